Background: an optimization exercise with open tools, aiming at a short achievable clock period and few clock cycles per item. Do not read the settings as production practice. Where RTL was checked, it was by simulation tests only, not by an equivalence proof against the original. Runs are listed by start time; runs that overlapped did not see each other's results, and the first one shown may already differ from the original design. Not every run is shown, and edits may drop behaviour that the tests do not exercise. No functional check of the RTL was part of runs 1 to 7. No activity file was given, so power comes from the tool's default toggle rates.

==> flow/design.v <==
`timescale 1ns / 1ps
package wrg_pkg;
  localparam int POOL_DEPTH = 16;
  localparam int ADDR_W     = $clog2(POOL_DEPTH);
  localparam int WORD_W     = 32;
  typedef logic [ADDR_W-1:0] addr_t;
  typedef logic [WORD_W-1:0] word_t;
  localparam word_t SEED_RESET  = 32'd1;
  localparam word_t TEMPER_MASK = 32'hDA44_2D24;
endpackage
`timescale 1ns / 1ps
module wrg_pool (
  input  logic            clk,
  input  logic            rst,
  input  logic            seed_we,
  input  wrg_pkg::word_t  seed_wdata,
  input  logic            draw,        
  output logic            busy,        
  output wrg_pkg::word_t  word         
);
  localparam int N = wrg_pkg::POOL_DEPTH;
  wrg_pkg::word_t seed_q;
  wrg_pkg::word_t cs_s [1:N-1];
  wrg_pkg::word_t cs_c [1:N-1];
  wrg_pkg::word_t mult [1:N-1];
  logic pend1, pend2, pend3;
  wrg_pkg::word_t sr [1:N-1];
  wrg_pkg::word_t cur;
  always_ff @(posedge clk) begin
    if (rst) begin
      seed_q <= wrg_pkg::SEED_RESET;
    end else if (seed_we) begin
      seed_q <= seed_wdata;
    end
  end
  always_ff @(posedge clk) begin
    pend1 <= rst || seed_we;
    pend2 <= pend1;
    pend3 <= pend2;
  end
  assign busy = pend1;
  for (genvar k = 1; k < N; k++) begin : g_mult
    wrg_pkg::word_t t0, t1, t2, t3, s1, c1;
    assign t0 = (k & 1) ? seed_q        : '0;
    assign t1 = (k & 2) ? (seed_q << 1) : '0;
    assign t2 = (k & 4) ? (seed_q << 2) : '0;
    assign t3 = (k & 8) ? (seed_q << 3) : '0;
    assign s1 = t0 ^ t1 ^ t2;
    assign c1 = ((t0 & t1) | (t0 & t2) | (t1 & t2)) << 1;
    always_ff @(posedge clk) begin
      cs_s[k] <= s1 ^ c1 ^ t3;
      cs_c[k] <= ((s1 & c1) | (s1 & t3) | (c1 & t3)) << 1;
    end
  end
  always_ff @(posedge clk) begin
    for (int k = 1; k < N; k++) begin
      mult[k] <= cs_s[k] + cs_c[k];
    end
  end
  wrg_pkg::word_t a, far, mid, prev, b, c, a_new, d, w;
  always_comb begin
    a     = cur;
    far   = sr[13];
    mid   = sr[9];
    prev  = sr[15];
    b     = a ^ far ^ (a << 16) ^ (far << 15);
    c     = mid ^ (mid >> 11);
    a_new = b ^ c;
    d     = a_new ^ ((a_new << 5) & wrg_pkg::TEMPER_MASK);
    w     = prev ^ b ^ d ^ (prev << 2) ^ (b << 18) ^ (c << 28);
  end
  assign word = w;
  always_ff @(posedge clk) begin
    if (pend3) begin
      cur <= '0;
      for (int k = 1; k < N; k++) sr[k] <= mult[k];
    end else if (draw) begin
      cur   <= w;
      sr[1] <= a_new;
      for (int k = 2; k < N; k++) sr[k] <= sr[k-1];
    end
  end
endmodule
`timescale 1ns / 1ps
module wrg_core (
  input  logic              clk,
  input  logic              rst,
  input  logic              clear,       
  input  logic              busy,        
  input  logic              req_valid,
  input  logic              req_draw,
  output logic              in_ready,
  output logic              draw,        
  input  wrg_pkg::word_t    word,        
  output logic              out_valid,
  input  logic              out_ready,
  output wrg_pkg::word_t    out_word
);
  localparam int DEPTH = 3;
  wrg_pkg::word_t   e [0:DEPTH-1];
  logic [DEPTH-1:0] v;
  logic             ready_q;
  logic             draw_q;
  logic             pop, acc;
  logic [2:0]       cnt, cnt_next;
  assign pop = v[0] && out_ready;
  assign acc = req_valid && ready_q && req_draw && !clear && !rst;
  always_comb begin
    cnt = 3'(v[0]) + 3'(v[1]) + 3'(v[2]);
    cnt_next = cnt + 3'(draw_q) - 3'(pop);
  end
  always_ff @(posedge clk) begin
    if (rst || clear) begin
      v       <= '0;
      draw_q  <= 1'b0;
      ready_q <= 1'b0;
    end else begin
      for (int i = 0; i < DEPTH; i++) v[i] <= (cnt_next > 3'(i));
      draw_q  <= acc;
      ready_q <= !busy && (cnt_next + 3'(acc) < 3'(DEPTH));
    end
  end
  for (genvar i = 0; i < DEPTH; i++) begin : g_e
    wrg_pkg::word_t nxt;
    if (i < DEPTH - 1) begin : g_mid
      assign nxt = v[i+1] ? e[i+1] : word;
    end else begin : g_last
      assign nxt = word;
    end
    always_ff @(posedge clk) begin
      if (pop || !v[i]) e[i] <= nxt;
    end
  end
  assign in_ready  = ready_q;
  assign draw      = draw_q;
  assign out_valid = v[0];
  assign out_word  = e[0];
endmodule
`timescale 1ns / 1ps
module well512_random_generator_unit (
  input  logic        clk,
  input  logic        rst,
  input  logic        s_axis_tvalid,
  output logic        s_axis_tready,
  input  logic [7:0]  s_axis_tdata,    
  output logic        m_axis_tvalid,
  input  logic        m_axis_tready,
  output logic [31:0] m_axis_tdata,    
  input  logic        seed_we,
  input  logic [31:0] seed_wdata
);
  logic           busy;
  logic           draw;
  wrg_pkg::word_t word;
  wrg_pool u_pool (
    .clk        (clk),
    .rst        (rst),
    .seed_we    (seed_we),
    .seed_wdata (seed_wdata),
    .draw       (draw),
    .busy       (busy),
    .word       (word)
  );
  wrg_core u_core (
    .clk       (clk),
    .rst       (rst),
    .clear     (seed_we),
    .busy      (busy),
    .req_valid (s_axis_tvalid),
    .req_draw  (s_axis_tdata[0]),
    .in_ready  (s_axis_tready),
    .draw      (draw),
    .word      (word),
    .out_valid (m_axis_tvalid),
    .out_ready (m_axis_tready),
    .out_word  (m_axis_tdata)
  );
endmodule
==> flow/run.sh <==
#!/bin/bash
# synth_recipe.tcl (not shown) runs the flow's synth.tcl, then flattens the netlist and writes it again
# the make line also repeats each setting of config.mk as NAME=value (left out here)
make -C /OpenROAD-flow-scripts/flow DESIGN_CONFIG=/design/flow/config.mk WORK_HOME=/design/flow/orfs CLKGATE_MAP_FILE= SYNTH_SCRIPT=/design/flow/synth_recipe.tcl finish
==> flow/config.mk <==
export PLATFORM = sky130hd
export DESIGN_NAME = well512_random_generator_unit
export DESIGN_NICKNAME = well512_random_generator_unit
export VERILOG_FILES = /design/flow/design.v
export SDC_FILE = /design/flow/constraint.sdc
export NUM_CORES = 4
export LEC_CHECK = 0
export CAP_MARGIN = 20
export CORE_MARGIN = 2
export CORE_UTILIZATION = 40
export SLEW_MARGIN = 20
==> flow/constraint.sdc <==
create_clock -name core_clock -period 5.2 [get_ports {clk}]
set_input_delay 1.0400 -clock core_clock [delete_from_list [all_inputs] [get_ports {clk}]]
set_output_delay 1.0400 -clock core_clock [all_outputs]
set_load 0.01 [all_outputs]
==> results.toml, run 1 <==
[status]
run_status = "no timing/DRC/antenna violations"

[sta]
endpoints_failing_hold = 0
max_clock_freq_mhz = 263.9
min_period_ns = 3.789
grt_setup_unrepaired = "no"
timing.setup.tns_ns = 0
drv_slew = 0
worstMarginPinSlew_ns = 1.116
final.period_utilization_pct = 72.87
final_layout_worst_hold_slack_ns = 0.3182
max-slew-margin-rel_pct = 25.62
clock_skew_ns = 0.03507
setup-violations-final = 0

[route]
drtAntennaViolNets = 0
route.detailed.vias_per_inst = 5.037
total_number_of_vias = 38610
drtIter0Drc = 2669
drt_first_pass_iters = 5
post-route-drc-count = 0
routed_length_per_placed_instance_um = 20.21
routed_wire_length_um = 154900

[clock_network]
postCtsResizedCells = 0
clock_transition_at_the_registers_of_the_reported_paths_ns = 0.06
cts_buffers = 160
clock_sinks = 1578
clock_tree_from_tritoncts = "done"
cts-root-buf = "clkbuf_16"
clock_tree.htree_level_count = 4
cts_hold_repair.buffers = 0
post-cts-setup-buffer-count = 0
clkLatencyLatePin_ns = 0.79
cts-root-to-sink-buffers = 3

[synth]
seq_area_frac_synth_pct = 57.40
postSynthCellCount = 5185
yosys_warnings = 7
post_synth_instance_area_sq_um = 64970
synth_async_sr_flop_share_pct = 0
syn-num-nets = 5806
netlist-cell-type-count = 73
postSynthAreaPerCell_sq_um = 12.53
synth-edff-count = 570
postSynth.topFlopCell = "dfxtp_1"
synth_seq_cells = 1578

[hold_path]
min_delay_path_depth = 0
min-delay-path-class = "flop to flop"

[setup_path]
critPathLaunchType = "flop"
worst_r2r_path_depth = 10
cp_top_family = "compound AO/OA/AOI/OAI gates"
critPathMostFrequentCell = "a21o_1"
r2r_start = "u_pool.cs_c[11][4]"
chain_of_cells_forming_the_critical_path = "ha_1 > a21o_1 > a21oi_1 > o21ai_0 > a2111oi_2 > o31ai_1 > a21o_1 > o41ai_2 > or4b_1 > o211ai_1"
critical-path-slowest-cell = "a2111oi_2"
critical_path.n_buffers_inverters = 0
worstSetupPathType = "flop to flop"
crit_arrival_ns = 4.47
regToRegEndpoint = "u_pool.mult[11][30]"
worst-path-stages = 10
critPathMaxFanout = 3
required_ns = 5.88
end_kind = "flop"
critical_path.endpoint = "u_pool.mult[11][30]"
worst_path_largest_cell_delay_ns = 0.84
critical_path.startpoint = "u_pool.cs_c[11][4]"
ff2ff_setup_slack_ns = 1.41

[die]
dieArea_sq_um = 165700
initial_utilization_pct = 40.37
die_height_um = 407.0
core.rowCount = 147
placeableCoreArea_sq_um = 160900
boundaryPins = 79
die_wd_um = 407.0

[global_route]
grt_pass1_vias = 38520
track_usage_pct = 18.79
grt_first_pass_wirelength_um = 232600
overflow = 0
number_of_antenna_violations_at_the_first_check_in_global_routing = 23
grt_start_max_net_pins = 179

[power_and_ir_drop]
power.density_nw_per_um2 = 465.7
vdd_ir_drop_max_mv = 0.3863
power_leakage_nw = 32.39

[cells_and_area]
nNetsFinal = 5991
post_route_cells_drive_above_1_share_pct = 11.84
fillerInstances = 14370
layout-area-overhead-vs-synth_pct = 13.81

[placement]
dp.final_hpwl_um = 114600
port_buf_inserts = 71
globalplace.congestion = 0.8961

[job]
max_cap_viol_count = 0
==> layer usage <==
metal	share of wire [%]	global-route usage, %
met5	0.0065	0
met4	4.0	7.771
met3	4.3	2.541
met2	44	28.98
met1	48	26.52
==> state kept, by name (all words and copies together) (netlist names) <==
signal and cells:
u_core.draw_q 1, u_core.e 96, u_core.ready_q 1, u_core.v 3, u_pool.cs_c 282, u_pool.cs_s 324
u_pool.cur 32, u_pool.mult 324, u_pool.pend1 1, u_pool.pend2 1, u_pool.pend3 1, u_pool.seed_q 32
u_pool.sr 480
==> per-stage QoR <==
step | power (W) | setup WS (ns) | cells | utilization [%] | cell area (sq um)
detailed placement | 0.02287 | 1.432 | 7368 | 42.56 | 68500
CTS | 0.03474 | 1.421 | 7665 | 45.94 | 73940
global placement | 0.02272 | 1.423 | 7368 | 42.56 | 68500
finish | 0.03443 | 1.411 | 7666 | 45.95 | 73940
global route | 0.03597 | 1.356 | 7665 | 45.94 | 73940
floorplan | 0.02046 | 0.001313 | 5185 | - | 64980
==> cell usage after synthesis, types with 103 or more instances <==
master    instances  area [sq um]
nor2_1          249         934.7
dfxtp_1        1008         20180
edfxtp_1        570         17120
xnor2_1         329          2882
xor2_1          184          1612
mux2_2          320          3603
a21oi_1         219          1096
ha_1            479          5993
o21ai_0         226          1131
inv_1           318          1194
nand2_1         278          1044
a21o_1          103         773.2
==> placed cells by master (no fill, tap or decap), types with 219 or more instances in the layout <==
cell type,synthesis,routed
mux2_2,320,320
nand2_1,278,278
xnor2_1,329,329
o21ai_0,226,226
a21oi_1,219,219
inv_1,318,318
dfxtp_1,1008,1007
edfxtp_1,570,570
ha_1,479,479
nor2_1,249,248
==> kinds of logic (layout without fill, tap and decap cells) <==
logic type / count (synthesis) / in the layout / share of synthesized area, %
DFF: 1578 / 1578 / 57.40
and+or+nand+nor: 881 / 881 / 6.257
AOI/OAI and AO/OA: 856 / 856 / 8.626
adders and majority gates: 576 / 576 / 12.21
xor gates and xnor gates: 513 / 513 / 6.915
buffers and inverters: 422 / 742 / 2.438
muxes: 359 / 359 / 6.147
other: 0 / 1 / 0
==> where the power goes <==
part           switching [W]  leakage [nW]  internal, W  total [W]
Sequential           0.00115          14.4       0.0155     0.0166
Clock                0.00483          2.65      0.00696     0.0118
Combinational        0.00327          15.3      0.00276    0.00603
Total                0.00925          32.4       0.0252     0.0344
==> final cells by class <==
type	count	area (sq um)	share of cell area (%)
well taps	2160	2703	3.655
flip-flops and latches	1578	37300	50.44
clock buffers	227	4702	6.359
diodes	1	2.502	0.003384
inverters	319	1197	1.619
multi-input cells	3185	26100	35.30
repair buffers	126	1201	1.624
clock inverters	70	737.0	0.9967
==> how the worst min path moves through the flow <==
stage	start	to	slack, ns
4_1_cts	u_pool.cs_s[1][21]	u_pool.mult[1][21]	0.31
3_3_place_gp	u_pool.cs_s[1][14]	u_pool.mult[1][14]	0.31
3_5_place_dp	u_pool.cs_s[3][2]	u_pool.mult[11][2]	0.31
6_report	u_pool.cs_s[1][21]	u_pool.mult[1][21]	0.32
5_1_grt	u_pool.cs_s[1][21]	u_pool.mult[1][21]	0.32
2_1_floorplan	u_pool.cs_s[3][2]	u_pool.mult[11][2]	0.31
==> inputs of run 2 (changes only) <==
--- a/flow/design.v
+++ b/flow/design.v
@@ -15,47 +15,41 @@
   input  logic            seed_we,
   input  wrg_pkg::word_t  seed_wdata,
   input  logic            draw,        
-  output logic            busy,        
   output wrg_pkg::word_t  word         
 );
   localparam int N = wrg_pkg::POOL_DEPTH;
-  wrg_pkg::word_t seed_q;
-  wrg_pkg::word_t cs_s [1:N-1];
-  wrg_pkg::word_t cs_c [1:N-1];
-  wrg_pkg::word_t mult [1:N-1];
-  logic pend1, pend2, pend3;
+  wrg_pkg::word_t sd, s11_s, s11_c, s13_s, s13_c;
+  logic           ld_rst, ld_seed;
   wrg_pkg::word_t sr [1:N-1];
   wrg_pkg::word_t cur;
+  wrg_pkg::word_t mult [1:N-1];
   always_ff @(posedge clk) begin
-    if (rst) begin
-      seed_q <= wrg_pkg::SEED_RESET;
-    end else if (seed_we) begin
-      seed_q <= seed_wdata;
-    end
+    ld_rst  <= rst;
+    ld_seed <= seed_we && !rst;
+    sd      <= seed_wdata;
+    s11_s   <= seed_wdata ^ (seed_wdata << 1) ^ (seed_wdata << 3);
+    s11_c   <= ((seed_wdata & (seed_wdata << 1)) | (seed_wdata & (seed_wdata << 3)) |
+                ((seed_wdata << 1) & (seed_wdata << 3))) << 1;
+    s13_s   <= seed_wdata ^ (seed_wdata << 2) ^ (seed_wdata << 3);
+    s13_c   <= ((seed_wdata & (seed_wdata << 2)) | (seed_wdata & (seed_wdata << 3)) |
+                ((seed_wdata << 2) & (seed_wdata << 3))) << 1;
   end
-  always_ff @(posedge clk) begin
-    pend1 <= rst || seed_we;
-    pend2 <= pend1;
-    pend3 <= pend2;
-  end
-  assign busy = pend1;
-  for (genvar k = 1; k < N; k++) begin : g_mult
-    wrg_pkg::word_t t0, t1, t2, t3, s1, c1;
-    assign t0 = (k & 1) ? seed_q        : '0;
-    assign t1 = (k & 2) ? (seed_q << 1) : '0;
-    assign t2 = (k & 4) ? (seed_q << 2) : '0;
-    assign t3 = (k & 8) ? (seed_q << 3) : '0;
-    assign s1 = t0 ^ t1 ^ t2;
-    assign c1 = ((t0 & t1) | (t0 & t2) | (t1 & t2)) << 1;
-    always_ff @(posedge clk) begin
-      cs_s[k] <= s1 ^ c1 ^ t3;
-      cs_c[k] <= ((s1 & c1) | (s1 & t3) | (c1 & t3)) << 1;
-    end
-  end
-  always_ff @(posedge clk) begin
-    for (int k = 1; k < N; k++) begin
-      mult[k] <= cs_s[k] + cs_c[k];
-    end
+  always_comb begin
+    mult[1]  = sd;
+    mult[2]  = sd << 1;
+    mult[3]  = sd + (sd << 1);
+    mult[4]  = sd << 2;
+    mult[5]  = sd + (sd << 2);
+    mult[6]  = (sd << 1) + (sd << 2);
+    mult[7]  = (sd << 3) - sd;
+    mult[8]  = sd << 3;
+    mult[9]  = sd + (sd << 3);
+    mult[10] = (sd << 1) + (sd << 3);
+    mult[11] = s11_s + s11_c;
+    mult[12] = (sd << 2) + (sd << 3);
+    mult[13] = s13_s + s13_c;
+    mult[14] = (sd << 4) - (sd << 1);
+    mult[15] = (sd << 4) - sd;
   end
   wrg_pkg::word_t a, far, mid, prev, b, c, a_new, d, w;
   always_comb begin
@@ -71,7 +65,10 @@
   end
   assign word = w;
   always_ff @(posedge clk) begin
-    if (pend3) begin
+    if (ld_rst) begin
+      cur <= '0;
+      for (int k = 1; k < N; k++) sr[k] <= wrg_pkg::word_t'(k);
+    end else if (ld_seed) begin
       cur <= '0;
       for (int k = 1; k < N; k++) sr[k] <= mult[k];
     end else if (draw) begin
@@ -86,7 +83,6 @@
   input  logic              clk,
   input  logic              rst,
   input  logic              clear,       
-  input  logic              busy,        
   input  logic              req_valid,
   input  logic              req_draw,
   output logic              in_ready,
@@ -113,11 +109,11 @@
     if (rst || clear) begin
       v       <= '0;
       draw_q  <= 1'b0;
-      ready_q <= 1'b0;
+      ready_q <= 1'b1;
     end else begin
       for (int i = 0; i < DEPTH; i++) v[i] <= (cnt_next > 3'(i));
       draw_q  <= acc;
-      ready_q <= !busy && (cnt_next + 3'(acc) < 3'(DEPTH));
+      ready_q <= (cnt_next + 3'(acc) < 3'(DEPTH));
     end
   end
   for (genvar i = 0; i < DEPTH; i++) begin : g_e
@@ -149,7 +145,6 @@
   input  logic        seed_we,
   input  logic [31:0] seed_wdata
 );
-  logic           busy;
   logic           draw;
   wrg_pkg::word_t word;
   wrg_pool u_pool (
@@ -158,14 +153,12 @@
     .seed_we    (seed_we),
     .seed_wdata (seed_wdata),
     .draw       (draw),
-    .busy       (busy),
     .word       (word)
   );
   wrg_core u_core (
     .clk       (clk),
     .rst       (rst),
     .clear     (seed_we),
-    .busy      (busy),
     .req_valid (s_axis_tvalid),
     .req_draw  (s_axis_tdata[0]),
     .in_ready  (s_axis_tready),
--- a/flow/config.mk
+++ b/flow/config.mk
@@ -5,7 +5,10 @@
 export SDC_FILE = /design/flow/constraint.sdc
 export NUM_CORES = 4
 export LEC_CHECK = 0
+export ABC_CLOCK_PERIOD_IN_PS = 1800
 export CAP_MARGIN = 20
 export CORE_MARGIN = 2
 export CORE_UTILIZATION = 40
+export SETUP_SLACK_MARGIN = 3.3
 export SLEW_MARGIN = 20
+export TNS_END_PERCENT = 100
==> run 2 against run 1 <==
Against the previous run: still clean; hold slack improved by 0.17 ns; maximum frequency rose by 25%; sequential share of layout area fell by 20 points; clock power fell by 47%; worst setup slack improved by 0.76 ns; synthesized cell count fell by 19%; sequential cell count fell by 811; sequential power fell by 56%.
==> results.toml, run 2 <==
[placement]
port_buf_inserts = 71
globalplace.congestion = 0.9469
place_worst_setup_slack_ns = 1.540
dp.final_hpwl_um = 88010

[global_route]
grt_pass1_vias = 31760
overflow = 0
grt_start_max_net_pins = 131
number_of_antenna_violations_at_the_first_check_in_global_routing = 2
track_usage_pct = 25.12
grt_first_pass_wirelength_um = 199400

[synth]
synth-edff-count = 96
yosys_warnings = 5
seq_area_frac_synth_pct = 39.84
synthDominantAreaCellType = "dfxtp_1"
synth_top_cells_by_count = "dfxtp_1 (671), mux2i_1 (327), a21oi_1 (319), nor2_1 (297), xnor2_1 (274)"
synth_top_area_share_pct = 32.80
synth_seq_cells = 767
post_synth_instance_area_sq_um = 40950
synth_async_sr_flop_share_pct = 0
synth_top_cells_by_area = "dfxtp_1 (33%), mux2i_1 (8.0%), edfxtp_1 (7.0%)"
postSynthAreaPerCell_sq_um = 9.759
netlist-cell-type-count = 92
synth.most_common_cell = "dfxtp_1"
syn-num-nets = 4513
postSynthCellCount = 4196
postSynth.topFlopCell = "dfxtp_1"

[cells_and_area]
fillerInstances = 8883
most_common_library_cell_in_the_layout_ignoring_fill_and_taps = "dfxtp_1"
nNetsFinal = 4800
layout-area-overhead-vs-synth_pct = 31.34
regArea_sq_um = 16530
post_route_cells_drive_above_1_share_pct = 29.72
area_taken_by_multi_input_logic_gates_sq_um = 27830
top_register = "u_pool.sr"
max_ffs_per_register = 480
mostFrequentLayoutCells = "dfxtp_1 (583), mux2i_1 (323), nor2_1 (277)"

[clock_network]
clock_transition_at_the_registers_of_the_reported_paths_ns = 0.06
clock_tree.htree_level_count = 3
cts-root-to-sink-buffers = 3
cts-root-buf = "clkbuf_16"
clkLatencyLatePin_ns = 0.67
clock_tree_from_tritoncts = "done"
clock_sinks = 767
cts_hold_repair.buffers = 0
cts_buffers = 86

[sta]
worstMarginPinSlew_ns = 0.8069
final.period_utilization_pct = 58.27
clock_skew_ns = 0.02798
grt_setup_unrepaired = "yes"
postLayoutSetupSlackWorst_ns = 2.170
timing.setup.tns_ns = 0
setup-violations-final = 0
max-slew-margin-rel_pct = 46.21
drv_slew = 0
endpoints_failing_hold = 0
max_clock_freq_mhz = 330.1
min_period_ns = 3.030

[power_and_ir_drop]
power_leakage_nw = 20.03
power.density_nw_per_um2 = 353.4
vdd_ir_drop_max_mv = 0.2946
post-layout-total-power_w = 0.01900

[die]
dieArea_sq_um = 104900
core.rowCount = 117
die_height_um = 324.0
die_wd_um = 324.0
boundaryPins = 79
placeableCoreArea_sq_um = 101600
initial_utilization_pct = 40.31

[route]
drtIter0Drc = 2822
routed_wire_length_um = 137100
drtAntennaViolNets = 0
route.detailed.vias_per_inst = 5.663
total_number_of_vias = 33540
routed_length_per_placed_instance_um = 23.14
drt_first_pass_iters = 5
post-route-drc-count = 0

[setup_path]
worstSetupPathType = "flop to flop"
crit_arrival_ns = 3.62
critPathMostFrequentCell = "a21oi_4"
critPathLaunchType = "flop"
critical-path-slowest-cell = "or4_4"
ff2ff_setup_slack_ns = 2.17
worst_path_largest_cell_delay_ns = 0.48
required_ns = 5.79
chain_of_cells_forming_the_critical_path = "buf_12 > inv_8 > ha_4 > nand4_1 > o2111a_2 > or4_4 > a21oi_4 > buf_6 > o21ai_4 > xnor2_2 > a21oi_4 > a21boi_2"
end_kind = "flop"
critPathMaxFanout = 7

[hold_path]
min-delay-path-class = "flop to flop"

[job]
max_cap_viol_count = 0

[status]
run_status = "no timing/DRC/antenna violations"
run 2: changes by cell type in the layout (fill, tap and decap cells not counted), moves of 102 or more:
cell | before | now
a211oi_1 | 17 | 182
nand2_1 | 278 | 123
mux2_2 | 320 | 54
a21oi_2 | 2 | 104
ha_1 | 479 | 117
xnor2_1 | 329 | 201
inv_1 | 318 | 77
buf_4 | 48 | 219
mux2i_1 | 39 | 323
edfxtp_1 | 570 | 96
dfxtp_1 | 1007 | 583
buf_6 | 0 | 116
o21ai_0 | 226 | 83
run 2: final timing paths:
| check | start | cells after the start | endpoint |
|---|---|---|---|
| worst min register to register | u_pool.sr[4][8] | 2 | u_pool.sr[5][8] |
| worst max-delay path | u_pool.sd[3] | 12 | u_pool.sr[6][27] |
| worst min-delay path | u_pool.sr[4][8] | 2 | u_pool.sr[5][8] |
| worst max register to register | u_pool.sd[3] | 12 | u_pool.sr[6][27] |
run 2: what timing repair did:
action | 4_1_cts | 5_1_grt
gates cloned | 9 | 3
gates resized for setup | 657 | 316
setup buffers | 219 | 106
pin swaps | 244 | 225
setup endpoints to repair | 566 | 415
run 2: layer usage:
metal  global-route usage, %  wire (um)
met1                   36.12      63320
met2                   37.62      58700
met3                   3.715       9086
met4                   10.07       5978
met5                       0          0
run 2: cell type report:
class | count | share of cell area, %
Multi-Input combinational cell | 3079 | 51.74
Sequential cell | 767 | 30.73
Timing Repair Buffer | 440 | 8.048
Clock buffer | 123 | 4.662
Tap cell | 1368 | 3.183
Inverter | 109 | 0.8934
Clock inverter | 34 | 0.7259
Antenna cell | 3 | 0.01396
run 2: power breakdown:
part	internal, W	switching, W	total, W
registers	0.00685	0.000506	0.00735
clock network	0.00371	0.00258	0.00629
logic	0.00244	0.00292	0.00536
run 2: metrics by stage:
step	hold slack, ns	instances	area (sq um)	utilization [%]
after floorplan	0.4253	4196	42510	-
after CTS	0.4681	5811	51390	50.58
after detailed placement	0.4580	5426	44280	43.58
after global routing	0.4857	5920	53770	52.93
after global placement	0.4517	5426	44280	43.58
final	0.4837	5923	53780	52.93
run 2: cell families after synthesis:
logic type / after synthesis / synth area share (%)
DFF: 767 / 39.84
xor gates and xnor gates: 380 / 8.128
AOI/OAI and AO/OA: 1244 / 20.47
adders and majority gates: 272 / 9.466
and+or+nand+nor: 799 / 9.326
muxes: 382 / 9.506
buffers and inverters: 352 / 3.260
run 2: critical path: cells and delay by family (launching register included):
| kind | cells | cell delay [ns] |
|---|---|---|
| AO/OA/AOI/OAI | 5 | 1.04 |
| AND/OR/NAND/NOR | 2 | 0.66 |
| flip-flops | 1 | 0.46 |
| buffers and inverters | 3 | 0.32 |
| adder cells (fa/ha/maj) | 1 | 0.32 |
| XOR/XNOR | 1 | 0.15 |
==> inputs of run 3 (changes only) <==
--- a/flow/design.v
+++ b/flow/design.v
@@ -3,10 +3,30 @@
   localparam int POOL_DEPTH = 16;
   localparam int ADDR_W     = $clog2(POOL_DEPTH);
   localparam int WORD_W     = 32;
+  localparam int HALF_W     = WORD_W / 2;
   typedef logic [ADDR_W-1:0] addr_t;
   typedef logic [WORD_W-1:0] word_t;
+  typedef logic [HALF_W-1:0] half_t;
   localparam word_t SEED_RESET  = 32'd1;
   localparam word_t TEMPER_MASK = 32'hDA44_2D24;
+  function automatic logic [HALF_W:0] add_half(half_t a, half_t b, logic ci);
+    half_t g, p, gn, pn, c;
+    g = a & b;
+    p = a ^ b;
+    g[0] = g[0] | (p[0] & ci);
+    for (int d = 1; d < HALF_W; d = d * 2) begin
+      gn = g;
+      pn = p;
+      for (int i = d; i < HALF_W; i++) begin
+        gn[i] = g[i] | (p[i] & g[i-d]);
+        pn[i] = p[i] & p[i-d];
+      end
+      g = gn;
+      p = pn;
+    end
+    c = {g[HALF_W-2:0], ci};
+    add_half = {g[HALF_W-1], (a ^ b) ^ c};
+  endfunction
 endpackage
 `timescale 1ns / 1ps
 module wrg_pool (
@@ -18,38 +38,62 @@
   output wrg_pkg::word_t  word         
 );
   localparam int N = wrg_pkg::POOL_DEPTH;
-  wrg_pkg::word_t sd, s11_s, s11_c, s13_s, s13_c;
-  logic           ld_rst, ld_seed;
+  wrg_pkg::word_t sd_in, sd, s11_s, s11_c, s13_s, s13_c;
+  logic           ld1, ld2;
+  assign sd_in = rst ? wrg_pkg::SEED_RESET : seed_wdata;
+  always_ff @(posedge clk) begin
+    ld1 <= rst || seed_we;
+    ld2 <= ld1;
+    if (rst || seed_we) begin
+      sd    <= sd_in;
+      s11_s <= sd_in ^ (sd_in << 1) ^ (sd_in << 3);
+      s11_c <= ((sd_in & (sd_in << 1)) | (sd_in & (sd_in << 3)) |
+                ((sd_in << 1) & (sd_in << 3))) << 1;
+      s13_s <= sd_in ^ (sd_in << 2) ^ (sd_in << 3);
+      s13_c <= ((sd_in & (sd_in << 2)) | (sd_in & (sd_in << 3)) |
+                ((sd_in << 2) & (sd_in << 3))) << 1;
+    end
+  end
+  wrg_pkg::word_t op_a [1:N-1];
+  wrg_pkg::word_t op_b [1:N-1];
+  logic           op_c [1:N-1];
+  logic [wrg_pkg::HALF_W:0] lo [1:N-1];
   wrg_pkg::word_t sr [1:N-1];
   wrg_pkg::word_t cur;
   wrg_pkg::word_t mult [1:N-1];
-  always_ff @(posedge clk) begin
-    ld_rst  <= rst;
-    ld_seed <= seed_we && !rst;
-    sd      <= seed_wdata;
-    s11_s   <= seed_wdata ^ (seed_wdata << 1) ^ (seed_wdata << 3);
-    s11_c   <= ((seed_wdata & (seed_wdata << 1)) | (seed_wdata & (seed_wdata << 3)) |
-                ((seed_wdata << 1) & (seed_wdata << 3))) << 1;
-    s13_s   <= seed_wdata ^ (seed_wdata << 2) ^ (seed_wdata << 3);
-    s13_c   <= ((seed_wdata & (seed_wdata << 2)) | (seed_wdata & (seed_wdata << 3)) |
-                ((seed_wdata << 2) & (seed_wdata << 3))) << 1;
-  end
   always_comb begin
-    mult[1]  = sd;
-    mult[2]  = sd << 1;
-    mult[3]  = sd + (sd << 1);
-    mult[4]  = sd << 2;
-    mult[5]  = sd + (sd << 2);
-    mult[6]  = (sd << 1) + (sd << 2);
-    mult[7]  = (sd << 3) - sd;
-    mult[8]  = sd << 3;
-    mult[9]  = sd + (sd << 3);
-    mult[10] = (sd << 1) + (sd << 3);
-    mult[11] = s11_s + s11_c;
-    mult[12] = (sd << 2) + (sd << 3);
-    mult[13] = s13_s + s13_c;
-    mult[14] = (sd << 4) - (sd << 1);
-    mult[15] = (sd << 4) - sd;
+    for (int k = 1; k < N; k++) begin
+      op_b[k] = '0;
+      op_c[k] = 1'b0;
+    end
+    op_a[1]  = sd;
+    op_a[2]  = sd << 1;
+    op_a[3]  = sd;        op_b[3]  = sd << 1;
+    op_a[4]  = sd << 2;
+    op_a[5]  = sd;        op_b[5]  = sd << 2;
+    op_a[6]  = sd << 1;   op_b[6]  = sd << 2;
+    op_a[7]  = sd << 3;   op_b[7]  = ~sd;          op_c[7]  = 1'b1;
+    op_a[8]  = sd << 3;
+    op_a[9]  = sd;        op_b[9]  = sd << 3;
+    op_a[10] = sd << 1;   op_b[10] = sd << 3;
+    op_a[11] = s11_s;     op_b[11] = s11_c;
+    op_a[12] = sd << 2;   op_b[12] = sd << 3;
+    op_a[13] = s13_s;     op_b[13] = s13_c;
+    op_a[14] = sd << 4;   op_b[14] = ~(sd << 1);   op_c[14] = 1'b1;
+    op_a[15] = sd << 4;   op_b[15] = ~sd;          op_c[15] = 1'b1;
+  end
+  always_ff @(posedge clk) begin
+    for (int k = 1; k < N; k++) begin
+      lo[k] <= wrg_pkg::add_half(op_a[k][wrg_pkg::HALF_W-1:0], op_b[k][wrg_pkg::HALF_W-1:0],
+                                 op_c[k]);
+    end
+  end
+  for (genvar k = 1; k < N; k++) begin : g_hi
+    logic [wrg_pkg::HALF_W:0] hi;
+    assign hi = wrg_pkg::add_half(op_a[k][wrg_pkg::WORD_W-1:wrg_pkg::HALF_W],
+                                  op_b[k][wrg_pkg::WORD_W-1:wrg_pkg::HALF_W],
+                                  lo[k][wrg_pkg::HALF_W]);
+    assign mult[k] = {hi[wrg_pkg::HALF_W-1:0], lo[k][wrg_pkg::HALF_W-1:0]};
   end
   wrg_pkg::word_t a, far, mid, prev, b, c, a_new, d, w;
   always_comb begin
@@ -65,10 +109,7 @@
   end
   assign word = w;
   always_ff @(posedge clk) begin
-    if (ld_rst) begin
-      cur <= '0;
-      for (int k = 1; k < N; k++) sr[k] <= wrg_pkg::word_t'(k);
-    end else if (ld_seed) begin
+    if (ld2) begin
       cur <= '0;
       for (int k = 1; k < N; k++) sr[k] <= mult[k];
     end else if (draw) begin
@@ -109,7 +150,7 @@
     if (rst || clear) begin
       v       <= '0;
       draw_q  <= 1'b0;
-      ready_q <= 1'b1;
+      ready_q <= 1'b0;
     end else begin
       for (int i = 0; i < DEPTH; i++) v[i] <= (cnt_next > 3'(i));
       draw_q  <= acc;
==> run 3 against run 2 <==
Against the previous run: still clean; clock skew up 0.018 ns; routed wire length up 0.48%; sequential power up 51%; global-route usage down 2.5 points; hold slack worse by 0.16 ns; sequential cell count up 126; final area up 18%; count of clock-buffer cells in the layout up 5; maximum frequency up 1.9%; clock power up 12%; register-to-register slack better by 0.06 ns; critical endpoint is now u_pool.sr[15][30].
==> results.toml, run 3 <==
[clock_network]
cts_buffers = 97
clkLatencyLatePin_ns = 0.70
cts-root-to-sink-buffers = 3
clock_tree.htree_level_count = 3
clock_tree_from_tritoncts = "done"
clock_transition_at_the_registers_of_the_reported_paths_ns = 0.06
clock_sinks = 893
cts_hold_repair.buffers = 0
cts-root-buf = "clkbuf_16"

[sta]
worstMarginPinSlew_ns = 0.8183
endpoints_failing_hold = 0
max-slew-margin-rel_pct = 45.45
postLayoutSetupSlackWorst_ns = 2.226
timing.setup.tns_ns = 0
final.period_utilization_pct = 57.20
setup-violations-final = 0
grt_setup_unrepaired = "yes"
max_clock_freq_mhz = 336.2
drv_slew = 0
min_period_ns = 2.974
clock_skew_ns = 0.04641

[global_route]
overflow = 0
grt_pass1_vias = 31180
grt_start_max_net_pins = 92
grt_first_pass_wirelength_um = 197500
number_of_antenna_violations_at_the_first_check_in_global_routing = 5
track_usage_pct = 22.58

[cells_and_area]
nNetsFinal = 4795
layout-area-overhead-vs-synth_pct = 38.67
mostFrequentLayoutCells = "edfxtp_1 (722), buf_4 (348), nand2_1 (283)"
max_ffs_per_register = 480
final_area_sq_um = 63200
post_route_cells_drive_above_1_share_pct = 39.58
stdcell_count = 6044
most_common_library_cell_in_the_layout_ignoring_fill_and_taps = "edfxtp_1"
top_register = "u_pool.sr"

[synth]
postSynthCellCount = 3797
synthDominantAreaCellType = "edfxtp_1"
synth-compound-area-share_pct = 10.55
combinational_family_with_the_most_area_after_synthesis = "compound AO/OA/AOI/OAI gates"
synth-adder-area-share_pct = 9.361
synth_seq_cells = 893
yosys_warnings = 9
postSynthAreaPerCell_sq_um = 12.00
seq_area_frac_synth_pct = 55.08
yosys.area_share.simple_pct = 7.657
synth_top_cells_by_area = "edfxtp_1 (48%), dfxtp_1 (7.5%), xnor2_1 (6.1%)"
syn-num-nets = 4132
synth_top_cells_by_count = "edfxtp_1 (722), xnor2_1 (319), nand2_1 (309), o21ai_0 (282), inv_1 (247)"
postSynth.topFlopCell = "edfxtp_1"
netlist-cell-type-count = 77
post_synth_xor_area_fraction_pct = 8.167
synth_top_area_share_pct = 47.57
synth.most_common_cell = "edfxtp_1"
mux_contribution_to_synthesized_area_pct = 5.864
post_synth_instance_area_sq_um = 45580
synth-edff-count = 722
synth_async_sr_flop_share_pct = 0

[power_and_ir_drop]
post-layout-total-power_w = 0.02926
power.density_nw_per_um2 = 462.9
power_leakage_nw = 25.27
vdd_ir_drop_max_mv = 0.3145

[die]
dieArea_sq_um = 116700
initial_utilization_pct = 40.40
core.rowCount = 123
die_height_um = 341.6
die_wd_um = 341.6
placeableCoreArea_sq_um = 112800
boundaryPins = 79

[setup_path]
end_kind = "flop"
critPathLaunchType = "flop"
crit_arrival_ns = 3.42
required_ns = 5.64
critPathMaxFanout = 2
worstSetupPathType = "flop to flop"
ff2ff_setup_slack_ns = 2.23

[placement]
port_buf_inserts = 71
placement.cell_area_sq_um = 48570
globalplace.congestion = 0.9148
place.detailed.instances = 5275
dp.final_hpwl_um = 83800
place_worst_setup_slack_ns = 1.649

[route]
post-route-drc-count = 0
routed_length_per_placed_instance_um = 22.79
total_number_of_vias = 32620
drtIter0Drc = 2821
routed_wire_length_um = 137700
drtAntennaViolNets = 0
drt_first_pass_iters = 6
route.detailed.vias_per_inst = 5.396

[hold_path]
min-delay-path-class = "flop to flop"

[status]
run_status = "no timing/DRC/antenna violations"

[job]
max_cap_viol_count = 0
run 3: per-stage QoR:
| stage | hold WS [ns] | utilization [%] |
|---|---|---|
| after floorplan | 0.3095 | - |
| after global placement | 0.3116 | 43.06 |
| after detailed placement | 0.3118 | 43.06 |
| after CTS | 0.3217 | 52.54 |
| after global routing | 0.3339 | 56.02 |
| final | 0.3189 | 56.03 |
run 3: cells by family after synthesis:
kind of cell               after synthesis
buffers and inverters                  390
adders and majority gates              290
and+or+nand+nor                        776
DFF                                    893
xor gates and xnor gates               425
muxes                                  239
AOI/OAI and AO/OA                      784
run 3: area by class of cell:
type | count | area [sq um]
clock inverters | 54 | 556.8
clock buffers | 128 | 2688
fillers | 8884 | 49610
flip-flops and latches | 893 | 25120
well taps | 1500 | 1877
inverters | 250 | 1051
diodes | 1 | 2.502
multi-input cells | 2519 | 24660
repair buffers | 699 | 7247
run 3: worst paths after layout:
path | from | to | cells after the start
min | u_pool.ld1 | u_pool.ld2 | 0
max | u_pool.sd[12] | u_pool.sr[15][30] | 12
max reg2reg | u_pool.sd[12] | u_pool.sr[15][30] | 12
min reg2reg | u_pool.ld1 | u_pool.ld2 | 0
run 3: worst max-delay path, stage by stage, from the launching register on:
cell,delay [ns]
edfxtp_1,0.38
buf_6,0.15
clkinvlp_4,0.09
fa_2,0.22
inv_2,0.04
fa_2,0.37
a211oi_4,0.31
o21ai_2,0.10
a31oi_4,0.24
o21ai_2,0.11
o21a_1,0.18
or3_1,0.30
a31o_2,0.23
run 3: metal layers:
| metal | vias to the layer above | routed length (um) | GRT usage (%) |
|---|---|---|---|
| met5 | - | 23 | 0 |
| met4 | 4 | 5751 | 8.196 |
| met3 | 269 | 9064 | 3.106 |
| met2 | 1085 | 61440 | 34.61 |
| met1 | 16380 | 61470 | 32.69 |
| li1 | 14880 | - | - |
run 3: timing repair:
item	4_1_cts	5_1_grt
pin swaps	375	316
resized for setup	1016	417
setup endpoints to repair	1159	599
setup buffers	378	191
cloned	15	2
run 3: power breakdown:
group	total, W	internal [W]	switching [W]
combinational	0.0112	0.00544	0.00572
clock	0.00703	0.00402	0.00302
sequential	0.0111	0.0102	0.000869
total	0.0293	0.0196	0.00961
==> inputs of run 4 (changes only) <==
--- a/flow/design.v
+++ b/flow/design.v
@@ -139,22 +139,26 @@
   logic             ready_q;
   logic             draw_q;
   logic             pop, acc;
-  logic [2:0]       cnt, cnt_next;
+  logic [DEPTH-1:0] v_push, v_next;
+  logic [DEPTH:0]   occ;        
   assign pop = v[0] && out_ready;
   assign acc = req_valid && ready_q && req_draw && !clear && !rst;
-  always_comb begin
-    cnt = 3'(v[0]) + 3'(v[1]) + 3'(v[2]);
-    cnt_next = cnt + 3'(draw_q) - 3'(pop);
-  end
+  assign v_push = draw_q ? {v[DEPTH-2:0], 1'b1} : v;
+  assign v_next = pop ? {1'b0, v_push[DEPTH-1:1]} : v_push;
+  assign occ    = {v_push, 1'b1};
   always_ff @(posedge clk) begin
     if (rst || clear) begin
       v       <= '0;
       draw_q  <= 1'b0;
       ready_q <= 1'b0;
     end else begin
-      for (int i = 0; i < DEPTH; i++) v[i] <= (cnt_next > 3'(i));
+      v       <= v_next;
       draw_q  <= acc;
-      ready_q <= (cnt_next + 3'(acc) < 3'(DEPTH));
+      case ({acc, pop})
+        2'b10:   ready_q <= !occ[DEPTH-1];
+        2'b01:   ready_q <= 1'b1;
+        default: ready_q <= !occ[DEPTH];
+      endcase
     end
   end
   for (genvar i = 0; i < DEPTH; i++) begin : g_e
--- a/flow/config.mk
+++ b/flow/config.mk
@@ -8,7 +8,9 @@
 export ABC_CLOCK_PERIOD_IN_PS = 1800
 export CAP_MARGIN = 20
 export CORE_MARGIN = 2
-export CORE_UTILIZATION = 40
+export CORE_UTILIZATION = 55
+export CTS_CLUSTER_DIAMETER = 80
+export CTS_CLUSTER_SIZE = 30
 export SETUP_SLACK_MARGIN = 3.3
 export SLEW_MARGIN = 20
 export TNS_END_PERCENT = 100
==> run 4 against run 3 <==
Against the previous run: area after synthesis barely moved; final area decreased by 6.7%; sequential share of layout area increased by 2.8 points; synthesized cell count down 0.76%; hold slack better by 0.012 ns; worst setup slack worse by 0.036 ns; register-to-register slack lost 0.04 ns; critical path type unchanged; critical endpoint is now u_pool.sr[6][29]; highest routed layer unchanged.
==> results.toml, run 4 <==
[status]
run_status = "no timing/DRC/antenna violations"

[setup_path]
critical-path-slowest-cell = "edfxtp_1"
end_kind = "flop"
required_ns = 5.58
worstSetupPathType = "flop to flop"
worst-path-stages = 14
chain_of_cells_forming_the_critical_path = "buf_4 > buf_6 > buf_6 > buf_6 > buf_6 > ha_4 > buf_6 > nand2_1 > nor2_4 > a21o_1 > nand2_1 > o211ai_1 > xor2_2 > mux2_4"
critPathMaxFanout = 5
worst_r2r_path_depth = 14
critical_path.n_buffers_inverters = 6
worst_path_largest_cell_delay_ns = 0.53
critPathLaunchType = "flop"
cp_top_family = "buffers and inverters"
critPathMostFrequentCell = "buf_6"
crit_arrival_ns = 3.40

[sta]
setup-violations-final = 0
clock_skew_ns = 0.04347
endpoints_failing_hold = 0
final.period_utilization_pct = 57.89
grt_setup_unrepaired = "yes"
worstMarginPinSlew_ns = 0.7350
min_period_ns = 3.010
max_clock_freq_mhz = 332.2
final_layout_worst_hold_slack_ns = 0.3307
max-slew-margin-rel_pct = 50.65
timing.setup.tns_ns = 0
drv_slew = 0

[route]
drtAntennaViolNets = 0
routed_wire_length_um = 136100
routed_length_per_placed_instance_um = 25.18
drt_first_pass_iters = 6
total_number_of_vias = 32130
route.detailed.vias_per_inst = 5.942
post-route-drc-count = 0
drtIter0Drc = 2685

[cells_and_area]
diodes = 0
post_route_cells_drive_above_1_share_pct = 35.74
max_ffs_per_register = 480
layout-area-overhead-vs-synth_pct = 29.47
top_register = "u_pool.sr"
nNetsFinal = 4632
mostFrequentLayoutCells = "edfxtp_1 (722), buf_4 (341), nand2_1 (291)"
most_common_library_cell_in_the_layout_ignoring_fill_and_taps = "edfxtp_1"

[synth]
synth_top_area_share_pct = 47.59
postSynthCellCount = 3768
yosys_warnings = 9
synth_top_cells_by_area = "edfxtp_1 (48%), dfxtp_1 (7.5%), xnor2_1 (6.0%)"
synth-edff-count = 722
synth_top_cells_by_count = "edfxtp_1 (722), nand2_1 (315), xnor2_1 (310), o21ai_0 (246), inv_1 (232)"
synth_seq_cells = 893
seq_area_frac_synth_pct = 55.11
synth_async_sr_flop_share_pct = 0
syn-num-nets = 4099
postSynthAreaPerCell_sq_um = 12.09
synthDominantAreaCellType = "edfxtp_1"
post_synth_instance_area_sq_um = 45550
postSynth.topFlopCell = "edfxtp_1"
netlist-cell-type-count = 84
synth.most_common_cell = "edfxtp_1"

[die]
boundaryPins = 79
placeableCoreArea_sq_um = 81980
dieArea_sq_um = 85140
core.rowCount = 105
initial_utilization_pct = 55.57
die_wd_um = 291.8
die_height_um = 291.8

[power_and_ir_drop]
power.sequential.fraction_pct = 42.3
post-layout-total-power_w = 0.02613
netSwitchingFraction_pct = 34.70
power_leakage_nw = 23.61
vdd_ir_drop_max_mv = 0.3101
clock_power_share_pct = 16.8
power.density_nw_per_um2 = 443.1
total_switching_power_w = 0.009068
power_report.internal_total_w = 0.01706
power.share.combinational_pct = 40.9

[clock_network]
clock_tree_from_tritoncts = "done"
clock_tree.htree_level_count = 2
cts_buffers = 45
clock_transition_at_the_registers_of_the_reported_paths_ns = 0.10
cts-root-to-sink-buffers = 3
cts-root-buf = "clkbuf_16"
clock_sinks = 893
clkLatencyLatePin_ns = 0.66

[placement]
port_buf_inserts = 71
globalplace.congestion = 0.8844
dp.final_hpwl_um = 84560

[global_route]
grt_pass1_vias = 31430
grt_first_pass_wirelength_um = 198100
track_usage_pct = 30.96
number_of_antenna_violations_at_the_first_check_in_global_routing = 4
grt_start_max_net_pins = 95
overflow = 0

[job]
max_cap_viol_count = 0

[hold_path]
min-delay-path-class = "flop to flop"
min_delay_path_depth = 0
run 4: cell types whose count changed after synthesis, sizes merged, moves of 11 or more:
cell	before	now
o21a	40	20
xor2	106	125
o21ai	286	268
inv	248	235
o211ai	9	21
buf	49	38
run 4: area by class of cell:
| cell class | count | area [sq um] |
|---|---|---|
| Clock buffer | 54 | 1191 |
| Clock inverter | 29 | 377.9 |
| Fill cell | 5419 | 23000 |
| Inverter | 237 | 970.9 |
| Multi-Input combinational cell | 2507 | 23780 |
| Sequential cell | 893 | 25120 |
| Tap cell | 1070 | 1339 |
| Timing Repair Buffer | 617 | 6207 |
run 4: worst register-to-register path, stage by stage, from the launching register on:
cell and delay [ns]:
edfxtp_1 0.53, buf_4 0.20, buf_6 0.12, buf_6 0.11, buf_6 0.10, buf_6 0.13, ha_4 0.28, buf_6 0.12
nand2_1 0.09, nor2_4 0.15, a21o_1 0.22, nand2_1 0.09, o211ai_1 0.14, xor2_2 0.19, mux2_4 0.30
run 4: cells by family after synthesis:
group	count (synthesis)	synth area share [%]
adder cells (fa/ha/maj)	286	9.223
AND/OR/NAND/NOR	774	7.581
XOR/XNOR	435	8.364
multiplexers	247	6.070
AO/OA/AOI/OAI	758	10.41
flip-flops	893	55.11
buffers and inverters	375	3.241
run 4: repair_timing:
item	4_1_cts	5_1_grt
endpoints found under the setup margin	1473	426
endpoints found under the hold margin	0	0
hold buffers	0	0
setup buffers	360	128
pin swaps	325	248
gates cloned	17	0
resized for setup	985	290
run 4: power groups by stage:
stage          clock, W  sequential [W]  combinational (W)
6_report        0.00440          0.0110             0.0107
5_1_grt         0.00470          0.0112             0.0113
4_1_cts         0.00446          0.0110            0.00940
3_5_place_dp          0          0.0114            0.00723
3_3_place_gp          0          0.0114            0.00706
2_1_floorplan         0          0.0109            0.00493
run 4: path summary, 6_finish.rpt:
kind / endpoint / startpoint / slack [ns]
min: u_pool.ld2 / u_pool.ld1 / 0.33
max reg2reg: u_pool.sr[6][29] / u_pool.sd[16] / 2.19
max: u_pool.sr[6][29] / u_pool.sd[16] / 2.19
min reg2reg: u_pool.ld2 / u_pool.ld1 / 0.33
run 4: metal layers:
metal	routed length, um	global-route usage (%)
met4	5515	10.94
met5	13	0
met1	58750	46.19
met2	60730	46.52
met3	11110	4.323
run 4: per-stage QoR:
step                util, %  std cells  setup WS, ns  area, sq um
global route          71.94       5407         2.156        58980
global placement      58.07       4819         1.444        47600
floorplan                 -       3768         2.224        45720
finish                71.94       5407         2.190        58980
CTS                   68.88       5279         2.262        56460
detailed placement    58.07       4819         1.352        47600
==> inputs of run 5 (changes only) <==
--- a/flow/config.mk
+++ b/flow/config.mk
@@ -5,7 +5,7 @@
 export SDC_FILE = /design/flow/constraint.sdc
 export NUM_CORES = 4
 export LEC_CHECK = 0
-export ABC_CLOCK_PERIOD_IN_PS = 1800
+export ABC_CLOCK_PERIOD_IN_PS = 600
 export CAP_MARGIN = 20
 export CORE_MARGIN = 2
 export CORE_UTILIZATION = 55
==> run 5 against run 4 <==
Against the previous run: still clean on timing, DRC and antenna; register-to-register slack about the same; synthesized cell count unchanged; sequential power about the same; die area unchanged; final area unchanged; via count unchanged; total power unchanged; count of clock-buffer cells in the layout unchanged; critical path type unchanged; combinational power about the same; critical path depth unchanged.
==> results.toml, run 5 <==
[status]
run_status = "no timing/DRC/antenna violations"

[setup_path]
critical-path-slowest-cell = "edfxtp_1"
crit_arrival_ns = 3.40
worst_path_largest_cell_delay_ns = 0.53
critPathMaxFanout = 5
end_kind = "flop"
chain_of_cells_forming_the_critical_path = "buf_4 > buf_6 > buf_6 > buf_6 > buf_6 > ha_4 > buf_6 > nand2_1 > nor2_4 > a21o_1 > nand2_1 > o211ai_1 > xor2_2 > mux2_4"
critical_path.startpoint = "u_pool.sd[16]"
required_ns = 5.58
critPathLaunchType = "flop"
ff2ff_setup_slack_ns = 2.19
worstSetupPathType = "flop to flop"
critPathMostFrequentCell = "buf_6"
r2r_start = "u_pool.sd[16]"

[power_and_ir_drop]
total_switching_power_w = 0.009068
power_leakage_nw = 23.61
power.density_nw_per_um2 = 443.1
power_report.internal_total_w = 0.01706
netSwitchingFraction_pct = 34.70
power.share.combinational_pct = 40.9
vdd_ir_drop_max_mv = 0.3101
power.sequential.fraction_pct = 42.3
clock_power_share_pct = 16.8

[clock_network]
clock_sinks = 893
clkLatencyLatePin_ns = 0.66
cts_buffers = 45
clock_tree.htree_level_count = 2
cts_hold_repair.buffers = 0
cts-root-to-sink-buffers = 3
clock_transition_at_the_registers_of_the_reported_paths_ns = 0.10
cts-root-buf = "clkbuf_16"
clock_tree_from_tritoncts = "done"

[job]
max_cap_viol_count = 0

[die]
boundaryPins = 79
placeableCoreArea_sq_um = 81980
core.rowCount = 105
initial_utilization_pct = 55.57
die_height_um = 291.8
dieArea_sq_um = 85140
die_wd_um = 291.8

[cells_and_area]
regArea_sq_um = 25120
post_route_cells_drive_above_1_share_pct = 35.74
post-route-util_pct = 71.94
top_register = "u_pool.sr"
mostFrequentLayoutCells = "edfxtp_1 (722), buf_4 (341), nand2_1 (291)"
layout-area-overhead-vs-synth_pct = 29.47
diodes = 0
max_ffs_per_register = 480
fillerInstances = 5419
nNetsFinal = 4632
most_common_library_cell_in_the_layout_ignoring_fill_and_taps = "edfxtp_1"
area_taken_by_multi_input_logic_gates_sq_um = 23780

[synth]
synth_seq_cells = 893
postSynth.topFlopCell = "edfxtp_1"
synth-edff-count = 722
yosys_warnings = 9
seq_area_frac_synth_pct = 55.11
synth_top_area_share_pct = 47.59
post_synth_instance_area_sq_um = 45550
synthDominantAreaCellType = "edfxtp_1"
synth_top_cells_by_count = "edfxtp_1 (722), nand2_1 (315), xnor2_1 (310), o21ai_0 (246), inv_1 (232)"
postSynthCellCount = 3768
synth.most_common_cell = "edfxtp_1"
netlist-cell-type-count = 84
syn-num-nets = 4099
synth_top_cells_by_area = "edfxtp_1 (48%), dfxtp_1 (7.5%), xnor2_1 (6.0%)"
postSynthAreaPerCell_sq_um = 12.09
synth_async_sr_flop_share_pct = 0

[route]
drt_first_pass_iters = 6
drtAntennaViolNets = 0
drtIter0Drc = 2685
routed_wire_length_um = 136100
route.detailed.vias_per_inst = 5.942
total_number_of_vias = 32130
post-route-drc-count = 0
routed_length_per_placed_instance_um = 25.18

[global_route]
grt_start_max_net_pins = 95
track_usage_pct = 30.96
grt_pass1_vias = 31430
grt_first_pass_wirelength_um = 198100
overflow = 0
number_of_antenna_violations_at_the_first_check_in_global_routing = 4

[sta]
worstMarginPinSlew_ns = 0.7350
drv_slew = 0
final.period_utilization_pct = 57.89
min_period_ns = 3.010
endpoints_failing_hold = 0
postLayoutSetupSlackWorst_ns = 2.190
clock_skew_ns = 0.04347
max_clock_freq_mhz = 332.2
timing.setup.tns_ns = 0
setup-violations-final = 0
grt_setup_unrepaired = "yes"
max-slew-margin-rel_pct = 50.65

[placement]
port_buf_inserts = 71
place_worst_setup_slack_ns = 1.352
globalplace.congestion = 0.8844
dp.final_hpwl_um = 84560

[hold_path]
min-delay-path-class = "flop to flop"
timing.hold.worst.start = "u_pool.ld1"
-- run 5: cell counts in the layout (fill, tap and decap cells not counted) --
No cell type changed its count.
-- run 5: layer usage --
metal	vias to the layer above	part of all wire (%)	track usage (%)	wire length, um
li1	14490	-	-	-
met1	16190	43	46.19	58750
met2	1217	45	46.52	60730
met3	232	8.2	4.323	11110
met4	2	4.1	10.94	5515
met5	-	0.0095	0	13
-- run 5: through the flow --
stage | area [sq um] | instances | hold WS (ns) | total power, W
after CTS | 56460 | 5279 | 0.3330 | 0.02490
after global placement | 47600 | 4819 | 0.3092 | 0.01841
final | 58980 | 5407 | 0.3307 | 0.02613
after floorplan | 45720 | 3768 | 0.3089 | 0.01583
after global routing | 58980 | 5407 | 0.3377 | 0.02721
after detailed placement | 47600 | 4819 | 0.3138 | 0.01864
-- run 5: worst max-delay path: cells and delay by family (launching register included) --
| family | cells | cell delay (ns) |
|---|---|---|
| AO/OA/AOI/OAI | 2 | 0.35 |
| flip-flops | 1 | 0.53 |
| AND/OR/NAND/NOR | 3 | 0.33 |
| adder cells (fa/ha/maj) | 1 | 0.28 |
| buffers and inverters | 6 | 0.78 |
| multiplexers | 1 | 0.29 |
| XOR/XNOR | 1 | 0.19 |
-- run 5: timing repair --
action / in CTS / in global routing
pin swaps: 325 / 248
hold endpoints to repair: 0 / 0
gates cloned: 17 / 0
endpoints found under the setup margin: 1473 / 426
resized for setup: 985 / 290
setup buffers: 360 / 128
-- run 5: path summary, 6_finish.rpt --
kind | end | cells past startpoint
worst max register to register | u_pool.sr[6][29] | 14
worst min register to register | u_pool.ld2 | 0
worst max-delay path | u_pool.sr[6][29] | 14
worst min-delay path | u_pool.ld2 | 0
-- run 5: final cells by class --
cell class / instances / area share (%)
Inverter: 237 / 1.646
Multi-Input combinational cell: 2507 / 40.31
Clock buffer: 54 / 2.020
Timing Repair Buffer: 617 / 10.52
Tap cell: 1070 / 2.270
Clock inverter: 29 / 0.6407
Sequential cell: 893 / 42.59
-- run 5: cell families (layout without fill, tap and decap cells) --
group	Yosys count	count (layout)	synth area share, %
AOI/OAI and AO/OA	758	758	10.41
xor gates and xnor gates	435	435	8.364
adders and majority gates	286	286	9.223
buffers and inverters	375	937	3.241
DFF	893	893	55.11
muxes	247	247	6.070
and+or+nand+nor	774	781	7.581
-- run 5: power groups by stage --
stage / clock, W / combinational, W / sequential, W
after floorplan: 0 / 0.00493 / 0.0109
after global placement: 0 / 0.00706 / 0.0114
after detailed placement: 0 / 0.00723 / 0.0114
after CTS: 0.00446 / 0.00940 / 0.0110
after global routing: 0.00470 / 0.0113 / 0.0112
final: 0.00440 / 0.0107 / 0.0110
==> inputs of run 6 (changes only) <==
--- a/flow/design.v
+++ b/flow/design.v
@@ -3,29 +3,59 @@
   localparam int POOL_DEPTH = 16;
   localparam int ADDR_W     = $clog2(POOL_DEPTH);
   localparam int WORD_W     = 32;
-  localparam int HALF_W     = WORD_W / 2;
-  typedef logic [ADDR_W-1:0] addr_t;
-  typedef logic [WORD_W-1:0] word_t;
-  typedef logic [HALF_W-1:0] half_t;
+  localparam int CHUNK_W    = 8;
+  localparam int CHUNKS     = WORD_W / CHUNK_W;
+  typedef logic [ADDR_W-1:0]  addr_t;
+  typedef logic [WORD_W-1:0]  word_t;
+  typedef logic [CHUNK_W-1:0] chunk_t;
+  typedef logic [CHUNKS-1:1]  carry_t;
   localparam word_t SEED_RESET  = 32'd1;
   localparam word_t TEMPER_MASK = 32'hDA44_2D24;
-  function automatic logic [HALF_W:0] add_half(half_t a, half_t b, logic ci);
-    half_t g, p, gn, pn, c;
+  function automatic logic [CHUNK_W:0] add_chunk(chunk_t a, chunk_t b, logic ci);
+    chunk_t g, p, gn, pn, c;
     g = a & b;
     p = a ^ b;
     g[0] = g[0] | (p[0] & ci);
-    for (int d = 1; d < HALF_W; d = d * 2) begin
+    for (int d = 1; d < CHUNK_W; d = d * 2) begin
       gn = g;
       pn = p;
-      for (int i = d; i < HALF_W; i++) begin
+      for (int i = d; i < CHUNK_W; i++) begin
         gn[i] = g[i] | (p[i] & g[i-d]);
         pn[i] = p[i] & p[i-d];
       end
       g = gn;
       p = pn;
     end
-    c = {g[HALF_W-2:0], ci};
-    add_half = {g[HALF_W-1], (a ^ b) ^ c};
+    c = {g[CHUNK_W-2:0], ci};
+    add_chunk = {g[CHUNK_W-1], (a ^ b) ^ c};
+  endfunction
+  function automatic logic [WORD_W+CHUNKS-2:0] add_split(word_t a, word_t b, logic ci);
+    word_t  s;
+    carry_t cy;
+    logic [CHUNK_W:0] r;
+    for (int j = 0; j < CHUNKS; j++) begin
+      r = add_chunk(a[j*CHUNK_W +: CHUNK_W], b[j*CHUNK_W +: CHUNK_W], (j == 0) ? ci : 1'b0);
+      s[j*CHUNK_W +: CHUNK_W] = r[CHUNK_W-1:0];
+      if (j < CHUNKS - 1) cy[j+1] = r[CHUNK_W];
+    end
+    add_split = {cy, s};
+  endfunction
+  function automatic word_t carry_in(word_t x, carry_t cy);
+    logic [CHUNKS-1:0] cin;
+    chunk_t            xc;
+    word_t             s;
+    cin[0] = 1'b0;
+    for (int j = 1; j < CHUNKS; j++) begin
+      cin[j] = cy[j] | (cin[j-1] & (&x[(j-1)*CHUNK_W +: CHUNK_W]));
+    end
+    for (int j = 0; j < CHUNKS; j++) begin
+      xc = x[j*CHUNK_W +: CHUNK_W];
+      s[j*CHUNK_W] = xc[0] ^ cin[j];
+      for (int i = 1; i < CHUNK_W; i++) begin
+        s[j*CHUNK_W + i] = xc[i] ^ (cin[j] & (&(xc | ~chunk_t'((1 << i) - 1))));
+      end
+    end
+    carry_in = s;
   endfunction
 endpackage
 `timescale 1ns / 1ps
@@ -42,25 +72,19 @@
   logic           ld1, ld2;
   assign sd_in = rst ? wrg_pkg::SEED_RESET : seed_wdata;
   always_ff @(posedge clk) begin
-    ld1 <= rst || seed_we;
-    ld2 <= ld1;
-    if (rst || seed_we) begin
-      sd    <= sd_in;
-      s11_s <= sd_in ^ (sd_in << 1) ^ (sd_in << 3);
-      s11_c <= ((sd_in & (sd_in << 1)) | (sd_in & (sd_in << 3)) |
-                ((sd_in << 1) & (sd_in << 3))) << 1;
-      s13_s <= sd_in ^ (sd_in << 2) ^ (sd_in << 3);
-      s13_c <= ((sd_in & (sd_in << 2)) | (sd_in & (sd_in << 3)) |
-                ((sd_in << 2) & (sd_in << 3))) << 1;
-    end
+    ld1   <= rst || seed_we;
+    ld2   <= ld1;
+    sd    <= sd_in;
+    s11_s <= sd_in ^ (sd_in << 1) ^ (sd_in << 3);
+    s11_c <= ((sd_in & (sd_in << 1)) | (sd_in & (sd_in << 3)) |
+              ((sd_in << 1) & (sd_in << 3))) << 1;
+    s13_s <= sd_in ^ (sd_in << 2) ^ (sd_in << 3);
+    s13_c <= ((sd_in & (sd_in << 2)) | (sd_in & (sd_in << 3)) |
+              ((sd_in << 2) & (sd_in << 3))) << 1;
   end
   wrg_pkg::word_t op_a [1:N-1];
   wrg_pkg::word_t op_b [1:N-1];
   logic           op_c [1:N-1];
-  logic [wrg_pkg::HALF_W:0] lo [1:N-1];
-  wrg_pkg::word_t sr [1:N-1];
-  wrg_pkg::word_t cur;
-  wrg_pkg::word_t mult [1:N-1];
   always_comb begin
     for (int k = 1; k < N; k++) begin
       op_b[k] = '0;
@@ -82,19 +106,9 @@
     op_a[14] = sd << 4;   op_b[14] = ~(sd << 1);   op_c[14] = 1'b1;
     op_a[15] = sd << 4;   op_b[15] = ~sd;          op_c[15] = 1'b1;
   end
-  always_ff @(posedge clk) begin
-    for (int k = 1; k < N; k++) begin
-      lo[k] <= wrg_pkg::add_half(op_a[k][wrg_pkg::HALF_W-1:0], op_b[k][wrg_pkg::HALF_W-1:0],
-                                 op_c[k]);
-    end
-  end
-  for (genvar k = 1; k < N; k++) begin : g_hi
-    logic [wrg_pkg::HALF_W:0] hi;
-    assign hi = wrg_pkg::add_half(op_a[k][wrg_pkg::WORD_W-1:wrg_pkg::HALF_W],
-                                  op_b[k][wrg_pkg::WORD_W-1:wrg_pkg::HALF_W],
-                                  lo[k][wrg_pkg::HALF_W]);
-    assign mult[k] = {hi[wrg_pkg::HALF_W-1:0], lo[k][wrg_pkg::HALF_W-1:0]};
-  end
+  wrg_pkg::word_t sr [1:N-1];
+  wrg_pkg::carry_t cy [1:N-1];
+  wrg_pkg::word_t cur;
   wrg_pkg::word_t a, far, mid, prev, b, c, a_new, d, w;
   always_comb begin
     a     = cur;
@@ -109,9 +123,11 @@
   end
   assign word = w;
   always_ff @(posedge clk) begin
-    if (ld2) begin
+    if (ld1) begin
       cur <= '0;
-      for (int k = 1; k < N; k++) sr[k] <= mult[k];
+      for (int k = 1; k < N; k++) {cy[k], sr[k]} <= wrg_pkg::add_split(op_a[k], op_b[k], op_c[k]);
+    end else if (ld2) begin
+      for (int k = 1; k < N; k++) sr[k] <= wrg_pkg::carry_in(sr[k], cy[k]);
     end else if (draw) begin
       cur   <= w;
       sr[1] <= a_new;
--- a/flow/config.mk
+++ b/flow/config.mk
@@ -5,7 +5,6 @@
 export SDC_FILE = /design/flow/constraint.sdc
 export NUM_CORES = 4
 export LEC_CHECK = 0
-export ABC_CLOCK_PERIOD_IN_PS = 600
 export CAP_MARGIN = 20
 export CORE_MARGIN = 2
 export CORE_UTILIZATION = 55
==> run 6 against run 5 <==
Against the previous run: hold slack gained 0.13 ns; die area grew 3.0%; via count rose by 21%.
==> results.toml, run 6 <==
[synth]
synth_top_cells_by_area = "edfxtp_1 (39%), dfxtp_1 (8.4%), xnor2_1 (7.6%)"
synth_async_sr_flop_share_pct = 0
postSynthCellCount = 4508
netlist-cell-type-count = 89
synthDominantAreaCellType = "edfxtp_1"
postSynth.topFlopCell = "edfxtp_1"
syn-num-nets = 4887
synth_top_cells_by_count = "edfxtp_1 (603), nand2_1 (586), xnor2_1 (410), o21ai_0 (389), a21oi_1 (296)"
synth_top_area_share_pct = 38.57
post_synth_instance_area_sq_um = 46950
synth-edff-count = 603
seq_area_frac_synth_pct = 46.97
postSynthAreaPerCell_sq_um = 10.42
synth_seq_cells = 800
yosys_warnings = 8
synth.most_common_cell = "edfxtp_1"

[setup_path]
worst_r2r_path_depth = 11
end_kind = "flop"
required_ns = 5.57
regToRegEndpoint = "u_pool.sr[14][15]"
ff2ff_setup_slack_ns = 2.63
r2r_start = "u_pool.sd[8]"
crit_arrival_ns = 2.94
worstSetupPathType = "flop to flop"
critPathMaxFanout = 3
critPathLaunchType = "flop"

[status]
run_status = "no timing/DRC/antenna violations"

[cells_and_area]
fillerInstances = 5641
nNetsFinal = 5532
layout-area-overhead-vs-synth_pct = 35.32
top_register = "u_pool.sr"
final_area_sq_um = 63530
stdcell_count = 6337
post_route_cells_drive_above_1_share_pct = 35.21
max_ffs_per_register = 480
most_common_library_cell_in_the_layout_ignoring_fill_and_taps = "edfxtp_1"
mostFrequentLayoutCells = "edfxtp_1 (603), nand2_1 (570), buf_4 (472)"
area_taken_by_multi_input_logic_gates_sq_um = 28890
regArea_sq_um = 22190

[placement]
port_buf_inserts = 71
placement.cell_area_sq_um = 48620
globalplace.congestion = 0.8823
dp.final_hpwl_um = 90340
place.detailed.instances = 5515
place_worst_setup_slack_ns = 1.841

[sta]
final.period_utilization_pct = 49.43
min_period_ns = 2.571
clock_skew_ns = 0.04468
worstMarginPinSlew_ns = 0.6750
max_clock_freq_mhz = 389.0
setup-violations-final = 0
timing.setup.tns_ns = 0
postLayoutSetupSlackWorst_ns = 2.629
drv_slew = 0
max-slew-margin-rel_pct = 54.68
endpoints_failing_hold = 0
grt_setup_unrepaired = "yes"

[clock_network]
cts-root-buf = "clkbuf_16"
cts_buffers = 47
clock_transition_at_the_registers_of_the_reported_paths_ns = 0.11
cts_hold_repair.buffers = 0
clkLatencyLatePin_ns = 0.65
clock_tree.htree_level_count = 2
clock_sinks = 800
clock_tree_from_tritoncts = "done"
cts-root-to-sink-buffers = 3

[global_route]
number_of_antenna_violations_at_the_first_check_in_global_routing = 6
grt_pass1_vias = 36250
grt_start_max_net_pins = 98
track_usage_pct = 34.40
grt_first_pass_wirelength_um = 227400
overflow = 0

[die]
boundaryPins = 79
dieArea_sq_um = 87720
die_height_um = 296.2
die_wd_um = 296.2
placeableCoreArea_sq_um = 84880
initial_utilization_pct = 55.32
core.rowCount = 107

[power_and_ir_drop]
power.sequential.fraction_pct = 40.6
netSwitchingFraction_pct = 35.60
power.density_nw_per_um2 = 371.7
power.share.combinational_pct = 39.2
power_report.internal_total_w = 0.01521
total_switching_power_w = 0.008406
vdd_ir_drop_max_mv = 0.3770
post-layout-total-power_w = 0.02361
clock_power_share_pct = 20.2
power_leakage_nw = 25.70

[hold_path]
timing.hold.worst.start = "u_pool.sr[4][0]"
min-delay-path-class = "flop to flop"
min_delay_path_depth = 2
worstHoldEndpoint = "u_pool.sr[4][0]"

[route]
post-route-drc-count = 0
routed_wire_length_um = 162200
drtAntennaViolNets = 0
route.detailed.vias_per_inst = 6.147
total_number_of_vias = 38950
routed_length_per_placed_instance_um = 25.60
drt_first_pass_iters = 7
drtIter0Drc = 4509

[job]
max_cap_viol_count = 0
run 6: cell types whose count changed after synthesis, sizes merged, moves of 76 or more:
cell	delta
o21ai	+121
mux2	-177
inv	-76
xnor2	+100
clkbuf	+105
xor2	+91
a21oi	+92
edfxtp	-119
nand2	+272
run 6: critical path, stage by stage (launching register included):
cell and delay, ns:
dfxtp_2 0.34, buf_8 0.13, clkinvlp_4 0.12, ha_4 0.18, fa_2 0.39, a31oi_4 0.18, nor2b_1 0.09, o21a_1 0.21
o31a_1 0.28, nor2_2 0.14, xnor2_1 0.10, a21o_1 0.16
run 6: logic make-up (layout without fill, tap and decap cells):
group / Yosys count / in the layout / share of synthesized area (%)
AO/OA/AOI/OAI: 1091 / 1091 / 14.21
XOR/XNOR: 626 / 626 / 11.68
adder cells (fa/ha/maj): 334 / 334 / 10.40
buffers and inverters: 413 / 1092 / 3.403
flip-flops: 800 / 800 / 46.97
multiplexers: 98 / 98 / 2.241
other: 0 / 2 / 0
AND/OR/NAND/NOR: 1146 / 1150 / 11.10
run 6: worst max path at each step:
| stage | to | slack, ns | start |
|---|---|---|---|
| 2_1_floorplan | u_pool.sr[10][10] | 1.71 | u_pool.ld1 |
| 3_3_place_gp | u_pool.sr[14][23] | 1.87 | u_pool.sd[16] |
| 3_5_place_dp | u_pool.s13_s[23] | 1.84 | rst |
| 4_1_cts | u_pool.sr[7][31] | 2.76 | u_pool.sd[22] |
| 5_1_grt | u_pool.sr[14][15] | 2.59 | u_pool.sd[8] |
| 6_report | u_pool.sr[14][15] | 2.63 | u_pool.sd[8] |
run 6: power groups by stage:
| stage | sequential [W] | clock [W] | combinational [W] |
|---|---|---|---|
| after floorplan | 0.00942 | 0 | 0.00411 |
| after global placement | 0.00987 | 0 | 0.00580 |
| after detailed placement | 0.00990 | 0 | 0.00587 |
| after CTS | 0.00951 | 0.00480 | 0.00798 |
| after global routing | 0.00970 | 0.00501 | 0.00979 |
| final | 0.00959 | 0.00476 | 0.00926 |
run 6: cell type report:
class / instances / area share [%]
antenna: 2 / 0.007877
clock buffer: 52 / 1.983
clock inverter: 35 / 0.9157
inverter: 160 / 1.168
multi-input combinational: 3299 / 45.47
sequential: 800 / 34.92
tap: 1144 / 2.253
timing repair buffer: 845 / 13.28
run 6: timing repair:
action	4_1_cts	5_1_grt
pin swaps	425	495
setup buffers	484	226
gates cloned	17	6
gates resized for setup	1273	558
setup endpoints to repair	1296	518
run 6: stage by stage:
step	hold slack, ns	utilization, %
2_1_floorplan	0.4249	-
4_1_cts	0.4680	69.68
3_5_place_dp	0.4419	57.28
5_1_grt	0.5108	74.85
6_report	0.4652	74.85
3_3_place_gp	0.4359	57.28
run 6: routing by layer:
metal  routed length [um]  global-route usage [%]
met1                65390                   48.44
met2                73410                   53.44
met5                    9                       0
met4                 8115                   12.22
met3                15320                   6.228
==> inputs of run 7 (changes only) <==
--- a/flow/config.mk
+++ b/flow/config.mk
@@ -8,8 +8,6 @@
 export CAP_MARGIN = 20
 export CORE_MARGIN = 2
 export CORE_UTILIZATION = 55
-export CTS_CLUSTER_DIAMETER = 80
-export CTS_CLUSTER_SIZE = 30
 export SETUP_SLACK_MARGIN = 3.3
 export SLEW_MARGIN = 20
 export TNS_END_PERCENT = 100
==> run 7 against run 6 <==
Against the previous run: still clean; global-route usage grew 0.16 points; sequential power is essentially flat; area after synthesis did not move; first-iteration DRC count grew 1.2%; non-clock buffer count decreased by 62; routed wire length increased by 0.63%; synthesized cell count unchanged; cell count up 0.25%; register-to-register slack about the same; maximum frequency is 0.33% lower; via count grew 0.16%; critical path type unchanged; critical endpoint is now u_pool.sr[3][22]; largest cell class unchanged; highest routed layer unchanged.
==> results.toml, run 7 <==
[synth]
postSynthCellCount = 4508
synth.most_common_cell = "edfxtp_1"
synthDominantAreaCellType = "edfxtp_1"
postSynth.topFlopCell = "edfxtp_1"
syn-num-nets = 4887
synth_seq_cells = 800
mux_contribution_to_synthesized_area_pct = 2.241
synth-compound-area-share_pct = 14.21
postSynthAreaPerCell_sq_um = 10.42
synth_async_sr_flop_share_pct = 0
seq_area_frac_synth_pct = 46.97
combinational_family_with_the_most_area_after_synthesis = "compound AO/OA/AOI/OAI gates"
post_synth_instance_area_sq_um = 46950
synth-adder-area-share_pct = 10.40
post_synth_xor_area_fraction_pct = 11.68
synth_top_cells_by_area = "edfxtp_1 (39%), dfxtp_1 (8.4%), xnor2_1 (7.6%)"
yosys.area_share.simple_pct = 11.10
synth_top_cells_by_count = "edfxtp_1 (603), nand2_1 (586), xnor2_1 (410), o21ai_0 (389), a21oi_1 (296)"
yosys_warnings = 8
netlist-cell-type-count = 89
synth_top_area_share_pct = 38.57
synth-edff-count = 603

[setup_path]
r2r_start = "u_pool.sd[16]"
critPathLaunchType = "flop"
required_ns = 5.63
end_kind = "flop"
worst_r2r_path_depth = 11
worstSetupPathType = "flop to flop"
critical_path.n_buffers_inverters = 3
worst-path-stages = 11
cp_top_family = "compound AO/OA/AOI/OAI gates"
ff2ff_setup_slack_ns = 2.62
critPathMostFrequentCell = "buf_6"
critical-path-slowest-cell = "fa_2"
critPathMaxFanout = 4
chain_of_cells_forming_the_critical_path = "clkinvlp_4 > buf_6 > buf_6 > fa_2 > nor2b_1 > o21ai_1 > nand2b_1 > a21o_1 > a21oi_2 > xnor2_1 > a221o_1"
worst_path_largest_cell_delay_ns = 0.41
crit_arrival_ns = 3.01
regToRegEndpoint = "u_pool.sr[3][22]"

[hold_path]
min_delay_path_depth = 2
timing.hold.worst.start = "u_pool.sr[4][0]"
min-delay-path-class = "flop to flop"
worstHoldEndpoint = "u_pool.sr[4][0]"

[sta]
max-slew-margin-rel_pct = 49.85
grt_setup_unrepaired = "yes"
worstMarginPinSlew_ns = 0.7468
timing.setup.tns_ns = 0
min_period_ns = 2.579
setup-violations-final = 0
final.period_utilization_pct = 49.60
endpoints_failing_hold = 0
postLayoutSetupSlackWorst_ns = 2.621
clock_skew_ns = 0.03622
drv_slew = 0
max_clock_freq_mhz = 387.7

[placement]
place_worst_setup_slack_ns = 1.841
placement.cell_area_sq_um = 48620
place.detailed.instances = 5515
dp.final_hpwl_um = 90340
globalplace.congestion = 0.8823
port_buf_inserts = 71

[power_and_ir_drop]
power.share.combinational_pct = 36.4
power_report.internal_total_w = 0.01708
power.density_nw_per_um2 = 402.5
total_switching_power_w = 0.008713
clock_power_share_pct = 26.4
vdd_ir_drop_max_mv = 0.3120
netSwitchingFraction_pct = 33.78
power.sequential.fraction_pct = 37.2
power_leakage_nw = 26.00

[cells_and_area]
mostFrequentLayoutCells = "edfxtp_1 (603), nand2_1 (568), buf_4 (454)"
post_route_cells_drive_above_1_share_pct = 34.62
stdcell_count = 6353
max_ffs_per_register = 480
area_taken_by_multi_input_logic_gates_sq_um = 28790
most_common_library_cell_in_the_layout_ignoring_fill_and_taps = "edfxtp_1"
top_register = "u_pool.sr"
layout-area-overhead-vs-synth_pct = 36.47
final_area_sq_um = 64080
nNetsFinal = 5511
regArea_sq_um = 22200
post-route-util_pct = 75.49
fillerInstances = 5586

[route]
post-route-drc-count = 0
routed_length_per_placed_instance_um = 25.70
route.detailed.vias_per_inst = 6.141
total_number_of_vias = 39020
drtIter0Drc = 4565
routed_wire_length_um = 163300
drt_first_pass_iters = 6
drtAntennaViolNets = 0

[die]
die_height_um = 296.2
initial_utilization_pct = 55.32
boundaryPins = 79
placeableCoreArea_sq_um = 84880
dieArea_sq_um = 87720
die_wd_um = 296.2
core.rowCount = 107

[clock_network]
cts-root-to-sink-buffers = 3
clkLatencyLatePin_ns = 0.69
cts-root-buf = "clkbuf_16"
clock_sinks = 800
clock_tree_from_tritoncts = "done"
clock_transition_at_the_registers_of_the_reported_paths_ns = 0.06
cts_buffers = 88
clock_tree.htree_level_count = 3
cts_hold_repair.buffers = 0

[job]
max_cap_viol_count = 0

[status]
run_status = "no timing/DRC/antenna violations"

[global_route]
track_usage_pct = 34.56
grt_first_pass_wirelength_um = 227700
grt_busiest_layer = "met2"
groute.layer.met2.usage_pct = 53.23
grt_pass1_vias = 36640
global_route.usage.met3_pct = 6.873
grt_start_max_net_pins = 98
gr-usage-met1_pct = 48.44
overflow = 0
number_of_antenna_violations_at_the_first_check_in_global_routing = 4
[run 7: cell counts after synthesis]
No cell type changed its count.
[run 7: repair_timing]
| item | CTS | global route |
|---|---|---|
| gates resized for setup | 1237 | 534 |
| pin swaps | 406 | 427 |
| endpoints found under the setup margin | 1261 | 680 |
| cloned | 12 | 10 |
| setup buffers | 460 | 189 |
[run 7: cell type report]
cell class,count,share of cell area [%]
diodes,1,0.003905
multi-input cells,3299,44.93
repair buffers,783,12.14
clock buffers,128,3.980
clock inverters,38,0.9080
flip-flops and latches,800,34.65
well taps,1144,2.234
inverters,160,1.158
[run 7: cells by family after synthesis]
family,after synthesis
AO/OA/AOI/OAI,1091
multiplexers,98
AND/OR/NAND/NOR,1146
flip-flops,800
buffers and inverters,413
adder cells (fa/ha/maj),334
XOR/XNOR,626
[run 7: metal layers]
metal / routed length (um) / vias to the layer above
met5: 28 / -
met1: 65730 / 19280
met3: 15970 / 450
met2: 74180 / 2061
li1: - / 17220
met4: 7354 / 4
[run 7: how the worst max path moves through the flow]
| stage | from | to | slack [ns] |
|---|---|---|---|
| floorplan | u_pool.ld1 | u_pool.sr[10][10] | 1.71 |
| global placement | u_pool.sd[16] | u_pool.sr[14][23] | 1.87 |
| detailed placement | rst | u_pool.s13_s[23] | 1.84 |
| CTS | u_pool.sd[8] | u_pool.sr[14][15] | 2.77 |
| global route | u_pool.sd[16] | u_pool.sr[3][22] | 2.55 |
| finish | u_pool.sd[16] | u_pool.sr[3][22] | 2.62 |
[run 7: per-stage QoR]
stage	power [W]	hold WS, ns
floorplan	0.01353	0.4249
global placement	0.01567	0.4359
detailed placement	0.01577	0.4419
CTS	0.02435	0.4555
global route	0.02669	0.5027
finish	0.02579	0.4555
[run 7: worst reg2reg max path, cell delays in order, from the launching register on]
cell and delay (ns):
dfxtp_4 0.40, clkinvlp_4 0.19, buf_6 0.17, buf_6 0.13, fa_2 0.42, nor2b_1 0.16, o21ai_1 0.08, nand2b_1 0.14
a21o_1 0.18, a21oi_2 0.09, xnor2_1 0.13, a221o_1 0.29
[run 7: power groups by stage]
stage | registers [W] | clock network, W | logic (W)
after floorplan | 0.00942 | 0 | 0.00411
after global placement | 0.00987 | 0 | 0.00580
after detailed placement | 0.00990 | 0 | 0.00587
after CTS | 0.00954 | 0.00683 | 0.00798
after global routing | 0.00970 | 0.00709 | 0.00989
final | 0.00960 | 0.00680 | 0.00939
==> inputs of run 8 (changes only) <==
--- a/flow/design.v
+++ b/flow/design.v
@@ -3,7 +3,7 @@
   localparam int POOL_DEPTH = 16;
   localparam int ADDR_W     = $clog2(POOL_DEPTH);
   localparam int WORD_W     = 32;
-  localparam int CHUNK_W    = 8;
+  localparam int CHUNK_W    = 4;
   localparam int CHUNKS     = WORD_W / CHUNK_W;
   typedef logic [ADDR_W-1:0]  addr_t;
   typedef logic [WORD_W-1:0]  word_t;
@@ -40,15 +40,28 @@
     end
     add_split = {cy, s};
   endfunction
-  function automatic word_t carry_in(word_t x, carry_t cy);
-    logic [CHUNKS-1:0] cin;
-    chunk_t            xc;
-    word_t             s;
-    cin[0] = 1'b0;
+  function automatic carry_t carry_ahead(word_t x, carry_t cy);
+    carry_t g, p, gn, pn;
+    g = cy;
+    p[1] = 1'b0;
+    for (int j = 2; j < CHUNKS; j++) p[j] = &x[(j-1)*CHUNK_W +: CHUNK_W];
+    for (int d = 1; d < CHUNKS - 1; d = d * 2) begin
+      gn = g;
+      pn = p;
+      for (int j = 1 + d; j < CHUNKS; j++) begin
+        gn[j] = g[j] | (p[j] & g[j-d]);
+        pn[j] = p[j] & p[j-d];
+      end
+      g = gn;
+      p = pn;
+    end
+    carry_ahead = g;
+  endfunction
+  function automatic word_t carry_in(word_t x, carry_t cin);
+    chunk_t xc;
+    word_t  s;
+    s[CHUNK_W-1:0] = x[CHUNK_W-1:0];
     for (int j = 1; j < CHUNKS; j++) begin
-      cin[j] = cy[j] | (cin[j-1] & (&x[(j-1)*CHUNK_W +: CHUNK_W]));
-    end
-    for (int j = 0; j < CHUNKS; j++) begin
       xc = x[j*CHUNK_W +: CHUNK_W];
       s[j*CHUNK_W] = xc[0] ^ cin[j];
       for (int i = 1; i < CHUNK_W; i++) begin
@@ -65,15 +78,18 @@
   input  logic            seed_we,
   input  wrg_pkg::word_t  seed_wdata,
   input  logic            draw,        
+  output logic            busy,        
   output wrg_pkg::word_t  word         
 );
   localparam int N = wrg_pkg::POOL_DEPTH;
   wrg_pkg::word_t sd_in, sd, s11_s, s11_c, s13_s, s13_c;
-  logic           ld1, ld2;
+  logic           ld1, ld2, ld3;
   assign sd_in = rst ? wrg_pkg::SEED_RESET : seed_wdata;
+  assign busy  = ld1 || ld2;
   always_ff @(posedge clk) begin
     ld1   <= rst || seed_we;
     ld2   <= ld1;
+    ld3   <= ld2;
     sd    <= sd_in;
     s11_s <= sd_in ^ (sd_in << 1) ^ (sd_in << 3);
     s11_c <= ((sd_in & (sd_in << 1)) | (sd_in & (sd_in << 3)) |
@@ -109,24 +125,36 @@
   wrg_pkg::word_t sr [1:N-1];
   wrg_pkg::carry_t cy [1:N-1];
   wrg_pkg::word_t cur;
-  wrg_pkg::word_t a, far, mid, prev, b, c, a_new, d, w;
-  always_comb begin
-    a     = cur;
-    far   = sr[13];
-    mid   = sr[9];
-    prev  = sr[15];
-    b     = a ^ far ^ (a << 16) ^ (far << 15);
-    c     = mid ^ (mid >> 11);
-    a_new = b ^ c;
-    d     = a_new ^ ((a_new << 5) & wrg_pkg::TEMPER_MASK);
-    w     = prev ^ b ^ d ^ (prev << 2) ^ (b << 18) ^ (c << 28);
-  end
-  assign word = w;
+  function automatic logic [2*wrg_pkg::WORD_W-1:0] pool_terms(wrg_pkg::word_t far,
+                                                               wrg_pkg::word_t mid,
+                                                               wrg_pkg::word_t prev);
+    wrg_pkg::word_t f, c, r, q;
+    f = far ^ (far << 15);
+    c = mid ^ (mid >> 11);
+    r = f ^ c;
+    q = prev ^ (prev << 2) ^ c ^ (c << 28) ^ ((r << 5) & wrg_pkg::TEMPER_MASK) ^ (f << 18);
+    pool_terms = {q, r};
+  endfunction
+  wrg_pkg::word_t q, r, a, a_new, w;
+  assign a     = cur;
+  assign a_new = a ^ (a << 16) ^ r;
+  assign w     = q ^ ((a << 5) & wrg_pkg::TEMPER_MASK) ^ ((a << 21) & wrg_pkg::TEMPER_MASK) ^
+                 (a << 18);
+  assign word  = w;
+  always_ff @(posedge clk) begin
+    if (draw) begin
+      {q, r} <= pool_terms(sr[12], sr[8], sr[14]);
+    end else begin
+      {q, r} <= pool_terms(sr[13], sr[9], sr[15]);
+    end
+  end
   always_ff @(posedge clk) begin
     if (ld1) begin
       cur <= '0;
       for (int k = 1; k < N; k++) {cy[k], sr[k]} <= wrg_pkg::add_split(op_a[k], op_b[k], op_c[k]);
     end else if (ld2) begin
+      for (int k = 1; k < N; k++) cy[k] <= wrg_pkg::carry_ahead(sr[k], cy[k]);
+    end else if (ld3) begin
       for (int k = 1; k < N; k++) sr[k] <= wrg_pkg::carry_in(sr[k], cy[k]);
     end else if (draw) begin
       cur   <= w;
@@ -140,6 +168,7 @@
   input  logic              clk,
   input  logic              rst,
   input  logic              clear,       
+  input  logic              busy,        
   input  logic              req_valid,
   input  logic              req_draw,
   output logic              in_ready,
@@ -171,9 +200,9 @@
       v       <= v_next;
       draw_q  <= acc;
       case ({acc, pop})
-        2'b10:   ready_q <= !occ[DEPTH-1];
-        2'b01:   ready_q <= 1'b1;
-        default: ready_q <= !occ[DEPTH];
+        2'b10:   ready_q <= !busy && !occ[DEPTH-1];
+        2'b01:   ready_q <= !busy;
+        default: ready_q <= !busy && !occ[DEPTH];
       endcase
     end
   end
@@ -207,6 +236,7 @@
   input  logic [31:0] seed_wdata
 );
   logic           draw;
+  logic           busy;
   wrg_pkg::word_t word;
   wrg_pool u_pool (
     .clk        (clk),
@@ -214,12 +244,14 @@
     .seed_we    (seed_we),
     .seed_wdata (seed_wdata),
     .draw       (draw),
+    .busy       (busy),
     .word       (word)
   );
   wrg_core u_core (
     .clk       (clk),
     .rst       (rst),
     .clear     (seed_we),
+    .busy      (busy),
     .req_valid (s_axis_tvalid),
     .req_draw  (s_axis_tdata[0]),
     .in_ready  (s_axis_tready),
==> run 8 against run 7 <==
Against the previous run: clock power increased by 8.1%; routed wire length increased by 4.4%; clock skew shrank 0.0074 ns; maximum frequency up 15%; critical path type is now flop to output port; highest routed layer unchanged.
==> results.toml, run 8 <==
[status]
run_status = "no timing/DRC/antenna violations"

[clock_network]
clkLatencyLatePin_ns = 0.70
cts-root-buf = "clkbuf_16"
cts-root-to-sink-buffers = 3
cts_hold_repair.buffers = 0
clock_tree.htree_level_count = 3
cts_buffers = 100
clock_sinks = 909
clock_transition_at_the_registers_of_the_reported_paths_ns = 0.06
clock_tree_from_tritoncts = "done"

[setup_path]
critPathLaunchType = "flop"
worst_path_largest_cell_delay_ns = 0.37
required_ns = 4.16
critical_path.n_buffers_inverters = 1
critical-path-slowest-cell = "edfxtp_1"
r2r_start = "u_pool.sd[23]"
critPathMaxFanout = 1
chain_of_cells_forming_the_critical_path = "buf_2"
worstSetupPathType = "flop to output port"
ff2ff_setup_slack_ns = 3.07
worst_r2r_path_depth = 8
regToRegEndpoint = "u_pool.cy[14][7]"
cp_top_family = "flip-flops"
end_kind = "output port"
crit_arrival_ns = 1.20

[synth]
seq_area_frac_synth_pct = 46.75
postSynthAreaPerCell_sq_um = 10.56
netlist-cell-type-count = 68
yosys_warnings = 8
postSynthCellCount = 5000
synth_top_cells_by_count = "nand2_1 (760), edfxtp_1 (647), o21ai_0 (544), xnor2_1 (518), ha_1 (281)"
postSynth.topFlopCell = "edfxtp_1"
synth_async_sr_flop_share_pct = 0
synthDominantAreaCellType = "edfxtp_1"
synth.most_common_cell = "nand2_1"
syn-num-nets = 5462
synth_seq_cells = 909
synth_top_cells_by_area = "edfxtp_1 (37%), dfxtp_1 (9.9%), xnor2_1 (8.6%)"
post_synth_instance_area_sq_um = 52780
synth-edff-count = 647
synth_top_area_share_pct = 36.81

[route]
drt_first_pass_iters = 6
routed_length_per_placed_instance_um = 25.92
route.detailed.vias_per_inst = 5.996
drtIter0Drc = 4551
post-route-drc-count = 0
drtAntennaViolNets = 0
routed_wire_length_um = 170400
total_number_of_vias = 39420

[cells_and_area]
mostFrequentLayoutCells = "nand2_1 (753), edfxtp_1 (647), o21ai_0 (513)"
final_area_sq_um = 63030
regArea_sq_um = 24780
area_taken_by_multi_input_logic_gates_sq_um = 28170
stdcell_count = 6574
fillerInstances = 7512
post_route_cells_drive_above_1_share_pct = 17.89
diodes = 0
top_register = "u_pool.sr"
max_ffs_per_register = 480
layout-area-overhead-vs-synth_pct = 19.44
most_common_library_cell_in_the_layout_ignoring_fill_and_taps = "nand2_1"
nNetsFinal = 5685

[sta]
final.period_utilization_pct = 42.99
max_clock_freq_mhz = 447.4
max-slew-margin-rel_pct = 41.19
grt_setup_unrepaired = "yes"
drv_slew = 0
final_layout_worst_hold_slack_ns = 0.4812
worstMarginPinSlew_ns = 0.8804
timing.setup.tns_ns = 0
min_period_ns = 2.235
postLayoutSetupSlackWorst_ns = 2.965
clock_skew_ns = 0.02882
endpoints_failing_hold = 0
setup-violations-final = 0

[hold_path]
min_delay_path_depth = 1
worstHoldEndpoint = "u_pool.sr[4][1]"
min-delay-path-class = "flop to flop"
timing.hold.worst.start = "u_pool.sr[3][1]"

[job]
max_cap_viol_count = 0

[power_and_ir_drop]
power_leakage_nw = 25.63
vdd_ir_drop_max_mv = 0.3140
power.density_nw_per_um2 = 392.7

[placement]
globalplace.congestion = 0.9070
place.detailed.instances = 6088
place_worst_setup_slack_ns = 2.166
placement.cell_area_sq_um = 54450
port_buf_inserts = 71
dp.final_hpwl_um = 110900

[die]
initial_utilization_pct = 55.55
die_height_um = 313.8
boundaryPins = 79
die_wd_um = 313.8
placeableCoreArea_sq_um = 95010
dieArea_sq_um = 98450
core.rowCount = 113

[global_route]
grt_pass1_vias = 36310
number_of_antenna_violations_at_the_first_check_in_global_routing = 9
track_usage_pct = 33.15
grt_first_pass_wirelength_um = 241500
grt_start_max_net_pins = 118
overflow = 0
## run 8: how the worst max path moves through the flow
stage                     slack (ns)           start  depth (start not counted)           endpoint
after floorplan                -1.05      u_pool.ld3                          6  u_pool.sr[10][10]
after global placement          2.19             rst                          3   u_pool.s11_s[11]
after detailed placement        2.17             rst                          3   u_pool.s13_s[12]
after CTS                       2.92  u_core.e[0][8]                          1    m_axis_tdata[8]
after global routing            2.90  u_core.e[0][1]                          1    m_axis_tdata[1]
final                           2.96  u_core.e[0][8]                          1    m_axis_tdata[8]
## run 8: kinds of logic after synthesis
| family | synth area share [%] |
|---|---|
| AOI/OAI and AO/OA | 11.59 |
| xor gates and xnor gates | 13.25 |
| adders and majority gates | 11.82 |
| buffers and inverters | 3.464 |
| DFF | 46.75 |
| muxes | 2.918 |
| and+or+nand+nor | 10.21 |
## run 8: layout make-up
type | count | area share, %
multi-input combinational | 3649 | 44.69
timing repair inverter | 1 | 0.01191
clock inverter | 47 | 0.7563
tap | 1265 | 2.511
clock buffer | 141 | 4.559
sequential | 909 | 39.31
inverter | 150 | 1.058
timing repair buffer | 412 | 7.108
## run 8: report_power, final
group / switching [W] / internal, W / total, W / leakage, nW
Clock: 0.00306 / 0.00430 / 0.00735 / 1.64
Combinational: 0.00349 / 0.00296 / 0.00645 / 14.9
Sequential: 0.00143 / 0.00952 / 0.0109 / 9.06
## run 8: metrics by stage
step           total power, W  utilization [%]
4_1_cts               0.02438            63.86
6_report              0.02475            66.34
3_5_place_dp          0.01677            57.31
3_3_place_gp          0.01667            57.31
2_1_floorplan         0.01463                -
5_1_grt               0.02578            66.34
## run 8: worst reg2reg max path, stage by stage, from the launching register on
cell and delay [ns]:
dfxtp_2 0.35, buf_12 0.14, clkinvlp_4 0.14, ha_4 0.19, fa_2 0.34, a21o_1 0.20, a211oi_2 0.26, o22a_1 0.20
o31ai_2 0.06
## run 8: what timing repair did
item / 4_1_cts / 5_1_grt
gates cloned: 13 / 13
setup buffers: 174 / 98
resized for setup: 468 / 286
endpoints found under the setup margin: 1256 / 537
pin swaps: 40 / 104
## run 8: routing by layer
| metal | global-route usage (%) | routed length, um |
|---|---|---|
| met5 | 0 | 37 |
| met1 | 48.80 | 71490 |
| met2 | 48.99 | 74190 |
| met4 | 10.50 | 5838 |
| met3 | 6.940 | 18830 |
Testbench counts for the RTL of run 8, summed over its fixed seeds: cycles 16,576, items 16,384.
==> inputs of run 9 (changes only) <==
--- a/flow/config.mk
+++ b/flow/config.mk
@@ -7,7 +7,7 @@
 export LEC_CHECK = 0
 export CAP_MARGIN = 20
 export CORE_MARGIN = 2
-export CORE_UTILIZATION = 55
+export CORE_UTILIZATION = 70
 export SETUP_SLACK_MARGIN = 3.3
 export SLEW_MARGIN = 20
 export TNS_END_PERCENT = 100
==> run 9 against run 8 <==
Against the previous run: critical path depth did not move; sequential share of layout area rose by 0.22 points; still clean on timing, DRC and antenna; synthesized cell count did not move; largest power group unchanged.
==> results.toml, run 9 <==
[route]
routed_wire_length_um = 171300
total_number_of_vias = 41570
drt_first_pass_iters = 6
post-route-drc-count = 0
drtAntennaViolNets = 0
routed_length_per_placed_instance_um = 27.15
drtIter0Drc = 6114
route.detailed.vias_per_inst = 6.587

[synth]
postSynth.topFlopCell = "edfxtp_1"
post_synth_xor_area_fraction_pct = 13.25
synth_seq_cells = 909
seq_area_frac_synth_pct = 46.75
post_synth_instance_area_sq_um = 52780
synth.most_common_cell = "nand2_1"
combinational_family_with_the_most_area_after_synthesis = "XOR/XNOR gates"
mux_contribution_to_synthesized_area_pct = 2.918
synth_top_cells_by_count = "nand2_1 (760), edfxtp_1 (647), o21ai_0 (544), xnor2_1 (518), ha_1 (281)"
yosys_warnings = 8
syn-num-nets = 5462
synthDominantAreaCellType = "edfxtp_1"
postSynthCellCount = 5000
netlist-cell-type-count = 68
synth_top_area_share_pct = 36.81
synth-adder-area-share_pct = 11.82
yosys.area_share.simple_pct = 10.21
postSynthAreaPerCell_sq_um = 10.56
synth-edff-count = 647
synth_async_sr_flop_share_pct = 0
synth-compound-area-share_pct = 11.59
synth_top_cells_by_area = "edfxtp_1 (37%), dfxtp_1 (9.9%), xnor2_1 (8.6%)"

[job]
max_cap_viol_count = 0

[cells_and_area]
most_common_library_cell_in_the_layout_ignoring_fill_and_taps = "nand2_1"
mostFrequentLayoutCells = "nand2_1 (752), edfxtp_1 (647), o21ai_0 (505)"
nNetsFinal = 5718
max_ffs_per_register = 480
post-route-util_pct = 84.07
top_register = "u_pool.sr"
post_route_cells_drive_above_1_share_pct = 18.88
layout-area-overhead-vs-synth_pct = 18.78

[global_route]
track_usage_pct = 41.33
grt_start_max_net_pins = 209
overflow = 0
grt_pass1_vias = 38120
number_of_antenna_violations_at_the_first_check_in_global_routing = 7
grt_first_pass_wirelength_um = 237900

[hold_path]
min-delay-path-class = "flop to flop"

[die]
die_height_um = 278.6
core.rowCount = 100
dieArea_sq_um = 77610
boundaryPins = 79
initial_utilization_pct = 70.77
die_wd_um = 278.6
placeableCoreArea_sq_um = 74570

[setup_path]
required_ns = 4.16
worst_path_largest_cell_delay_ns = 0.38
critical_path.startpoint = "u_core.e[0][17]"
critPathLaunchType = "flop"
end_kind = "output port"
critPathMaxFanout = 1
cp_top_family = "flip-flops"
crit_arrival_ns = 1.19
chain_of_cells_forming_the_critical_path = "buf_2"
worst-path-stages = 1
r2r_start = "u_pool.sd[24]"
critical_path.n_buffers_inverters = 1
worst_r2r_path_depth = 8
critical_path.endpoint = "m_axis_tdata[17]"
worstSetupPathType = "flop to output port"
ff2ff_setup_slack_ns = 3.03
regToRegEndpoint = "u_pool.cy[15][7]"
critical-path-slowest-cell = "edfxtp_1"

[sta]
max-slew-margin-rel_pct = 37.52
clock_skew_ns = 0.01366
drv_slew = 0
max_clock_freq_mhz = 448.7
setup-violations-final = 0
grt_setup_unrepaired = "yes"
endpoints_failing_hold = 0
worstMarginPinSlew_ns = 0.9373
min_period_ns = 2.229
final.period_utilization_pct = 42.86

[clock_network]
clock_tree_from_tritoncts = "done"
cts_buffers = 95
cts-root-buf = "clkbuf_16"
clock_tree.htree_level_count = 3
clkLatencyLatePin_ns = 0.67
clock_sinks = 909
cts-root-to-sink-buffers = 3
clock_transition_at_the_registers_of_the_reported_paths_ns = 0.06

[power_and_ir_drop]
post-layout-total-power_w = 0.02442
power_leakage_nw = 25.55
vdd_ir_drop_max_mv = 0.3710
power.density_nw_per_um2 = 389.5

[status]
run_status = "no timing/DRC/antenna violations"

[placement]
port_buf_inserts = 71
globalplace.congestion = 0.9557
dp.final_hpwl_um = 104700
==> run 9: cell types whose count changed in the layout (fill, tap and decap cells not counted), moves of 5 or more <==
cell	change
buf_4	+41
buf_6	+10
ha_4	+10
ha_1	-15
o21ai_1	+8
buf_8	-8
clkinv_1	-9
o21ai_0	-8
ha_2	+5
bufinv_16	-8
clkinv_2	+8
clkinvlp_4	+7
clkbuf_16	-6
==> run 9: cells by family after synthesis <==
logic type                 Yosys count
buffers and inverters              445
and+or+nand+nor                   1245
xor gates and xnor gates           795
AOI/OAI and AO/OA                 1043
muxes                              146
DFF                                909
adders and majority gates          417
==> run 9: through the flow <==
stage	TNS (ns)	setup slack [ns]	std cells	hold WS [ns]	instance area, sq um
6_report	0	2.971	6310	0.4683	62690
5_1_grt	0	2.932	6308	0.4800	62690
4_1_cts	0	2.933	6150	0.4720	59880
3_5_place_dp	0	1.782	5789	0.4024	54040
3_3_place_gp	0	1.780	5788	0.3993	54020
2_1_floorplan	-323.44	-1.050	5000	0.3861	53080
==> run 9: cell type report <==
cell class / instances / area [sq um]
Sequential cell: 909 / 24780
Inverter: 150 / 663.1
Timing Repair inverter: 2 / 15.01
Clock buffer: 140 / 2795
Tap cell: 969 / 1212
Clock inverter: 40 / 277.8
Fill cell: 4121 / 11880
Antenna cell: 2 / 5.005
Timing Repair Buffer: 449 / 4591
Multi-Input combinational cell: 3649 / 28350
==> run 9: worst min path at each step <==
stage	from	to	slack (ns)	cells past startpoint
after floorplan	u_pool.ld2	u_pool.ld3	0.39	0
after global placement	u_pool.ld2	u_pool.ld3	0.40	0
after detailed placement	u_pool.ld2	u_pool.ld3	0.40	0
after CTS	u_pool.sr[3][0]	u_pool.sr[4][0]	0.47	1
after global routing	u_pool.sr[3][1]	u_pool.sr[4][1]	0.48	1
final	u_pool.sr[7][2]	u_pool.sr[8][2]	0.47	1
==> run 9: what timing repair did <==
| action | 4_1_cts | 5_1_grt |
|---|---|---|
| resized for setup | 456 | 298 |
| setup buffers | 172 | 150 |
| endpoints found under the setup margin | 1346 | 408 |
| hold buffers | 0 | 0 |
| cloned | 9 | 8 |
| pin swaps | 43 | 111 |
==> run 9: report_power, final <==
part | leakage (nW) | total, W | internal, W | switching, W
clock | 1.51 | 0.00680 | 0.00380 | 0.00300
combinational | 15.0 | 0.00665 | 0.00301 | 0.00364
sequential | 9.06 | 0.0110 | 0.00952 | 0.00145
total | 25.6 | 0.0244 | 0.0163 | 0.00809
==> run 9: worst reg2reg max path: stages, from the launching register on <==
cell,delay (ns)
dfxtp_4,0.42
clkinvlp_4,0.20
buf_6,0.17
ha_4,0.16
fa_2,0.36
a21o_1,0.18
a211oi_2,0.21
o22a_1,0.17
o31ai_2,0.06
==> run 9: routing by layer <==
metal	share of wire [%]	vias up	routed length [um]	track usage, %
met3	15	618	25400	11.79
met4	6.0	8	10240	18.58
met5	0.032	-	54	0
li1	-	18000	-	-
met1	36	19940	61130	56.41
met2	43	2996	74470	61.78
==> inputs of run 10 (changes only) <==
--- a/flow/design.v
+++ b/flow/design.v
@@ -123,7 +123,8 @@
     op_a[15] = sd << 4;   op_b[15] = ~sd;          op_c[15] = 1'b1;
   end
   wrg_pkg::word_t sr [1:N-1];
-  wrg_pkg::carry_t cy [1:N-1];
+  wrg_pkg::carry_t cy [1:N-1];    
+  wrg_pkg::carry_t ci [1:N-1];    
   wrg_pkg::word_t cur;
   function automatic logic [2*wrg_pkg::WORD_W-1:0] pool_terms(wrg_pkg::word_t far,
                                                                wrg_pkg::word_t mid,
@@ -148,14 +149,23 @@
       {q, r} <= pool_terms(sr[13], sr[9], sr[15]);
     end
   end
+  logic [wrg_pkg::WORD_W+wrg_pkg::CHUNKS-2:0] split [1:N-1];
+  always_comb begin
+    for (int k = 1; k < N; k++) split[k] = wrg_pkg::add_split(op_a[k], op_b[k], op_c[k]);
+  end
+  always_ff @(posedge clk) begin
+    for (int k = 1; k < N; k++) begin
+      cy[k] <= split[k][wrg_pkg::WORD_W +: wrg_pkg::CHUNKS-1];
+      ci[k] <= wrg_pkg::carry_ahead(sr[k], cy[k]);
+    end
+  end
   always_ff @(posedge clk) begin
     if (ld1) begin
       cur <= '0;
-      for (int k = 1; k < N; k++) {cy[k], sr[k]} <= wrg_pkg::add_split(op_a[k], op_b[k], op_c[k]);
+      for (int k = 1; k < N; k++) sr[k] <= split[k][wrg_pkg::WORD_W-1:0];
     end else if (ld2) begin
-      for (int k = 1; k < N; k++) cy[k] <= wrg_pkg::carry_ahead(sr[k], cy[k]);
     end else if (ld3) begin
-      for (int k = 1; k < N; k++) sr[k] <= wrg_pkg::carry_in(sr[k], cy[k]);
+      for (int k = 1; k < N; k++) sr[k] <= wrg_pkg::carry_in(sr[k], ci[k]);
     end else if (draw) begin
       cur   <= w;
       sr[1] <= a_new;
@@ -213,8 +223,19 @@
     end else begin : g_last
       assign nxt = word;
     end
-    always_ff @(posedge clk) begin
-      if (pop || !v[i]) e[i] <= nxt;
+    if (i == 0) begin : g_head
+      logic                load;
+      wrg_pkg::word_t      e0_n, d0;
+      assign load = pop || !v[i];
+      assign d0   = load ? nxt : ~e0_n;
+      always_ff @(posedge clk) begin
+        e[i] <= d0;
+        e0_n <= ~d0;
+      end
+    end else begin : g_tail
+      always_ff @(posedge clk) begin
+        if (pop || !v[i]) e[i] <= nxt;
+      end
     end
   end
   assign in_ready  = ready_q;
--- a/flow/config.mk
+++ b/flow/config.mk
@@ -7,7 +7,7 @@
 export LEC_CHECK = 0
 export CAP_MARGIN = 20
 export CORE_MARGIN = 2
-export CORE_UTILIZATION = 70
+export CORE_UTILIZATION = 55
 export SETUP_SLACK_MARGIN = 3.3
 export SLEW_MARGIN = 20
 export TNS_END_PERCENT = 100
==> run 10 against run 9 <==
Against the previous run: still clean; via count fell by 8.0%; critical path type unchanged; total power rose by 7.0%; register-to-register slack improved by 0.28 ns; area after synthesis rose by 2.4%; core utilization fell by 19 points; sequential share of layout area rose by 1.7 points.
==> results.toml, run 10 <==
[cells_and_area]
max_ffs_per_register = 480
top_register = "u_pool.sr"
layout-area-overhead-vs-synth_pct = 16.10
nNetsFinal = 5705
mostFrequentLayoutCells = "nand2_1 (764), o21ai_0 (544), edfxtp_1 (538)"
final_area_sq_um = 62720
post_route_cells_drive_above_1_share_pct = 14.74
most_common_library_cell_in_the_layout_ignoring_fill_and_taps = "nand2_1"

[route]
total_number_of_vias = 38230
routed_wire_length_um = 163700
drt_first_pass_iters = 5
routed_length_per_placed_instance_um = 24.74
drtIter0Drc = 3830
drtAntennaViolNets = 0
route.detailed.vias_per_inst = 5.777
post-route-drc-count = 0

[power_and_ir_drop]
power.density_nw_per_um2 = 416.6
post-layout-total-power_w = 0.02613
clock_power_share_pct = 31.2
power_leakage_nw = 26.59
vdd_ir_drop_max_mv = 0.2891
power.sequential.fraction_pct = 44.9
netSwitchingFraction_pct = 31.34
power.share.combinational_pct = 23.9
power_report.internal_total_w = 0.01794
total_switching_power_w = 0.008190

[synth]
yosys_warnings = 10
synthDominantAreaCellType = "edfxtp_1"
post_synth_instance_area_sq_um = 54020
synth-adder-area-share_pct = 11.55
synth.most_common_cell = "nand2_1"
netlist-cell-type-count = 51
synth-edff-count = 538
synth_async_sr_flop_share_pct = 0
postSynth.topFlopCell = "edfxtp_1"
synth_top_cells_by_area = "edfxtp_1 (30%), dfxtp_1 (18%), xnor2_1 (8.3%)"
postSynthCellCount = 5072
synth_seq_cells = 1018
synth-compound-area-share_pct = 10.66
mux_contribution_to_synthesized_area_pct = 3.819
seq_area_frac_synth_pct = 47.70
synth_top_cells_by_count = "nand2_1 (768), o21ai_0 (548), edfxtp_1 (538), xnor2_1 (510), dfxtp_1 (480)"
syn-num-nets = 5534
post_synth_xor_area_fraction_pct = 12.93
combinational_family_with_the_most_area_after_synthesis = "XOR/XNOR gates"
postSynthAreaPerCell_sq_um = 10.65
synth_top_area_share_pct = 29.91
yosys.area_share.simple_pct = 9.668

[clock_network]
clkLatencyLatePin_ns = 0.71
clock_sinks = 1018
cts-root-buf = "clkbuf_16"
cts-root-to-sink-buffers = 3
clock_transition_at_the_registers_of_the_reported_paths_ns = 0.06
clock_tree_from_tritoncts = "done"
cts_buffers = 110
clock_tree.htree_level_count = 3

[global_route]
grt_pass1_vias = 35840
overflow = 0
grt_first_pass_wirelength_um = 236600
track_usage_pct = 31.96
number_of_antenna_violations_at_the_first_check_in_global_routing = 3
grt_start_max_net_pins = 160

[die]
die_wd_um = 317.4
dieArea_sq_um = 100700
initial_utilization_pct = 55.69
core.rowCount = 114
boundaryPins = 79
die_height_um = 317.4
placeableCoreArea_sq_um = 96990

[hold_path]
timing.hold.worst.start = "u_pool.cy[9][1]"
min-delay-path-class = "flop to flop"
min_delay_path_depth = 0
worstHoldEndpoint = "u_pool.ci[9][1]"

[sta]
max-slew-margin-rel_pct = 30.57
grt_setup_unrepaired = "yes"
endpoints_failing_hold = 0
final_layout_worst_hold_slack_ns = 0.3506
final.period_utilization_pct = 42.01
drv_slew = 0
max_clock_freq_mhz = 457.8
setup-violations-final = 0
min_period_ns = 2.184
worstMarginPinSlew_ns = 1.039
clock_skew_ns = 0.02372

[setup_path]
worst_path_largest_cell_delay_ns = 0.34
critPathMaxFanout = 2
crit_arrival_ns = 1.14
ff2ff_setup_slack_ns = 3.31
end_kind = "output port"
chain_of_cells_forming_the_critical_path = "buf_6"
r2r_start = "u_pool.ld3"
required_ns = 4.16
critical_path.startpoint = "u_core.v[0]"
critical-path-slowest-cell = "dfxtp_4"
worst_r2r_path_depth = 6
regToRegEndpoint = "u_pool.sr[9][28]"
cp_top_family = "flip-flops"
worstSetupPathType = "flop to output port"
critical_path.n_buffers_inverters = 1
critPathLaunchType = "flop"

[job]
max_cap_viol_count = 0

[placement]
port_buf_inserts = 71
placement.cell_area_sq_um = 55490
dp.final_hpwl_um = 109800
globalplace.congestion = 0.9126

[status]
run_status = "no timing/DRC/antenna violations"
-- run 10: changes by cell type after synthesis, moves of 37 or more --
| cell | change |
|---|---|
| nor2_1 | -59 |
| a21oi_1 | -39 |
| dfxtp_1 | +218 |
| o211ai_1 | -47 |
| inv_1 | +37 |
| edfxtp_1 | -109 |
| mux2i_1 | +59 |
| clkbuf_1 | -42 |
-- run 10: cell families after synthesis --
family | after synthesis
compound gates | 983
xor+xnor | 796
fa+ha+maj | 417
buf+inv | 458
flops | 1018
mux | 199
simple gates | 1201
-- run 10: worst max path at each step --
stage | slack, ns | cells after the start | to
6_report | 3.02 | 1 | m_axis_tvalid
3_3_place_gp | 2.08 | 3 | u_pool.s11_s[20]
5_1_grt | 2.96 | 1 | m_axis_tvalid
4_1_cts | 2.96 | 1 | m_axis_tvalid
3_5_place_dp | 2.05 | 3 | u_pool.s13_s[21]
2_1_floorplan | -0.64 | 5 | u_pool.sr[10][10]
-- run 10: final cells by class --
class	instances	area, sq um
diodes	1	2.502
clock buffers	169	3342
clock inverters	40	442.9
fillers	7922	34280
inverters	185	758.2
multi-input cells	3596	27170
flip-flops and latches	1018	25890
well taps	1276	1597
repair buffers	331	3512
repair inverters	1	5.005
-- run 10: power groups by stage --
stage               Combinational (W)  Sequential (W)  Clock [W]
floorplan                     0.00419          0.0113          0
global placement              0.00549          0.0120          0
detailed placement            0.00556          0.0121          0
CTS                           0.00598          0.0117    0.00825
global route                  0.00686          0.0119    0.00855
finish                        0.00625          0.0117    0.00815
-- run 10: routing by layer --
| layer | global-route usage [%] | wire length (um) | up-vias |
|---|---|---|---|
| met5 | 0 | 0 | - |
| met4 | 10.06 | 5662 | 0 |
| met3 | 4.265 | 11620 | 240 |
| met2 | 49.39 | 73470 | 1360 |
| met1 | 46.75 | 72970 | 18820 |
| li1 | - | - | 17810 |
-- run 10: per-stage QoR --
stage          utilization, %  worst slack [ns]  std cells  setup TNS, ns
2_1_floorplan               -           -0.6409       5072        -197.38
3_3_place_gp            57.21             2.076       6188              0
3_5_place_dp            57.21             2.049       6188              0
4_1_cts                 63.12             2.964       6517              0
5_1_grt                 64.66             2.963       6616              0
6_report                64.66             3.016       6617              0
-- run 10: repair_timing --
item,4_1_cts,5_1_grt
gates resized for setup,361,154
pin swaps,5,10
endpoints found under the setup margin,1287,421
setup buffers,107,91
cloned,13,8
hold buffers,0,0
Testbench counts for the RTL of run 10, summed over its fixed seeds: cycles 16,576, items 16,384.
==> inputs of run 11 (changes only) <==
--- a/flow/config.mk
+++ b/flow/config.mk
@@ -7,7 +7,8 @@
 export LEC_CHECK = 0
 export CAP_MARGIN = 20
 export CORE_MARGIN = 2
-export CORE_UTILIZATION = 55
+export CORE_UTILIZATION = 70
+export PLACE_DENSITY = 0.85
 export SETUP_SLACK_MARGIN = 3.3
 export SLEW_MARGIN = 20
 export TNS_END_PERCENT = 100
==> run 11 against run 10 <==
Against the previous run: clock power down 4.3%; core utilization up 16 points; sequential share of layout area rose by 0.63 points; worst setup slack lost 0.027 ns; register-to-register slack got worse by 0.16 ns; maximum frequency decreased by 1.2%; non-clock buffer count fell by 24; critical endpoint unchanged.
==> results.toml, run 11 <==
[clock_network]
clock_tree.htree_level_count = 3
clock_sinks = 1018
cts_buffers = 104
clkLatencyLatePin_ns = 0.71
clock_tree_from_tritoncts = "done"
cts-root-buf = "clkbuf_16"
cts-root-to-sink-buffers = 3
clock_transition_at_the_registers_of_the_reported_paths_ns = 0.07
cts_hold_repair.buffers = 0

[cells_and_area]
max_ffs_per_register = 480
final_area_sq_um = 61810
top_register = "u_pool.sr"
post_route_cells_drive_above_1_share_pct = 13.79
most_common_library_cell_in_the_layout_ignoring_fill_and_taps = "nand2_1"
nNetsFinal = 5678
mostFrequentLayoutCells = "nand2_1 (763), o21ai_0 (544), edfxtp_1 (538)"
fillerInstances = 4117
layout-area-overhead-vs-synth_pct = 14.43

[hold_path]
min-delay-path-class = "flop to flop"

[synth]
seq_area_frac_synth_pct = 47.70
synth_async_sr_flop_share_pct = 0
yosys_warnings = 10
synth_top_cells_by_area = "edfxtp_1 (30%), dfxtp_1 (18%), xnor2_1 (8.3%)"
postSynthAreaPerCell_sq_um = 10.65
synth_top_cells_by_count = "nand2_1 (768), o21ai_0 (548), edfxtp_1 (538), xnor2_1 (510), dfxtp_1 (480)"
netlist-cell-type-count = 51
synth_top_area_share_pct = 29.91
synthDominantAreaCellType = "edfxtp_1"
postSynth.topFlopCell = "edfxtp_1"
postSynthCellCount = 5072
synth.most_common_cell = "nand2_1"
post_synth_instance_area_sq_um = 54020
synth-edff-count = 538
syn-num-nets = 5534
synth_seq_cells = 1018

[global_route]
grt_start_max_net_pins = 214
overflow = 0
number_of_antenna_violations_at_the_first_check_in_global_routing = 11
track_usage_pct = 39.23
grt_pass1_vias = 38650
grt_first_pass_wirelength_um = 232600

[sta]
worstMarginPinSlew_ns = 0.8401
max_clock_freq_mhz = 452.2
min_period_ns = 2.211
setup-violations-final = 0
timing.setup.tns_ns = 0
endpoints_failing_hold = 0
final.period_utilization_pct = 42.52
max-slew-margin-rel_pct = 43.59
clock_skew_ns = 0.04265
grt_setup_unrepaired = "yes"
drv_slew = 0

[setup_path]
worstSetupPathType = "flop to output port"
required_ns = 4.16
ff2ff_setup_slack_ns = 3.15
crit_arrival_ns = 1.17
critPathMaxFanout = 2
critPathLaunchType = "flop"
chain_of_cells_forming_the_critical_path = "buf_6"
worst_path_largest_cell_delay_ns = 0.35
end_kind = "output port"
critical_path.n_buffers_inverters = 1
cp_top_family = "flip-flops"
critical-path-slowest-cell = "dfxtp_4"

[route]
drtAntennaViolNets = 0
topRoutingLayerUsed = "met5"
drtIter0Drc = 6220
drt_first_pass_iters = 10
total_number_of_vias = 40740
routed_length_per_placed_instance_um = 25.74
route.detailed.vias_per_inst = 6.423
routed_wire_length_um = 163300
wl_met1_um = 57220
post-route-drc-count = 0
dr_wl_met2_um = 71820
wl_met3_um = 23780

[power_and_ir_drop]
power_leakage_nw = 26.34
power.density_nw_per_um2 = 419.9
vdd_ir_drop_max_mv = 0.3923

[die]
core.rowCount = 101
placeableCoreArea_sq_um = 76200
die_wd_um = 281.8
die_height_um = 281.8
dieArea_sq_um = 79410
boundaryPins = 79
initial_utilization_pct = 70.89

[placement]
placement.cell_area_sq_um = 55160
port_buf_inserts = 71
dp.final_hpwl_um = 101800
globalplace.congestion = 0.9501

[status]
run_status = "no timing/DRC/antenna violations"

[job]
max_cap_viol_count = 0
run 11: cell counts after synthesis:
Identical to the previous run, type by type.
run 11: timing repair:
item	4_1_cts	5_1_grt
cloned	10	13
resized for setup	361	137
pin swaps	3	14
hold endpoints to repair	0	0
endpoints found under the setup margin	1326	592
setup buffers	104	75
run 11: kinds of logic after synthesis:
family / Yosys count / share of synthesized area, %
DFF: 1018 / 47.70
xor gates and xnor gates: 796 / 12.93
adders and majority gates: 417 / 11.55
buffers and inverters: 458 / 3.674
AOI/OAI and AO/OA: 983 / 10.66
and+or+nand+nor: 1201 / 9.668
muxes: 199 / 3.819
run 11: power breakdown:
| group | switching [W] | total, W | leakage, nW | internal [W] |
|---|---|---|---|---|
| registers | 0.00150 | 0.0118 | 9.67 | 0.0103 |
| logic | 0.00351 | 0.00632 | 14.9 | 0.00281 |
| clock network | 0.00338 | 0.00780 | 1.76 | 0.00443 |
| total | 0.00838 | 0.0260 | 26.3 | 0.0176 |
run 11: area by class of cell:
type,count,area [sq um],area share [%]
Inverter,185,720.7,1.166
Tap cell,1030,1289,2.085
Sequential cell,1018,25900,41.90
Timing Repair inverter,1,7.507,0.01215
Multi-Input combinational cell,3599,27020,43.71
Antenna cell,5,12.51,0.02024
Clock buffer,151,3132,5.067
Clock inverter,47,451.7,0.7307
Timing Repair Buffer,307,3278,5.303
run 11: metrics by stage:
| step | total power (W) | setup WS [ns] | utilization (%) | hold WS [ns] | instances |
|---|---|---|---|---|---|
| after CTS | 0.02537 | 2.984 | 79.31 | 0.3517 | 6250 |
| after global placement | 0.01719 | 1.394 | 72.39 | 0.3322 | 5938 |
| after floorplan | 0.01545 | -0.6409 | - | 0.3239 | 5072 |
| after global routing | 0.02683 | 2.968 | 81.10 | 0.3559 | 6338 |
| after detailed placement | 0.01748 | 1.330 | 72.39 | 0.3375 | 5938 |
| final | 0.02595 | 2.989 | 81.12 | 0.3507 | 6343 |
run 11: final timing paths:
| check | startpoint | end | cells after the start |
|---|---|---|---|
| min | u_pool.cy[3][1] | u_pool.ci[3][1] | 0 |
| min reg2reg | u_pool.cy[3][1] | u_pool.ci[3][1] | 0 |
| max | u_core.v[0] | m_axis_tvalid | 1 |
| max reg2reg | u_pool.sd[9] | u_pool.sr[5][11] | 8 |
run 11: per-layer routing:
metal / up-vias / track usage, %
li1: 17750 / -
met1: 19400 / 51.85
met2: 2984 / 59.17
met3: 606 / 10.85
met4: 10 / 20.72
met5: - / 0.3053
==> inputs of run 12 (changes only) <==
--- a/flow/config.mk
+++ b/flow/config.mk
@@ -7,8 +7,9 @@
 export LEC_CHECK = 0
 export CAP_MARGIN = 20
 export CORE_MARGIN = 2
-export CORE_UTILIZATION = 70
-export PLACE_DENSITY = 0.85
+export CORE_UTILIZATION = 55
+export CTS_CLUSTER_DIAMETER = 70
+export CTS_CLUSTER_SIZE = 25
 export SETUP_SLACK_MARGIN = 3.3
 export SLEW_MARGIN = 20
 export TNS_END_PERCENT = 100
==> run 12 against run 11 <==
Against the previous run: sequential power barely moved; first-iteration DRC count shrank 42%; sequential share of layout area rose by 0.17 points; global-route usage is 7.4 points lower; cell count grew 3.2%; largest power group unchanged; core utilization decreased by 18 points; worst setup slack better by 0.024 ns; critical path depth stayed put; still clean; largest cell class unchanged; clock skew down 0.015 ns; maximum frequency grew 1.1%; total power down 6.9%.
==> results.toml, run 12 <==
[status]
run_status = "no timing/DRC/antenna violations"

[hold_path]
min-delay-path-class = "flop to flop"
worstHoldEndpoint = "u_pool.ci[3][1]"
min_delay_path_depth = 0
timing.hold.worst.start = "u_pool.cy[3][1]"

[synth]
yosys_warnings = 10
synth-edff-count = 538
postSynthCellCount = 5072
synthDominantAreaCellType = "edfxtp_1"
synth_async_sr_flop_share_pct = 0
synth_top_cells_by_area = "edfxtp_1 (30%), dfxtp_1 (18%), xnor2_1 (8.3%)"
combinational_family_with_the_most_area_after_synthesis = "XOR/XNOR gates"
synth-adder-area-share_pct = 11.55
synth_top_area_share_pct = 29.91
postSynthAreaPerCell_sq_um = 10.65
synth_top_cells_by_count = "nand2_1 (768), o21ai_0 (548), edfxtp_1 (538), xnor2_1 (510), dfxtp_1 (480)"
synth_seq_cells = 1018
syn-num-nets = 5534
synth-compound-area-share_pct = 10.66
post_synth_xor_area_fraction_pct = 12.93
post_synth_instance_area_sq_um = 54020
yosys.area_share.simple_pct = 9.668
synth.most_common_cell = "nand2_1"
postSynth.topFlopCell = "edfxtp_1"
mux_contribution_to_synthesized_area_pct = 3.819
netlist-cell-type-count = 51
seq_area_frac_synth_pct = 47.70

[setup_path]
worst_path_largest_cell_delay_ns = 0.36
regToRegEndpoint = "u_pool.sr[6][26]"
crit_arrival_ns = 1.15
cp_top_family = "flip-flops"
ff2ff_setup_slack_ns = 3.28
chain_of_cells_forming_the_critical_path = "buf_6"
worstSetupPathType = "flop to output port"
required_ns = 4.16
critical-path-slowest-cell = "dfxtp_4"
r2r_start = "u_pool.sd[22]"
end_kind = "output port"
critPathLaunchType = "flop"
critPathMaxFanout = 2
worst_r2r_path_depth = 7
critical_path.n_buffers_inverters = 1

[sta]
setup-violations-final = 0
min_period_ns = 2.187
max-slew-margin-rel_pct = 31.02
drv_slew = 0
endpoints_failing_hold = 0
clock_skew_ns = 0.02780
postLayoutSetupSlackWorst_ns = 3.013
worstMarginPinSlew_ns = 1.034
final.period_utilization_pct = 42.06
grt_setup_unrepaired = "yes"
max_clock_freq_mhz = 457.3

[die]
placeableCoreArea_sq_um = 96990
die_wd_um = 317.4
dieArea_sq_um = 100700
initial_utilization_pct = 55.69
core.rowCount = 114
die_height_um = 317.4
boundaryPins = 79

[clock_network]
clkLatencyLatePin_ns = 0.68
clock_tree_from_tritoncts = "done"
clock_tree.htree_level_count = 3
clock_sinks = 1018
cts_buffers = 70
clock_transition_at_the_registers_of_the_reported_paths_ns = 0.10
cts-root-to-sink-buffers = 3
cts-root-buf = "clkbuf_16"

[cells_and_area]
diodes = 0
fillerInstances = 8054
post_route_cells_drive_above_1_share_pct = 13.93
nNetsFinal = 5675
most_common_library_cell_in_the_layout_ignoring_fill_and_taps = "nand2_1"
mostFrequentLayoutCells = "nand2_1 (763), o21ai_0 (546), edfxtp_1 (538)"
layout-area-overhead-vs-synth_pct = 13.91
top_register = "u_pool.sr"
final_area_sq_um = 61540
max_ffs_per_register = 480

[global_route]
grt_first_pass_wirelength_um = 235200
number_of_antenna_violations_at_the_first_check_in_global_routing = 6
track_usage_pct = 31.81
overflow = 0
grt_pass1_vias = 35450
grt_start_max_net_pins = 160

[route]
post-route-drc-count = 0
dr_wl_met2_um = 72880
topRoutingLayerUsed = "met5"
total_number_of_vias = 37870
wl_met3_um = 12830
wl_met1_um = 71410
routed_wire_length_um = 162200
routed_length_per_placed_instance_um = 24.77
drt_first_pass_iters = 5
drtAntennaViolNets = 0
route.detailed.vias_per_inst = 5.785
drtIter0Drc = 3586

[placement]
port_buf_inserts = 71
globalplace.congestion = 0.9126
place_worst_setup_slack_ns = 2.049
dp.final_hpwl_um = 109800
placement.cell_area_sq_um = 55490

[power_and_ir_drop]
power_leakage_nw = 26.03
vdd_ir_drop_max_mv = 0.2940
power.density_nw_per_um2 = 392.8

[job]
max_cap_viol_count = 0
## run 12: cell types whose count changed in the layout (fill, tap and decap cells not counted), sizes merged
cell / change
clkinvlp: +5
buf: +31
diode: -5
clkbuf: -74
bufbuf: +7
clkinv: -13
bufinv: -4
nor2: +1
nand2: -1
o21bai: -1
inv: +12
## run 12: layer usage
metal | vias to the layer above | GRT usage [%]
met5 | - | 0
met4 | 4 | 9.560
met3 | 227 | 4.350
met2 | 1420 | 49.17
met1 | 18510 | 46.63
li1 | 17710 | -
## run 12: final cells by class
class	instances	area (sq um)	area share, %
inverter	185	753.2	1.224
timing repair buffer	340	3660	5.947
clock buffer	82	1902	3.091
sequential	1018	25890	42.07
tap	1276	1597	2.594
multi-input combinational	3598	27150	44.12
clock inverter	48	586.8	0.9536
## run 12: how the worst max path moves through the flow
| stage | from | end | slack [ns] | depth (start not counted) |
|---|---|---|---|---|
| 6_report | u_core.v[0] | m_axis_tvalid | 3.01 | 1 |
| 5_1_grt | u_core.v[0] | m_axis_tvalid | 2.99 | 1 |
| 2_1_floorplan | u_pool.ld3 | u_pool.sr[10][10] | -0.64 | 5 |
| 3_5_place_dp | seed_wdata[19] | u_pool.s13_s[21] | 2.05 | 3 |
| 4_1_cts | u_core.v[0] | m_axis_tvalid | 2.97 | 1 |
| 3_3_place_gp | seed_wdata[19] | u_pool.s11_s[20] | 2.08 | 3 |
## run 12: stage by stage
| step | utilization [%] | cells | power, W | hold WS (ns) | setup TNS [ns] |
|---|---|---|---|---|---|
| 5_1_grt | 63.44 | 6547 | 0.02529 | 0.3610 | 0 |
| 2_1_floorplan | - | 5072 | 0.01545 | 0.3239 | -197.38 |
| 4_1_cts | 61.97 | 6441 | 0.02399 | 0.3540 | 0 |
| 3_5_place_dp | 57.21 | 6188 | 0.01763 | 0.3367 | 0 |
| 6_report | 63.44 | 6547 | 0.02417 | 0.3542 | 0 |
| 3_3_place_gp | 57.21 | 6188 | 0.01752 | 0.3308 | 0 |
## run 12: report_power, final
group | leakage [nW] | internal [W] | switching, W
Sequential | 9.67 | 0.0103 | 0.00140
Clock | 1.20 | 0.00285 | 0.00334
Combinational | 15.2 | 0.00286 | 0.00341
## run 12: repair_timing
item	in CTS	in global routing
gates cloned	16	5
endpoints found under the setup margin	1293	366
hold endpoints to repair	0	0
pin swaps	4	13
setup buffers	107	101
hold buffers	0	0
gates resized for setup	378	131
## run 12: cell families after synthesis
family / after synthesis
and+or+nand+nor: 1201
DFF: 1018
AOI/OAI and AO/OA: 983
xor gates and xnor gates: 796
buffers and inverters: 458
adders and majority gates: 417
muxes: 199
==> inputs of run 13 (changes only) <==
--- a/flow/design.v
+++ b/flow/design.v
@@ -85,7 +85,7 @@
   wrg_pkg::word_t sd_in, sd, s11_s, s11_c, s13_s, s13_c;
   logic           ld1, ld2, ld3;
   assign sd_in = rst ? wrg_pkg::SEED_RESET : seed_wdata;
-  assign busy  = ld1 || ld2;
+  assign busy  = ld1;
   always_ff @(posedge clk) begin
     ld1   <= rst || seed_we;
     ld2   <= ld1;
@@ -136,17 +136,28 @@
     q = prev ^ (prev << 2) ^ c ^ (c << 28) ^ ((r << 5) & wrg_pkg::TEMPER_MASK) ^ (f << 18);
     pool_terms = {q, r};
   endfunction
-  wrg_pkg::word_t q, r, a, a_new, w;
-  assign a     = cur;
-  assign a_new = a ^ (a << 16) ^ r;
-  assign w     = q ^ ((a << 5) & wrg_pkg::TEMPER_MASK) ^ ((a << 21) & wrg_pkg::TEMPER_MASK) ^
-                 (a << 18);
-  assign word  = w;
+  wrg_pkg::word_t q, r, qc, rc, a, a_new, w;
+  logic           ld3_go;
+  assign ld3_go = ld3 && !ld1 && !ld2;
+  assign a      = cur;
+  assign a_new  = a ^ (a << 16) ^ r ^ rc;
+  assign w      = q ^ qc ^ ((a << 5) & wrg_pkg::TEMPER_MASK) ^
+                  ((a << 21) & wrg_pkg::TEMPER_MASK) ^ (a << 18);
+  assign word   = w;
   always_ff @(posedge clk) begin
     if (draw) begin
       {q, r} <= pool_terms(sr[12], sr[8], sr[14]);
     end else begin
       {q, r} <= pool_terms(sr[13], sr[9], sr[15]);
+    end
+  end
+  always_ff @(posedge clk) begin
+    if (ld3_go) begin
+      {qc, rc} <= pool_terms(wrg_pkg::carry_in(sr[13], ci[13]) ^ sr[13],
+                             wrg_pkg::carry_in(sr[9], ci[9]) ^ sr[9],
+                             wrg_pkg::carry_in(sr[15], ci[15]) ^ sr[15]);
+    end else begin
+      {qc, rc} <= '0;
     end
   end
   logic [wrg_pkg::WORD_W+wrg_pkg::CHUNKS-2:0] split [1:N-1];
--- a/flow/config.mk
+++ b/flow/config.mk
@@ -8,8 +8,6 @@
 export CAP_MARGIN = 20
 export CORE_MARGIN = 2
 export CORE_UTILIZATION = 55
-export CTS_CLUSTER_DIAMETER = 70
-export CTS_CLUSTER_SIZE = 25
 export SETUP_SLACK_MARGIN = 3.3
 export SLEW_MARGIN = 20
 export TNS_END_PERCENT = 100
==> run 13 against run 12 <==
Against the previous run: still clean on timing, DRC and antenna; clock power increased by 35%; final area increased by 10%; first-iteration DRC count increased by 28%; maximum frequency decreased by 0.92%; combinational power increased by 26%; hold slack got worse by 0.0099 ns; clock skew decreased by 0.0015 ns; sequential cell count increased by 60; routed wire length increased by 11%; via count increased by 10%; count of clock-buffer cells in the layout increased by 90; core utilization increased by 1.9 points; critical endpoint unchanged; largest cell class unchanged; highest routed layer is now met4.
==> results.toml, run 13 <==
[die]
placeableCoreArea_sq_um = 103600
core.rowCount = 118
die_height_um = 327.3
die_wd_um = 327.3
dieArea_sq_um = 107100
boundaryPins = 79
initial_utilization_pct = 55.45

[sta]
setup-violations-final = 0
grt_setup_unrepaired = "yes"
worstMarginPinSlew_ns = 0.9004
max-slew-margin-rel_pct = 39.54
endpoints_failing_hold = 0
timing.setup.tns_ns = 0
drv_slew = 0
final.period_utilization_pct = 42.45
max_clock_freq_mhz = 453.1
clock_skew_ns = 0.02626
min_period_ns = 2.207

[synth]
postSynthAreaPerCell_sq_um = 10.48
postSynth.topFlopCell = "dfxtp_1"
netlist-cell-type-count = 50
synth.most_common_cell = "nand2_1"
yosys_warnings = 10
synth_async_sr_flop_share_pct = 0
synth_seq_cells = 1078
syn-num-nets = 5947
synth_top_area_share_pct = 28.11
synthDominantAreaCellType = "edfxtp_1"
synth-edff-count = 538
synth_top_cells_by_area = "edfxtp_1 (28%), dfxtp_1 (19%), xnor2_1 (10%)"
synth_top_cells_by_count = "nand2_1 (786), xnor2_1 (656), o21ai_0 (576), dfxtp_1 (540), edfxtp_1 (538)"
seq_area_frac_synth_pct = 46.92
postSynthCellCount = 5485
post_synth_instance_area_sq_um = 57480

[placement]
place.detailed.instances = 6682
globalplace.congestion = 0.9527
port_buf_inserts = 71
placement.cell_area_sq_um = 59430
dp.final_hpwl_um = 122600

[route]
drt_first_pass_iters = 5
wl_met1_um = 79450
routed_wire_length_um = 180100
dr_wl_met2_um = 78720
total_number_of_vias = 41750
drtIter0Drc = 4592
wl_met3_um = 15180
route.detailed.vias_per_inst = 5.790
routed_length_per_placed_instance_um = 24.98
topRoutingLayerUsed = "met4"
drtAntennaViolNets = 0
post-route-drc-count = 0

[cells_and_area]
layout-area-overhead-vs-synth_pct = 17.84
fillerInstances = 8337
post_route_cells_drive_above_1_share_pct = 15.92
post-route-util_pct = 65.35
mostFrequentLayoutCells = "nand2_1 (781), xnor2_1 (634), o21ai_0 (567)"
top_register = "u_pool.sr"
area_taken_by_multi_input_logic_gates_sq_um = 30240
regArea_sq_um = 27110
final_area_sq_um = 67730
max_ffs_per_register = 480
diodes = 0
nNetsFinal = 6188
most_common_library_cell_in_the_layout_ignoring_fill_and_taps = "nand2_1"
stdcell_count = 7210

[setup_path]
chain_of_cells_forming_the_critical_path = "buf_6"
worst_path_largest_cell_delay_ns = 0.34
critical-path-slowest-cell = "dfxtp_4"
crit_arrival_ns = 1.17
worstSetupPathType = "flop to output port"
cp_top_family = "flip-flops"
critPathMaxFanout = 2
ff2ff_setup_slack_ns = 3.24
critPathLaunchType = "flop"
required_ns = 4.16
critical_path.n_buffers_inverters = 1
end_kind = "output port"

[global_route]
number_of_antenna_violations_at_the_first_check_in_global_routing = 15
track_usage_pct = 32.76
overflow = 0
grt_pass1_vias = 38970
grt_first_pass_wirelength_um = 258500
grt_start_max_net_pins = 160

[status]
run_status = "no timing/DRC/antenna violations"

[power_and_ir_drop]
post-layout-total-power_w = 0.02832
power_leakage_nw = 28.29
vdd_ir_drop_max_mv = 0.3078
power.density_nw_per_um2 = 418.2

[clock_network]
clock_tree_from_tritoncts = "done"
clock_tree.htree_level_count = 3
clock_sinks = 1078
cts-root-to-sink-buffers = 3
cts_buffers = 116
clkLatencyLatePin_ns = 0.72
cts-root-buf = "clkbuf_16"
clock_transition_at_the_registers_of_the_reported_paths_ns = 0.06

[job]
max_cap_viol_count = 0

[hold_path]
min-delay-path-class = "flop to flop"
[run 13: changes by cell type after synthesis, moves of 26 or more]
cell,previous run,this run
clkbuf_1,116,208
xor2_1,284,349
xnor2_1,510,656
o21ai_0,548,576
nor2_1,106,180
buf_2,106,59
mux2_2,57,31
buf_4,31,5
dfxtp_1,480,540
[run 13: worst paths after layout]
kind / start / endpoint / cells after the start
min reg2reg: u_pool.cy[13][1] / u_pool.ci[13][1] / 0
min: u_pool.cy[13][1] / u_pool.ci[13][1] / 0
max reg2reg: u_pool.sd[17] / u_pool.sr[15][23] / 8
max: u_core.v[0] / m_axis_tvalid / 1
[run 13: per-layer routing]
layer	GRT usage [%]	up-vias
li1	-	19210
met1	48.36	20550
met5	0	-
met2	49.27	1696
met3	5.183	295
met4	10.75	0
[run 13: where the power goes]
part | internal, W | total (W) | switching [W]
clock network | 0.00482 | 0.00836 | 0.00354
logic | 0.00358 | 0.00788 | 0.00430
registers | 0.0108 | 0.0121 | 0.00127
total | 0.0192 | 0.0283 | 0.00912
[run 13: cell type report]
| class | count | share of cell area [%] |
|---|---|---|
| Clock buffer | 172 | 5.134 |
| Clock inverter | 50 | 0.5782 |
| Inverter | 176 | 1.084 |
| Multi-Input combinational cell | 3942 | 44.65 |
| Sequential cell | 1078 | 40.03 |
| Tap cell | 1380 | 2.549 |
| Timing Repair Buffer | 412 | 5.976 |
[run 13: cell families (layout without fill, tap and decap cells)]
logic type | Yosys count | count (layout) | synth area share [%]
flip-flops | 1078 | 1078 | 46.92
AO/OA/AOI/OAI | 985 | 985 | 9.759
adder cells (fa/ha/maj) | 417 | 417 | 10.85
XOR/XNOR | 1017 | 1017 | 15.68
AND/OR/NAND/NOR | 1322 | 1329 | 10.07
buffers and inverters | 472 | 810 | 3.248
multiplexers | 194 | 194 | 3.472
[run 13: what timing repair did]
item                       4_1_cts  5_1_grt
setup endpoints to repair     1233      547
setup buffers                  216       73
gates cloned                     9        8
pin swaps                       32       37
gates resized for setup        368      178
hold buffers                     0        0
[run 13: metrics by stage]
stage / hold WS [ns] / worst slack [ns]
6_report: 0.3442 / 2.993
5_1_grt: 0.3541 / 2.952
4_1_cts: 0.3453 / 2.954
3_5_place_dp: 0.3350 / 2.004
3_3_place_gp: 0.3299 / 2.049
2_1_floorplan: 0.3242 / -0.6305
Testbench counts for the RTL of run 13, summed over its fixed seeds: cycles 16,544, items 16,384.

afterwards: timing with drivers on the ports:
The results above use ideal ports. As a check the final layouts listed here were re-extracted and re-timed, cells and wires unchanged.
Step 1 sets driving cells, clkbuf_16 on the clock port and buf_2 on the other inputs (assumed; they add their load-dependent delay and slew).
Step 2 also shifts input and output timing later by t, the mid clock arrival at the registers, as if the neighbouring blocks saw the same clock.
Three values: ideal, step 1, step 2; two values: the first two.
run	t (ns)	slack for setup (ns)	hold WS [ns]	clock arrival spread, ns	slew at the worst register clock pin (ns)
run 1	0.849	1.411 / 1.411 / 1.411	0.318 / 0.318 / 0.318	0.043 / 0.043	0.07 / 0.07
run 2	0.730	2.170 / 2.170 / 2.009	0.484 / 0.484 / 0.484	0.033 / 0.033	0.07 / 0.07
run 3	0.752	2.226 / 2.226 / 2.216	0.319 / 0.319 / 0.319	0.047 / 0.047	0.07 / 0.07
run 4	0.704	2.190 / 2.190 / 2.190	0.331 / 0.331 / 0.331	0.051 / 0.050	0.12 / 0.12
run 5	0.704	2.190 / 2.190 / 2.190	0.331 / 0.331 / 0.331	0.051 / 0.050	0.12 / 0.12
run 6	0.709	2.629 / 2.629 / 2.629	0.465 / 0.465 / 0.465	0.050 / 0.050	0.12 / 0.12
run 7	0.742	2.621 / 2.621 / 2.621	0.455 / 0.455 / 0.455	0.038 / 0.039	0.07 / 0.07
run 8	0.756	2.965 / 2.893 / 2.588	0.481 / 0.481 / 0.481	0.030 / 0.029	0.07 / 0.07
run 9	0.735	2.971 / 2.899 / 2.621	0.468 / 0.468 / 0.468	0.017 / 0.016	0.07 / 0.07
run 10	0.775	3.016 / 2.941 / 2.579	0.351 / 0.351 / 0.351	0.025 / 0.026	0.06 / 0.06
run 11	0.756	2.989 / 2.922 / 2.551	0.351 / 0.351 / 0.351	0.044 / 0.045	0.07 / 0.07
run 12	0.740	3.013 / 2.938 / 2.605	0.354 / 0.354 / 0.354	0.031 / 0.031	0.10 / 0.10
run 13	0.782	2.993 / 2.922 / 2.619	0.344 / 0.344 / 0.344	0.031 / 0.031	0.07 / 0.07
After both steps setup and hold are still met in every run listed. The setup slack of run 11, which loses most, moves by -0.067 ns with the drivers and by -0.438 ns with both steps.
